From an optimization exercise on the open Yosys and OpenROAD flow, aimed at small area; shortcuts taken in it are not production practice. Only simulation tests tie the RTL to the original design; equivalence was not proved. Runs are listed by start time; runs that overlapped did not see each other's results, and the first one shown may already differ from the original design. Not every run is shown, and edits may drop behaviour that the tests do not exercise. Power is estimated from default activity; no workload was simulated.

==> flow/run.sh <==
#!/bin/bash
# synth_recipe.tcl (not shown) runs the flow's synth.tcl, then flattens the netlist and writes it again
# the make line also repeats each setting of config.mk as NAME=value (left out here)
make -C /OpenROAD-flow-scripts/flow DESIGN_CONFIG=/design/flow/config.mk WORK_HOME=/design/flow/orfs CLKGATE_MAP_FILE= SYNTH_SCRIPT=/design/flow/synth_recipe.tcl finish
==> flow/config.mk <==
export PLATFORM = sky130hd
export DESIGN_NAME = des_top
export DESIGN_NICKNAME = des_top
export VERILOG_FILES = /design/flow/design.v
export SDC_FILE = /design/flow/constraint.sdc
export NUM_CORES = 4
export LEC_CHECK = 0
export CAP_MARGIN = 20
export CORE_MARGIN = 2
export CORE_UTILIZATION = 40
export SLEW_MARGIN = 20
==> flow/constraint.sdc <==
create_clock -name core_clock -period 10.0 [get_ports {clk}]
set_input_delay 2.0000 -clock core_clock [delete_from_list [all_inputs] [get_ports {clk}]]
set_output_delay 2.0000 -clock core_clock [all_outputs]
set_load 0.01 [all_outputs]
==> flow/design.v <==
package des_pkg;
    typedef logic [63:0] des_block_t;
    typedef logic [31:0] des_half_t;
    typedef logic [63:0] des_key_t;
    typedef logic [55:0] des_cd_t;
    typedef logic [47:0] des_round_key_t;
    typedef logic [3:0]  des_round_t;
    localparam int NUM_ROUNDS = 16;
    typedef enum logic [1:0] {
        IDLE,
        LOAD,
        ROUND,
        DONE
    } des_state_e;
    typedef enum logic [7:0] {
        KEY_HI    = 8'h00,
        KEY_LO    = 8'h04,
        DATA_HI   = 8'h08,
        DATA_LO   = 8'h0C,
        CTRL      = 8'h10,
        STATUS    = 8'h14,
        RESULT_HI = 8'h18,
        RESULT_LO = 8'h1C
    } apb_reg_e;
    localparam logic [511:0] IP_TBL = {
        8'd58, 8'd50, 8'd42, 8'd34, 8'd26, 8'd18, 8'd10, 8'd2, 8'd60, 8'd52, 8'd44, 8'd36, 8'd28, 8'd20, 8'd12, 8'd4,
        8'd62, 8'd54, 8'd46, 8'd38, 8'd30, 8'd22, 8'd14, 8'd6, 8'd64, 8'd56, 8'd48, 8'd40, 8'd32, 8'd24, 8'd16, 8'd8,
        8'd57, 8'd49, 8'd41, 8'd33, 8'd25, 8'd17, 8'd9, 8'd1, 8'd59, 8'd51, 8'd43, 8'd35, 8'd27, 8'd19, 8'd11, 8'd3,
        8'd61, 8'd53, 8'd45, 8'd37, 8'd29, 8'd21, 8'd13, 8'd5, 8'd63, 8'd55, 8'd47, 8'd39, 8'd31, 8'd23, 8'd15, 8'd7
    };
    localparam logic [511:0] FP_TBL = {
        8'd40, 8'd8, 8'd48, 8'd16, 8'd56, 8'd24, 8'd64, 8'd32, 8'd39, 8'd7, 8'd47, 8'd15, 8'd55, 8'd23, 8'd63, 8'd31,
        8'd38, 8'd6, 8'd46, 8'd14, 8'd54, 8'd22, 8'd62, 8'd30, 8'd37, 8'd5, 8'd45, 8'd13, 8'd53, 8'd21, 8'd61, 8'd29,
        8'd36, 8'd4, 8'd44, 8'd12, 8'd52, 8'd20, 8'd60, 8'd28, 8'd35, 8'd3, 8'd43, 8'd11, 8'd51, 8'd19, 8'd59, 8'd27,
        8'd34, 8'd2, 8'd42, 8'd10, 8'd50, 8'd18, 8'd58, 8'd26, 8'd33, 8'd1, 8'd41, 8'd9, 8'd49, 8'd17, 8'd57, 8'd25
    };
    localparam logic [447:0] PC1_TBL = {
        8'd57, 8'd49, 8'd41, 8'd33, 8'd25, 8'd17, 8'd9, 8'd1, 8'd58, 8'd50, 8'd42, 8'd34, 8'd26, 8'd18, 8'd10, 8'd2,
        8'd59, 8'd51, 8'd43, 8'd35, 8'd27, 8'd19, 8'd11, 8'd3, 8'd60, 8'd52, 8'd44, 8'd36, 8'd63, 8'd55, 8'd47, 8'd39,
        8'd31, 8'd23, 8'd15, 8'd7, 8'd62, 8'd54, 8'd46, 8'd38, 8'd30, 8'd22, 8'd14, 8'd6, 8'd61, 8'd53, 8'd45, 8'd37,
        8'd29, 8'd21, 8'd13, 8'd5, 8'd28, 8'd20, 8'd12, 8'd4
    };
    localparam logic [383:0] PC2_TBL = {
        8'd14, 8'd17, 8'd11, 8'd24, 8'd1, 8'd5, 8'd3, 8'd28, 8'd15, 8'd6, 8'd21, 8'd10, 8'd23, 8'd19, 8'd12, 8'd4,
        8'd26, 8'd8, 8'd16, 8'd7, 8'd27, 8'd20, 8'd13, 8'd2, 8'd41, 8'd52, 8'd31, 8'd37, 8'd47, 8'd55, 8'd30, 8'd40,
        8'd51, 8'd45, 8'd33, 8'd48, 8'd44, 8'd49, 8'd39, 8'd56, 8'd34, 8'd53, 8'd46, 8'd42, 8'd50, 8'd36, 8'd29, 8'd32
    };
    localparam logic [383:0] E_TBL = {
        8'd32, 8'd1, 8'd2, 8'd3, 8'd4, 8'd5, 8'd4, 8'd5, 8'd6, 8'd7, 8'd8, 8'd9, 8'd8, 8'd9, 8'd10, 8'd11,
        8'd12, 8'd13, 8'd12, 8'd13, 8'd14, 8'd15, 8'd16, 8'd17, 8'd16, 8'd17, 8'd18, 8'd19, 8'd20, 8'd21, 8'd20, 8'd21,
        8'd22, 8'd23, 8'd24, 8'd25, 8'd24, 8'd25, 8'd26, 8'd27, 8'd28, 8'd29, 8'd28, 8'd29, 8'd30, 8'd31, 8'd32, 8'd1
    };
    localparam logic [255:0] P_TBL = {
        8'd16, 8'd7, 8'd20, 8'd21, 8'd29, 8'd12, 8'd28, 8'd17, 8'd1, 8'd15, 8'd23, 8'd26, 8'd5, 8'd18, 8'd31, 8'd10,
        8'd2, 8'd8, 8'd24, 8'd14, 8'd32, 8'd27, 8'd3, 8'd9, 8'd19, 8'd13, 8'd30, 8'd6, 8'd22, 8'd11, 8'd4, 8'd25
    };
    localparam logic [127:0] SHIFT_TBL = {
        8'd1, 8'd1, 8'd2, 8'd2, 8'd2, 8'd2, 8'd2, 8'd2, 8'd1, 8'd2, 8'd2, 8'd2, 8'd2, 8'd2, 8'd2, 8'd1
    };
    localparam logic [2047:0] SBOX = {
        4'd14, 4'd4, 4'd13, 4'd1, 4'd2, 4'd15, 4'd11, 4'd8, 4'd3, 4'd10, 4'd6, 4'd12, 4'd5, 4'd9, 4'd0, 4'd7,
        4'd0, 4'd15, 4'd7, 4'd4, 4'd14, 4'd2, 4'd13, 4'd1, 4'd10, 4'd6, 4'd12, 4'd11, 4'd9, 4'd5, 4'd3, 4'd8,
        4'd4, 4'd1, 4'd14, 4'd8, 4'd13, 4'd6, 4'd2, 4'd11, 4'd15, 4'd12, 4'd9, 4'd7, 4'd3, 4'd10, 4'd5, 4'd0,
        4'd15, 4'd12, 4'd8, 4'd2, 4'd4, 4'd9, 4'd1, 4'd7, 4'd5, 4'd11, 4'd3, 4'd14, 4'd10, 4'd0, 4'd6, 4'd13,
        4'd15, 4'd1, 4'd8, 4'd14, 4'd6, 4'd11, 4'd3, 4'd4, 4'd9, 4'd7, 4'd2, 4'd13, 4'd12, 4'd0, 4'd5, 4'd10,
        4'd3, 4'd13, 4'd4, 4'd7, 4'd15, 4'd2, 4'd8, 4'd14, 4'd12, 4'd0, 4'd1, 4'd10, 4'd6, 4'd9, 4'd11, 4'd5,
        4'd0, 4'd14, 4'd7, 4'd11, 4'd10, 4'd4, 4'd13, 4'd1, 4'd5, 4'd8, 4'd12, 4'd6, 4'd9, 4'd3, 4'd2, 4'd15,
        4'd13, 4'd8, 4'd10, 4'd1, 4'd3, 4'd15, 4'd4, 4'd2, 4'd11, 4'd6, 4'd7, 4'd12, 4'd0, 4'd5, 4'd14, 4'd9,
        4'd10, 4'd0, 4'd9, 4'd14, 4'd6, 4'd3, 4'd15, 4'd5, 4'd1, 4'd13, 4'd12, 4'd7, 4'd11, 4'd4, 4'd2, 4'd8,
        4'd13, 4'd7, 4'd0, 4'd9, 4'd3, 4'd4, 4'd6, 4'd10, 4'd2, 4'd8, 4'd5, 4'd14, 4'd12, 4'd11, 4'd15, 4'd1,
        4'd13, 4'd6, 4'd4, 4'd9, 4'd8, 4'd15, 4'd3, 4'd0, 4'd11, 4'd1, 4'd2, 4'd12, 4'd5, 4'd10, 4'd14, 4'd7,
        4'd1, 4'd10, 4'd13, 4'd0, 4'd6, 4'd9, 4'd8, 4'd7, 4'd4, 4'd15, 4'd14, 4'd3, 4'd11, 4'd5, 4'd2, 4'd12,
        4'd7, 4'd13, 4'd14, 4'd3, 4'd0, 4'd6, 4'd9, 4'd10, 4'd1, 4'd2, 4'd8, 4'd5, 4'd11, 4'd12, 4'd4, 4'd15,
        4'd13, 4'd8, 4'd11, 4'd5, 4'd6, 4'd15, 4'd0, 4'd3, 4'd4, 4'd7, 4'd2, 4'd12, 4'd1, 4'd10, 4'd14, 4'd9,
        4'd10, 4'd6, 4'd9, 4'd0, 4'd12, 4'd11, 4'd7, 4'd13, 4'd15, 4'd1, 4'd3, 4'd14, 4'd5, 4'd2, 4'd8, 4'd4,
        4'd3, 4'd15, 4'd0, 4'd6, 4'd10, 4'd1, 4'd13, 4'd8, 4'd9, 4'd4, 4'd5, 4'd11, 4'd12, 4'd7, 4'd2, 4'd14,
        4'd2, 4'd12, 4'd4, 4'd1, 4'd7, 4'd10, 4'd11, 4'd6, 4'd8, 4'd5, 4'd3, 4'd15, 4'd13, 4'd0, 4'd14, 4'd9,
        4'd14, 4'd11, 4'd2, 4'd12, 4'd4, 4'd7, 4'd13, 4'd1, 4'd5, 4'd0, 4'd15, 4'd10, 4'd3, 4'd9, 4'd8, 4'd6,
        4'd4, 4'd2, 4'd1, 4'd11, 4'd10, 4'd13, 4'd7, 4'd8, 4'd15, 4'd9, 4'd12, 4'd5, 4'd6, 4'd3, 4'd0, 4'd14,
        4'd11, 4'd8, 4'd12, 4'd7, 4'd1, 4'd14, 4'd2, 4'd13, 4'd6, 4'd15, 4'd0, 4'd9, 4'd10, 4'd4, 4'd5, 4'd3,
        4'd12, 4'd1, 4'd10, 4'd15, 4'd9, 4'd2, 4'd6, 4'd8, 4'd0, 4'd13, 4'd3, 4'd4, 4'd14, 4'd7, 4'd5, 4'd11,
        4'd10, 4'd15, 4'd4, 4'd2, 4'd7, 4'd12, 4'd9, 4'd5, 4'd6, 4'd1, 4'd13, 4'd14, 4'd0, 4'd11, 4'd3, 4'd8,
        4'd9, 4'd14, 4'd15, 4'd5, 4'd2, 4'd8, 4'd12, 4'd3, 4'd7, 4'd0, 4'd4, 4'd10, 4'd1, 4'd13, 4'd11, 4'd6,
        4'd4, 4'd3, 4'd2, 4'd12, 4'd9, 4'd5, 4'd15, 4'd10, 4'd11, 4'd14, 4'd1, 4'd7, 4'd6, 4'd0, 4'd8, 4'd13,
        4'd4, 4'd11, 4'd2, 4'd14, 4'd15, 4'd0, 4'd8, 4'd13, 4'd3, 4'd12, 4'd9, 4'd7, 4'd5, 4'd10, 4'd6, 4'd1,
        4'd13, 4'd0, 4'd11, 4'd7, 4'd4, 4'd9, 4'd1, 4'd10, 4'd14, 4'd3, 4'd5, 4'd12, 4'd2, 4'd15, 4'd8, 4'd6,
        4'd1, 4'd4, 4'd11, 4'd13, 4'd12, 4'd3, 4'd7, 4'd14, 4'd10, 4'd15, 4'd6, 4'd8, 4'd0, 4'd5, 4'd9, 4'd2,
        4'd6, 4'd11, 4'd13, 4'd8, 4'd1, 4'd4, 4'd10, 4'd7, 4'd9, 4'd5, 4'd0, 4'd15, 4'd14, 4'd2, 4'd3, 4'd12,
        4'd13, 4'd2, 4'd8, 4'd4, 4'd6, 4'd15, 4'd11, 4'd1, 4'd10, 4'd9, 4'd3, 4'd14, 4'd5, 4'd0, 4'd12, 4'd7,
        4'd1, 4'd15, 4'd13, 4'd8, 4'd10, 4'd3, 4'd7, 4'd4, 4'd12, 4'd5, 4'd6, 4'd11, 4'd0, 4'd14, 4'd9, 4'd2,
        4'd7, 4'd11, 4'd4, 4'd1, 4'd9, 4'd12, 4'd14, 4'd2, 4'd0, 4'd6, 4'd10, 4'd13, 4'd15, 4'd3, 4'd5, 4'd8,
        4'd2, 4'd1, 4'd14, 4'd7, 4'd4, 4'd10, 4'd8, 4'd13, 4'd15, 4'd12, 4'd9, 4'd0, 4'd3, 4'd5, 4'd6, 4'd11
    };
    function automatic des_block_t ip_perm(input des_block_t din);
        des_block_t dout;
        for (int i = 0; i < 64; i++)
        begin
            dout[63 - i] = din[64 - IP_TBL[(63 - i) * 8 +: 8]];
        end
        ip_perm = dout;
    endfunction
    function automatic des_block_t fp_perm(input des_block_t din);
        des_block_t dout;
        for (int i = 0; i < 64; i++)
        begin
            dout[63 - i] = din[64 - FP_TBL[(63 - i) * 8 +: 8]];
        end
        fp_perm = dout;
    endfunction
    function automatic des_cd_t pc1_perm(input des_key_t din);
        des_cd_t dout;
        for (int i = 0; i < 56; i++)
        begin
            dout[55 - i] = din[64 - PC1_TBL[(55 - i) * 8 +: 8]];
        end
        pc1_perm = dout;
    endfunction
    function automatic des_round_key_t pc2_perm(input des_cd_t din);
        des_round_key_t dout;
        for (int i = 0; i < 48; i++)
        begin
            dout[47 - i] = din[56 - PC2_TBL[(47 - i) * 8 +: 8]];
        end
        pc2_perm = dout;
    endfunction
    function automatic des_round_key_t expand(input des_half_t din);
        des_round_key_t dout;
        for (int i = 0; i < 48; i++)
        begin
            dout[47 - i] = din[32 - E_TBL[(47 - i) * 8 +: 8]];
        end
        expand = dout;
    endfunction
    function automatic des_half_t p_perm(input des_half_t din);
        des_half_t dout;
        for (int i = 0; i < 32; i++)
        begin
            dout[31 - i] = din[32 - P_TBL[(31 - i) * 8 +: 8]];
        end
        p_perm = dout;
    endfunction
    function automatic logic [3:0] sbox_lookup(input int box, input logic [5:0] six);
        sbox_lookup = SBOX[(511 - (box * 64 + 32'({six[5], six[0], six[4:1]}))) * 4 +: 4];
    endfunction
    function automatic logic [1:0] shift_amount(input des_round_t round);
        shift_amount = SHIFT_TBL[(15 - 32'(round)) * 8 +: 2];
    endfunction
endpackage
`timescale 1ns/1ps
module des_key_sched (
    input  logic                    clk,
    input  logic                    reset,
    input  des_pkg::des_key_t       key,
    input  logic                    load,
    input  logic                    step,
    input  des_pkg::des_round_t     round,
    output des_pkg::des_round_key_t round_key
);
    des_pkg::des_cd_t     cd_q;
    des_pkg::des_cd_t     cd_rot;
    logic [27:0] c_half, d_half;
    assign c_half = cd_q[55:28];
    assign d_half = cd_q[27:0];
    always_comb
    begin
        if (des_pkg::shift_amount(round) == 2'd2)
        begin
            cd_rot = {c_half[25:0], c_half[27:26], d_half[25:0], d_half[27:26]};
        end
        else
        begin
            cd_rot = {c_half[26:0], c_half[27], d_half[26:0], d_half[27]};
        end
    end
    assign round_key = des_pkg::pc2_perm(cd_rot);
    always_ff @(posedge clk)
    begin
        if (reset)
        begin
            cd_q <= '0;
        end
        else if (load)
        begin
            cd_q <= des_pkg::pc1_perm(key);
        end
        else if (step)
        begin
            cd_q <= cd_rot;
        end
    end
endmodule
`timescale 1ns/1ps
module des_round (
    input  des_pkg::des_half_t      right,
    input  des_pkg::des_round_key_t round_key,
    output des_pkg::des_half_t      f_out
);
    des_pkg::des_round_key_t mixed;
    des_pkg::des_half_t      sbox_out;
    assign mixed = des_pkg::expand(right) ^ round_key;
    always_comb
    begin
        for (int b = 0; b < 8; b++)
        begin
            sbox_out[31 - 4 * b -: 4] = des_pkg::sbox_lookup(b, mixed[47 - 6 * b -: 6]);
        end
    end
    assign f_out = des_pkg::p_perm(sbox_out);
endmodule
`timescale 1ns/1ps
module des_state (
    input  logic                clk,
    input  logic                reset,
    input  logic                load,
    input  logic                step,
    input  des_pkg::des_block_t block_in,
    input  des_pkg::des_half_t  f_out,
    output des_pkg::des_half_t  right,
    output des_pkg::des_block_t result
);
    des_pkg::des_half_t  l_q, r_q;
    des_pkg::des_block_t ip_blk;
    assign ip_blk = des_pkg::ip_perm(block_in);
    always_ff @(posedge clk)
    begin
        if (reset)
        begin
            l_q <= '0;
            r_q <= '0;
        end
        else if (load)
        begin
            l_q <= ip_blk[63:32];
            r_q <= ip_blk[31:0];
        end
        else if (step)
        begin
            l_q <= r_q;
            r_q <= l_q ^ f_out;
        end
    end
    assign right = r_q;
    assign result = des_pkg::fp_perm({r_q, l_q});
endmodule
`timescale 1ns/1ps
module des_apb_ctrl #(
    parameter int addr_width = 5
) (
    input  logic                    clk,
    input  logic                    reset,
    input  logic [addr_width-1:0]   paddr,
    input  logic                    psel,
    input  logic                    penable,
    input  logic                    pwrite,
    input  des_pkg::des_half_t      pwdata,
    output des_pkg::des_half_t      prdata,
    output logic                    pready,
    output logic                    pslverr,
    input  des_pkg::des_block_t     result,
    output des_pkg::des_key_t       key,
    output des_pkg::des_block_t     block_in,
    output logic                    load,
    output logic                    step,
    output des_pkg::des_round_t     round
);
    des_pkg::des_state_e state;
    des_pkg::apb_reg_e   offset;
    des_pkg::des_half_t  key_hi, key_lo, data_hi, data_lo, result_hi, result_lo;
    des_pkg::des_half_t  rdata;
    logic       wr_en, rd_en, wr_ok, reg_err, start_wr;
    logic       start_q, busy, done;
    assign offset = des_pkg::apb_reg_e'(8'(paddr));
    assign wr_en  = psel && penable && pwrite;
    assign rd_en  = psel && penable && !pwrite;
    always_comb
    begin
        rdata   = '0;
        reg_err = 1'b0;
        case (offset)
            des_pkg::KEY_HI:    begin rdata = key_hi;    reg_err = pwrite && busy; end
            des_pkg::KEY_LO:    begin rdata = key_lo;    reg_err = pwrite && busy; end
            des_pkg::DATA_HI:   begin rdata = data_hi;   reg_err = pwrite && busy; end
            des_pkg::DATA_LO:   begin rdata = data_lo;   reg_err = pwrite && busy; end
            des_pkg::CTRL:      reg_err = pwrite && busy;
            des_pkg::STATUS:    begin rdata = {30'd0, done, busy}; reg_err = pwrite; end
            des_pkg::RESULT_HI: begin rdata = result_hi; reg_err = pwrite; end
            des_pkg::RESULT_LO: begin rdata = result_lo; reg_err = pwrite; end
            default:   reg_err = 1'b1;
        endcase
    end
    assign prdata   = rd_en ? rdata : '0;
    assign pslverr  = psel && penable && reg_err;
    assign pready   = 1'b1;
    assign wr_ok    = wr_en && !reg_err;
    assign start_wr = wr_ok && (offset == des_pkg::CTRL) && pwdata[0];
    always_ff @(posedge clk)
    begin
        if (wr_ok)
        begin
            case (offset)
                des_pkg::KEY_HI:  key_hi  <= pwdata;
                des_pkg::KEY_LO:  key_lo  <= pwdata;
                des_pkg::DATA_HI: data_hi <= pwdata;
                des_pkg::DATA_LO: data_lo <= pwdata;
                default: ;
            endcase
        end
    end
    assign key      = {key_hi, key_lo};
    assign block_in = {data_hi, data_lo};
    assign load     = (state == des_pkg::LOAD);
    assign step     = (state == des_pkg::ROUND);
    always_ff @(posedge clk)
    begin
        if (reset)
        begin
            state   <= des_pkg::IDLE;
            round   <= '0;
            start_q <= 1'b0;
            busy    <= 1'b0;
            done    <= 1'b0;
        end
        else
        begin
            if (start_wr)
            begin
                start_q <= 1'b1;
                busy    <= 1'b1;
                done    <= 1'b0;
            end
            case (state)
                des_pkg::IDLE, des_pkg::DONE:
                begin
                    if (start_q)
                    begin
                        state   <= des_pkg::LOAD;
                        start_q <= 1'b0;
                    end
                end
                des_pkg::LOAD:
                begin
                    state <= des_pkg::ROUND;
                    round <= '0;
                end
                des_pkg::ROUND:
                begin
                    round <= round + 1'b1;
                    if (round == des_pkg::des_round_t'(des_pkg::NUM_ROUNDS - 1))
                    begin
                        state <= des_pkg::DONE;
                        busy  <= 1'b0;
                        done  <= 1'b1;
                    end
                end
                default: state <= des_pkg::IDLE;
            endcase
        end
    end
    always_ff @(posedge clk)
    begin
        if (reset)
        begin
            result_hi <= '0;
            result_lo <= '0;
        end
        else if (state == des_pkg::DONE)
        begin
            result_hi <= result[63:32];
            result_lo <= result[31:0];
        end
    end
endmodule
`timescale 1ns/1ps
module des_top #(
    parameter int addr_width = 5
) (
    input  logic                    clk,
    input  logic                    reset,
    input  logic [addr_width-1:0]   paddr,
    input  logic                    psel,
    input  logic                    penable,
    input  logic                    pwrite,
    input  des_pkg::des_half_t      pwdata,
    output des_pkg::des_half_t      prdata,
    output logic                    pready,
    output logic                    pslverr
);
    des_pkg::des_key_t       key;
    des_pkg::des_block_t     block_in;
    des_pkg::des_block_t     result;
    des_pkg::des_round_t     round;
    des_pkg::des_round_key_t round_key;
    des_pkg::des_half_t      right;
    des_pkg::des_half_t      f_out;
    logic           load;
    logic           step;
    des_apb_ctrl #(
        .addr_width (addr_width)
    ) u_ctrl (
        .clk      (clk),
        .reset    (reset),
        .paddr    (paddr),
        .psel     (psel),
        .penable  (penable),
        .pwrite   (pwrite),
        .pwdata   (pwdata),
        .prdata   (prdata),
        .pready   (pready),
        .pslverr  (pslverr),
        .result   (result),
        .key      (key),
        .block_in (block_in),
        .load     (load),
        .step     (step),
        .round    (round)
    );
    des_key_sched u_key_sched (
        .clk       (clk),
        .reset     (reset),
        .key       (key),
        .load      (load),
        .step      (step),
        .round     (round),
        .round_key (round_key)
    );
    des_round u_round (
        .right     (right),
        .round_key (round_key),
        .f_out     (f_out)
    );
    des_state u_state (
        .clk      (clk),
        .reset    (reset),
        .load     (load),
        .step     (step),
        .block_in (block_in),
        .f_out    (f_out),
        .right    (right),
        .result   (result)
    );
endmodule
==> results of run 1 <==
sequential cells by signal (all words and copies together), names as in the netlist:
signal	cells
u_ctrl.done	1
u_state.r_q	32
u_ctrl.data_lo	32
u_key_sched.cd_q	56
u_ctrl.result_hi	32
u_ctrl.key_hi	32
u_ctrl.round	4
u_ctrl.busy	1
u_ctrl.state	2
u_ctrl.result_lo	32
u_ctrl.start_q	1
u_ctrl.key_lo	32
u_ctrl.data_hi	32
u_state.l_q	32
Yosys cell counts (37+ instances only):
master    count
ha_1         63
mux2i_1     205
a22oi_1     109
nor2_1      376
clkbuf_1     97
nand2_1      78
xnor2_1      53
dfxtp_1     193
edfxtp_1    128
nor3_1       37
nand3_1      37
a21oi_1     198
a31oi_1      42
cells in the final DEF, fill, tap and decap left out, drive strengths merged, types with 44 or more instances in the layout:
cell type      instances
a21oi                198
a22oi                109
clkbuf                46
clkdlybuf4s50         73
dfxtp                193
edfxtp               128
ha                    63
mux2i                227
nand2                 78
nor2                 376
o21ai                 44
xnor2                 87
logic make-up (layout without fill, tap and decap cells):
family | count (synthesis) | count (layout) | synth area share (%)
xor+xnor | 128 | 128 | 7.80
compound gates | 557 | 557 | 18.5
simple gates | 580 | 580 | 12.4
mux | 247 | 247 | 13.7
flops | 321 | 321 | 39.3
other cells | 1 | 2 | 0.0191
fa+ha+maj | 63 | 63 | 4.02
buf+inv | 199 | 211 | 4.27
stage by stage:
step | hold slack (ns) | setup WS (ns) | cell area, um^2 | util [%] | power, mW
floorplan | 0.460 | 3.49 | 19600 | - | 4.49
global placement | 0.474 | 2.81 | 20800 | 42.8 | 5.33
detailed placement | 0.485 | 2.74 | 20800 | 42.8 | 5.40
CTS | 0.501 | 2.74 | 22000 | 45.2 | 6.74
global route | 0.508 | 2.67 | 22100 | 45.4 | 7.21
finish | 0.495 | 2.79 | 22100 | 45.4 | 6.78
metal layers:
layer  up-vias  global-route usage (%)  wire [um]
li1       7628                       -          -
met1      7988                    33.2      27000
met2       585                    38.2      28800
met3        90                    3.79       4430
met4         4                    8.48       1870
met5         -                       0         23
critical path, stage by stage:
cell and delay (ns):
clkdlybuf4s50_1 0.74, nand2b_1 0.31, nor2_4 0.50, buf_4 0.42, a22oi_1 0.15, a31oi_1 0.43
clkdlybuf4s50_1 0.63
worst paths after layout:
check                                          from             endpoint  slack (ns)  cells after the start
worst max-delay path                       paddr[3]           prdata[12]        2.79                      7
worst min-delay path            u_ctrl.result_lo[4]  u_ctrl.result_lo[4]        0.50                      2
worst max register to register      u_ctrl.round[0]      u_state.r_q[15]        4.66                     17
worst min register to register  u_ctrl.result_lo[4]  u_ctrl.result_lo[4]        0.50                      2
where the power goes:
part	switching, mW	internal [mW]
logic	2.30	1.43
clock network	0.554	0.779
registers	0.232	1.48
layout make-up:
type                    instances  area, um^2
clock buffers                  46        1020
diodes                          1        2.50
flip-flops and latches        321        7710
multi-input cells            1576       11200
inverters                      38         143
well taps                     622         778
clock inverters                18         170
repair buffers                109        1040
fillers                      4691       26600
==> metrics.yaml, run 1 <==
syn_nets: 2201
required_ns: 8.00
setup_tns_ns: 0
rows: 81
fin_cells: 2731
synth-edff-count: 128
cts_made_buffers: 35
pin_count: 76
clock_path_buffers: 3
dr.pass1.iters: 6
relSlewSlack_pct: 26.3
dp_hpwl_mm: 42.3
avgSynthCellArea_um2: 9.36
post_cts_buffers: 0
place_inst: 2664
cp.arrival_ns: 5.21
drv_cap: 0
finalHoldViolations: 0
area_delta_synth_final_pct: 12.5
gp_congestion: 0.899
drv_slew: 0
grt_pass1_wl_mm: 93.3
rsz0062_at_grt: "false"
fmax_mhz: 139
path_class: "primary input to output pin"
start_util_pct: 40.3
wl_per_cell_um: 22.8
fin_crit_ns: 7.21
drt-initial-drc-count: 1678
cellLeakagePower_nw: 7.90
clk_latency_ns: 0.54
synth_seq_cells: 321
die_y_um: 225
setup.worst_path.start_class: "primary input"
ys.flop_type: "dfxtp_1"
post_drt_via_cell_ratio: 5.97
cts_tree: "built"
ys_types: 80
synthCells: 2096
antenna_found_initial: 3
ant_nets: 0
setup_viol: 0
worst_pin_slew_ns: 1.10
drcViolationCount: 0
vdd_drop_max_mv: 0.263
crit_path_end_kind: "output pin"
yosysSeqAreaShare_pct: 39.3
syn_area_um2: 19600
htreeDepth: 2
finalCritPeriodShare_pct: 72.1
power_density_nw_per_um2: 307
die_area_um2: 50800
synth_top_cell_by_area: "dfxtp_1"
grt_use_total_pct: 24.0
grt_max_degree: 84
grt_pass1_vias: 15300
hold_buffers: 0
num_vias: 16300
root_buffer: "clkbuf_16"
core_um2: 48600
port_buffers: 74
cts_resized: 0
cp_max_fo: 17
drive_gt1_share_pct: 9.96
clock-sinks: 321
synth_top_cell_area_share_pct: 19.7
skew_ns: 0.0290
grt.overflow.total: 0
final_nets: 2186
clkSlewWorstSetupHoldPaths_ns: 0.06
async_flop_share_pct: 0
die_w_um: 225
outcome: "finished clean"
yosysWarnings: 4
hp-class: "flop to flop"
finalWirelength_mm: 62.2
yosys-top-cells-area: "dfxtp_1, edfxtp_1, mux2i_1"
==> run 2, diff against run 1 <==
==> flow/design.v (replaced) <==
package des_pkg;
endpackage
`timescale 1ns/1ps
module des_top #(
    parameter int addr_width = 5
) (
    input  logic                    clk,
    input  logic                    reset,
    input  logic [addr_width-1:0]   paddr,
    input  logic                    psel,
    input  logic                    penable,
    input  logic                    pwrite,
    input  logic [31:0]             pwdata,
    output logic [31:0]             prdata,
    output logic                    pready,
    output logic                    pslverr
);
    logic [4:0]  ph;
    logic [55:0] cd;       
    logic [7:0]  par;      
    logic [63:0] q;        
    logic [31:0] l_q, r_q;   
    logic [1:0]  st;       
    logic        done;
    logic        busy;
    localparam logic [1:0] S_IDLE = 2'd0, S_WAIT = 2'd1, S_LOAD = 2'd2, S_RUN = 2'd3;
    assign busy = (st != S_IDLE);
    logic        acc, al, is_key, is_data, rd_lo, key_ok, data_ok;
    logic [2:0]  a;
    assign acc     = psel & penable;
    assign a       = paddr[4:2];
    assign al      = (paddr[1:0] == 2'b00);
    assign is_key  = al & (a[2:1] == 2'b00);
    assign is_data = al & (a[2:1] == 2'b01);
    assign rd_lo   = ~pwrite & a[0];
    assign key_ok  = (ph == (rd_lo ? 5'd25 : 5'd1));
    assign data_ok = (ph[1:0] == {rd_lo, 1'b0});
    assign pready  = ~((is_key & ~key_ok) | (is_data & ~data_ok));
    assign pslverr = ~al | (pwrite & ((a[2] & (a[1] | a[0])) | busy));
    logic wr_ok, wr_kh, wr_kl, wr_dh, wr_dl, start_wr;
    assign wr_ok    = acc & pwrite & al & ~busy;
    assign wr_kh    = wr_ok & (a == 3'd0) & (ph == 5'd1);
    assign wr_kl    = wr_ok & (a == 3'd1) & (ph == 5'd1);
    assign wr_dh    = wr_ok & (a == 3'd2) & (ph[1:0] == 2'b00);
    assign wr_dl    = wr_ok & (a == 3'd3) & (ph[1:0] == 2'b00);
    assign start_wr = wr_ok & (a == 3'd4) & pwdata[0];
    always_ff @(posedge clk)
    begin
        if (reset)
            ph <= 5'd0;
        else
            ph <= (ph == 5'd27) ? 5'd0 : ph + 5'd1;
    end
    always_ff @(posedge clk)
    begin
        if (reset)
        begin
            st   <= S_IDLE;
            done <= 1'b0;
        end
        else
        begin
            case (st)
                S_IDLE:
                    if (start_wr)
                    begin
                        st   <= S_WAIT;
                        done <= 1'b0;
                    end
                S_WAIT: if (ph == 5'd0) st <= S_LOAD;
                S_LOAD: st <= S_RUN;
                default:
                    if (ph == 5'd1)
                    begin
                        st   <= S_IDLE;
                        done <= 1'b1;
                    end
            endcase
        end
    end
    logic rph;
    always_comb
    begin
        case (ph)
            5'd0, 5'd1, 5'd2, 5'd3, 5'd5, 5'd7, 5'd9, 5'd11, 5'd13, 5'd15, 5'd16, 5'd18, 5'd20, 5'd22, 5'd24, 5'd26: rph = 1'b1;
            default: rph = 1'b0;
        endcase
    end
    always_ff @(posedge clk)
    begin
        cd[0] <= wr_kl ? pwdata[15] : cd[1];
        cd[1] <= wr_kl ? pwdata[23] : cd[2];
        cd[2] <= wr_kl ? pwdata[31] : cd[3];
        cd[3] <= wr_kh ? pwdata[7] : cd[4];
        cd[4] <= wr_kh ? pwdata[15] : cd[5];
        cd[5] <= wr_kh ? pwdata[23] : cd[6];
        cd[6] <= wr_kh ? pwdata[31] : cd[7];
        cd[7] <= wr_kl ? pwdata[6] : cd[8];
        cd[8] <= wr_kl ? pwdata[14] : cd[9];
        cd[9] <= wr_kl ? pwdata[22] : cd[10];
        cd[10] <= wr_kl ? pwdata[30] : cd[11];
        cd[11] <= wr_kh ? pwdata[6] : cd[12];
        cd[12] <= wr_kh ? pwdata[14] : cd[13];
        cd[13] <= wr_kh ? pwdata[22] : cd[14];
        cd[14] <= wr_kh ? pwdata[30] : cd[15];
        cd[15] <= wr_kl ? pwdata[5] : cd[16];
        cd[16] <= wr_kl ? pwdata[13] : cd[17];
        cd[17] <= wr_kl ? pwdata[21] : cd[18];
        cd[18] <= wr_kl ? pwdata[29] : cd[19];
        cd[19] <= wr_kh ? pwdata[5] : cd[20];
        cd[20] <= wr_kh ? pwdata[13] : cd[21];
        cd[21] <= wr_kh ? pwdata[21] : cd[22];
        cd[22] <= wr_kh ? pwdata[29] : cd[23];
        cd[23] <= wr_kl ? pwdata[4] : cd[24];
        cd[24] <= wr_kl ? pwdata[12] : cd[25];
        cd[25] <= wr_kl ? pwdata[20] : cd[26];
        cd[26] <= wr_kl ? pwdata[28] : cd[27];
        cd[27] <= wr_kl ? pwdata[7] : cd[0];
        cd[28] <= wr_kl ? pwdata[9] : cd[29];
        cd[29] <= wr_kl ? pwdata[17] : cd[30];
        cd[30] <= wr_kl ? pwdata[25] : cd[31];
        cd[31] <= wr_kh ? pwdata[1] : cd[32];
        cd[32] <= wr_kh ? pwdata[9] : cd[33];
        cd[33] <= wr_kh ? pwdata[17] : cd[34];
        cd[34] <= wr_kh ? pwdata[25] : cd[35];
        cd[35] <= wr_kl ? pwdata[2] : cd[36];
        cd[36] <= wr_kl ? pwdata[10] : cd[37];
        cd[37] <= wr_kl ? pwdata[18] : cd[38];
        cd[38] <= wr_kl ? pwdata[26] : cd[39];
        cd[39] <= wr_kh ? pwdata[2] : cd[40];
        cd[40] <= wr_kh ? pwdata[10] : cd[41];
        cd[41] <= wr_kh ? pwdata[18] : cd[42];
        cd[42] <= wr_kh ? pwdata[26] : cd[43];
        cd[43] <= wr_kl ? pwdata[3] : cd[44];
        cd[44] <= wr_kl ? pwdata[11] : cd[45];
        cd[45] <= wr_kl ? pwdata[19] : cd[46];
        cd[46] <= wr_kl ? pwdata[27] : cd[47];
        cd[47] <= wr_kh ? pwdata[3] : cd[48];
        cd[48] <= wr_kh ? pwdata[11] : cd[49];
        cd[49] <= wr_kh ? pwdata[19] : cd[50];
        cd[50] <= wr_kh ? pwdata[27] : cd[51];
        cd[51] <= wr_kh ? pwdata[4] : cd[52];
        cd[52] <= wr_kh ? pwdata[12] : cd[53];
        cd[53] <= wr_kh ? pwdata[20] : cd[54];
        cd[54] <= wr_kh ? pwdata[28] : cd[55];
        cd[55] <= wr_kl ? pwdata[1] : cd[28];
    end
    always_ff @(posedge clk)
    begin
        if (wr_kh) par[7:4] <= {pwdata[24], pwdata[16], pwdata[8], pwdata[0]};
        if (wr_kl) par[3:0] <= {pwdata[24], pwdata[16], pwdata[8], pwdata[0]};
    end
    always_ff @(posedge clk)
    begin
        q[0] <= wr_dl ? pwdata[30] : q[33];
        q[1] <= wr_dh ? pwdata[31] : q[0];
        q[2] <= wr_dl ? pwdata[28] : q[35];
        q[3] <= wr_dh ? pwdata[29] : q[2];
        q[4] <= wr_dl ? pwdata[26] : q[37];
        q[5] <= wr_dh ? pwdata[27] : q[4];
        q[6] <= wr_dl ? pwdata[24] : q[39];
        q[7] <= wr_dh ? pwdata[25] : q[6];
        q[8] <= wr_dl ? pwdata[22] : q[41];
        q[9] <= wr_dh ? pwdata[23] : q[8];
        q[10] <= wr_dl ? pwdata[20] : q[43];
        q[11] <= wr_dh ? pwdata[21] : q[10];
        q[12] <= wr_dl ? pwdata[18] : q[45];
        q[13] <= wr_dh ? pwdata[19] : q[12];
        q[14] <= wr_dl ? pwdata[16] : q[47];
        q[15] <= wr_dh ? pwdata[17] : q[14];
        q[16] <= wr_dl ? pwdata[14] : q[49];
        q[17] <= wr_dh ? pwdata[15] : q[16];
        q[18] <= wr_dl ? pwdata[12] : q[51];
        q[19] <= wr_dh ? pwdata[13] : q[18];
        q[20] <= wr_dl ? pwdata[10] : q[53];
        q[21] <= wr_dh ? pwdata[11] : q[20];
        q[22] <= wr_dl ? pwdata[8] : q[55];
        q[23] <= wr_dh ? pwdata[9] : q[22];
        q[24] <= wr_dl ? pwdata[6] : q[57];
        q[25] <= wr_dh ? pwdata[7] : q[24];
        q[26] <= wr_dl ? pwdata[4] : q[59];
        q[27] <= wr_dh ? pwdata[5] : q[26];
        q[28] <= wr_dl ? pwdata[2] : q[61];
        q[29] <= wr_dh ? pwdata[3] : q[28];
        q[30] <= wr_dl ? pwdata[0] : q[63];
        q[31] <= wr_dh ? pwdata[1] : q[30];
        q[32] <= wr_dh ? pwdata[30] : q[1];
        q[33] <= wr_dl ? pwdata[31] : q[32];
        q[34] <= wr_dh ? pwdata[28] : q[3];
        q[35] <= wr_dl ? pwdata[29] : q[34];
        q[36] <= wr_dh ? pwdata[26] : q[5];
        q[37] <= wr_dl ? pwdata[27] : q[36];
        q[38] <= wr_dh ? pwdata[24] : q[7];
        q[39] <= wr_dl ? pwdata[25] : q[38];
        q[40] <= wr_dh ? pwdata[22] : q[9];
        q[41] <= wr_dl ? pwdata[23] : q[40];
        q[42] <= wr_dh ? pwdata[20] : q[11];
        q[43] <= wr_dl ? pwdata[21] : q[42];
        q[44] <= wr_dh ? pwdata[18] : q[13];
        q[45] <= wr_dl ? pwdata[19] : q[44];
        q[46] <= wr_dh ? pwdata[16] : q[15];
        q[47] <= wr_dl ? pwdata[17] : q[46];
        q[48] <= wr_dh ? pwdata[14] : q[17];
        q[49] <= wr_dl ? pwdata[15] : q[48];
        q[50] <= wr_dh ? pwdata[12] : q[19];
        q[51] <= wr_dl ? pwdata[13] : q[50];
        q[52] <= wr_dh ? pwdata[10] : q[21];
        q[53] <= wr_dl ? pwdata[11] : q[52];
        q[54] <= wr_dh ? pwdata[8] : q[23];
        q[55] <= wr_dl ? pwdata[9] : q[54];
        q[56] <= wr_dh ? pwdata[6] : q[25];
        q[57] <= wr_dl ? pwdata[7] : q[56];
        q[58] <= wr_dh ? pwdata[4] : q[27];
        q[59] <= wr_dl ? pwdata[5] : q[58];
        q[60] <= wr_dh ? pwdata[2] : q[29];
        q[61] <= wr_dl ? pwdata[3] : q[60];
        q[62] <= wr_dh ? pwdata[0] : q[31];
        q[63] <= wr_dl ? pwdata[1] : q[62];
    end
    logic [47:0] kx;    
    logic [31:0] sb;    
    logic [31:0] fo;    
    assign kx[47] = r_q[0] ^ cd[13];
    assign kx[46] = r_q[31] ^ cd[16];
    assign kx[45] = r_q[30] ^ cd[10];
    assign kx[44] = r_q[29] ^ cd[23];
    assign kx[43] = r_q[28] ^ cd[0];
    assign kx[42] = r_q[27] ^ cd[4];
    assign kx[41] = r_q[28] ^ cd[2];
    assign kx[40] = r_q[27] ^ cd[27];
    assign kx[39] = r_q[26] ^ cd[14];
    assign kx[38] = r_q[25] ^ cd[5];
    assign kx[37] = r_q[24] ^ cd[20];
    assign kx[36] = r_q[23] ^ cd[9];
    assign kx[35] = r_q[24] ^ cd[22];
    assign kx[34] = r_q[23] ^ cd[18];
    assign kx[33] = r_q[22] ^ cd[11];
    assign kx[32] = r_q[21] ^ cd[3];
    assign kx[31] = r_q[20] ^ cd[25];
    assign kx[30] = r_q[19] ^ cd[7];
    assign kx[29] = r_q[20] ^ cd[15];
    assign kx[28] = r_q[19] ^ cd[6];
    assign kx[27] = r_q[18] ^ cd[26];
    assign kx[26] = r_q[17] ^ cd[19];
    assign kx[25] = r_q[16] ^ cd[12];
    assign kx[24] = r_q[15] ^ cd[1];
    assign kx[23] = r_q[16] ^ cd[40];
    assign kx[22] = r_q[15] ^ cd[51];
    assign kx[21] = r_q[14] ^ cd[30];
    assign kx[20] = r_q[13] ^ cd[36];
    assign kx[19] = r_q[12] ^ cd[46];
    assign kx[18] = r_q[11] ^ cd[54];
    assign kx[17] = r_q[12] ^ cd[29];
    assign kx[16] = r_q[11] ^ cd[39];
    assign kx[15] = r_q[10] ^ cd[50];
    assign kx[14] = r_q[9] ^ cd[44];
    assign kx[13] = r_q[8] ^ cd[32];
    assign kx[12] = r_q[7] ^ cd[47];
    assign kx[11] = r_q[8] ^ cd[43];
    assign kx[10] = r_q[7] ^ cd[48];
    assign kx[9] = r_q[6] ^ cd[38];
    assign kx[8] = r_q[5] ^ cd[55];
    assign kx[7] = r_q[4] ^ cd[33];
    assign kx[6] = r_q[3] ^ cd[52];
    assign kx[5] = r_q[4] ^ cd[45];
    assign kx[4] = r_q[3] ^ cd[41];
    assign kx[3] = r_q[2] ^ cd[49];
    assign kx[2] = r_q[1] ^ cd[35];
    assign kx[1] = r_q[0] ^ cd[28];
    assign kx[0] = r_q[31] ^ cd[31];
    des_sbox1 u_s1 (.x(kx[47:42]), .y(sb[31:28]));
    des_sbox2 u_s2 (.x(kx[41:36]), .y(sb[27:24]));
    des_sbox3 u_s3 (.x(kx[35:30]), .y(sb[23:20]));
    des_sbox4 u_s4 (.x(kx[29:24]), .y(sb[19:16]));
    des_sbox5 u_s5 (.x(kx[23:18]), .y(sb[15:12]));
    des_sbox6 u_s6 (.x(kx[17:12]), .y(sb[11:8]));
    des_sbox7 u_s7 (.x(kx[11:6]), .y(sb[7:4]));
    des_sbox8 u_s8 (.x(kx[5:0]), .y(sb[3:0]));
    assign fo[31] = sb[16];
    assign fo[30] = sb[25];
    assign fo[29] = sb[12];
    assign fo[28] = sb[11];
    assign fo[27] = sb[3];
    assign fo[26] = sb[20];
    assign fo[25] = sb[4];
    assign fo[24] = sb[15];
    assign fo[23] = sb[31];
    assign fo[22] = sb[17];
    assign fo[21] = sb[9];
    assign fo[20] = sb[6];
    assign fo[19] = sb[27];
    assign fo[18] = sb[14];
    assign fo[17] = sb[1];
    assign fo[16] = sb[22];
    assign fo[15] = sb[30];
    assign fo[14] = sb[24];
    assign fo[13] = sb[8];
    assign fo[12] = sb[18];
    assign fo[11] = sb[0];
    assign fo[10] = sb[5];
    assign fo[9] = sb[29];
    assign fo[8] = sb[23];
    assign fo[7] = sb[13];
    assign fo[6] = sb[19];
    assign fo[5] = sb[2];
    assign fo[4] = sb[26];
    assign fo[3] = sb[10];
    assign fo[2] = sb[21];
    assign fo[1] = sb[28];
    assign fo[0] = sb[7];
    logic lr_en, lr_load;
    assign lr_en   = ((st == S_WAIT) & (ph == 5'd0)) | (st == S_LOAD) | ((st == S_RUN) & rph);
    assign lr_load = (st != S_RUN);
    logic [31:0] ipq;   
    assign ipq[31] = q[57];
    assign ipq[30] = q[49];
    assign ipq[29] = q[41];
    assign ipq[28] = q[33];
    assign ipq[27] = q[25];
    assign ipq[26] = q[17];
    assign ipq[25] = q[9];
    assign ipq[24] = q[1];
    assign ipq[23] = q[59];
    assign ipq[22] = q[51];
    assign ipq[21] = q[43];
    assign ipq[20] = q[35];
    assign ipq[19] = q[27];
    assign ipq[18] = q[19];
    assign ipq[17] = q[11];
    assign ipq[16] = q[3];
    assign ipq[15] = q[61];
    assign ipq[14] = q[53];
    assign ipq[13] = q[45];
    assign ipq[12] = q[37];
    assign ipq[11] = q[29];
    assign ipq[10] = q[21];
    assign ipq[9] = q[13];
    assign ipq[8] = q[5];
    assign ipq[7] = q[63];
    assign ipq[6] = q[55];
    assign ipq[5] = q[47];
    assign ipq[4] = q[39];
    assign ipq[3] = q[31];
    assign ipq[2] = q[23];
    assign ipq[1] = q[15];
    assign ipq[0] = q[7];
    always_ff @(posedge clk)
    begin
        if (lr_en)
        begin
            l_q <= r_q;
            r_q <= lr_load ? ipq : (l_q ^ fo);
        end
    end
    logic [31:0] kh, kl, dw, rh, rl;
    assign kh[31] = cd[7];
    assign kl[31] = cd[7];
    assign dw[31] = q[0];
    assign rh[31] = l_q[24];
    assign rl[31] = l_q[28];
    assign kh[30] = cd[15];
    assign kl[30] = cd[15];
    assign dw[30] = q[1];
    assign rh[30] = r_q[24];
    assign rl[30] = r_q[28];
    assign kh[29] = cd[23];
    assign kl[29] = cd[23];
    assign dw[29] = q[2];
    assign rh[29] = l_q[16];
    assign rl[29] = l_q[20];
    assign kh[28] = cd[55];
    assign kl[28] = cd[3];
    assign dw[28] = q[3];
    assign rh[28] = r_q[16];
    assign rl[28] = r_q[20];
    assign kh[27] = cd[51];
    assign kl[27] = cd[51];
    assign dw[27] = q[4];
    assign rh[27] = l_q[8];
    assign rl[27] = l_q[12];
    assign kh[26] = cd[43];
    assign kl[26] = cd[43];
    assign dw[26] = q[5];
    assign rh[26] = r_q[8];
    assign rl[26] = r_q[12];
    assign kh[25] = cd[35];
    assign kl[25] = cd[35];
    assign dw[25] = q[6];
    assign rh[25] = l_q[0];
    assign rl[25] = l_q[4];
    assign kh[24] = par[7];
    assign kl[24] = par[3];
    assign dw[24] = q[7];
    assign rh[24] = r_q[0];
    assign rl[24] = r_q[4];
    assign kh[23] = cd[6];
    assign kl[23] = cd[6];
    assign dw[23] = q[8];
    assign rh[23] = l_q[25];
    assign rl[23] = l_q[29];
    assign kh[22] = cd[14];
    assign kl[22] = cd[14];
    assign dw[22] = q[9];
    assign rh[22] = r_q[25];
    assign rl[22] = r_q[29];
    assign kh[21] = cd[22];
    assign kl[21] = cd[22];
    assign dw[21] = q[10];
    assign rh[21] = l_q[17];
    assign rl[21] = l_q[21];
    assign kh[20] = cd[54];
    assign kl[20] = cd[2];
    assign dw[20] = q[11];
    assign rh[20] = r_q[17];
    assign rl[20] = r_q[21];
    assign kh[19] = cd[50];
    assign kl[19] = cd[50];
    assign dw[19] = q[12];
    assign rh[19] = l_q[9];
    assign rl[19] = l_q[13];
    assign kh[18] = cd[42];
    assign kl[18] = cd[42];
    assign dw[18] = q[13];
    assign rh[18] = r_q[9];
    assign rl[18] = r_q[13];
    assign kh[17] = cd[34];
    assign kl[17] = cd[34];
    assign dw[17] = q[14];
    assign rh[17] = l_q[1];
    assign rl[17] = l_q[5];
    assign kh[16] = par[6];
    assign kl[16] = par[2];
    assign dw[16] = q[15];
    assign rh[16] = r_q[1];
    assign rl[16] = r_q[5];
    assign kh[15] = cd[5];
    assign kl[15] = cd[5];
    assign dw[15] = q[16];
    assign rh[15] = l_q[26];
    assign rl[15] = l_q[30];
    assign kh[14] = cd[13];
    assign kl[14] = cd[13];
    assign dw[14] = q[17];
    assign rh[14] = r_q[26];
    assign rl[14] = r_q[30];
    assign kh[13] = cd[21];
    assign kl[13] = cd[21];
    assign dw[13] = q[18];
    assign rh[13] = l_q[18];
    assign rl[13] = l_q[22];
    assign kh[12] = cd[53];
    assign kl[12] = cd[1];
    assign dw[12] = q[19];
    assign rh[12] = r_q[18];
    assign rl[12] = r_q[22];
    assign kh[11] = cd[49];
    assign kl[11] = cd[49];
    assign dw[11] = q[20];
    assign rh[11] = l_q[10];
    assign rl[11] = l_q[14];
    assign kh[10] = cd[41];
    assign kl[10] = cd[41];
    assign dw[10] = q[21];
    assign rh[10] = r_q[10];
    assign rl[10] = r_q[14];
    assign kh[9] = cd[33];
    assign kl[9] = cd[33];
    assign dw[9] = q[22];
    assign rh[9] = l_q[2];
    assign rl[9] = l_q[6];
    assign kh[8] = par[5];
    assign kl[8] = par[1];
    assign dw[8] = q[23];
    assign rh[8] = r_q[2];
    assign rl[8] = r_q[6];
    assign kh[7] = cd[4];
    assign kl[7] = cd[4];
    assign dw[7] = q[24];
    assign rh[7] = l_q[27];
    assign rl[7] = l_q[31];
    assign kh[6] = cd[12];
    assign kl[6] = cd[12];
    assign dw[6] = q[25];
    assign rh[6] = r_q[27];
    assign rl[6] = r_q[31];
    assign kh[5] = cd[20];
    assign kl[5] = cd[20];
    assign dw[5] = q[26];
    assign rh[5] = l_q[19];
    assign rl[5] = l_q[23];
    assign kh[4] = cd[52];
    assign kl[4] = cd[0];
    assign dw[4] = q[27];
    assign rh[4] = r_q[19];
    assign rl[4] = r_q[23];
    assign kh[3] = cd[48];
    assign kl[3] = cd[48];
    assign dw[3] = q[28];
    assign rh[3] = l_q[11];
    assign rl[3] = l_q[15];
    assign kh[2] = cd[40];
    assign kl[2] = cd[40];
    assign dw[2] = q[29];
    assign rh[2] = r_q[11];
    assign rl[2] = r_q[15];
    assign kh[1] = cd[32];
    assign kl[1] = cd[32];
    assign dw[1] = q[30];
    assign rh[1] = l_q[3];
    assign rl[1] = l_q[7];
    assign kh[0] = par[4];
    assign kl[0] = par[0];
    assign dw[0] = q[31];
    assign rh[0] = r_q[3];
    assign rl[0] = r_q[7];
    always_comb
    begin
        case (a)
            3'd0:    prdata = kh;
            3'd1:    prdata = kl;
            3'd2:    prdata = dw;
            3'd3:    prdata = dw;
            3'd5:    prdata = {30'd0, done, busy};
            3'd6:    prdata = rh;
            3'd7:    prdata = rl;
            default: prdata = 32'd0;
        endcase
    end
endmodule
module des_sbox1 (
    input  logic [5:0] x,
    output logic [3:0] y
);
    always_comb
    begin
        case (x)
            6'd0: y = 4'd14;
            6'd1: y = 4'd0;
            6'd2: y = 4'd4;
            6'd3: y = 4'd15;
            6'd4: y = 4'd13;
            6'd5: y = 4'd7;
            6'd6: y = 4'd1;
            6'd7: y = 4'd4;
            6'd8: y = 4'd2;
            6'd9: y = 4'd14;
            6'd10: y = 4'd15;
            6'd11: y = 4'd2;
            6'd12: y = 4'd11;
            6'd13: y = 4'd13;
            6'd14: y = 4'd8;
            6'd15: y = 4'd1;
            6'd16: y = 4'd3;
            6'd17: y = 4'd10;
            6'd18: y = 4'd10;
            6'd19: y = 4'd6;
            6'd20: y = 4'd6;
            6'd21: y = 4'd12;
            6'd22: y = 4'd12;
            6'd23: y = 4'd11;
            6'd24: y = 4'd5;
            6'd25: y = 4'd9;
            6'd26: y = 4'd9;
            6'd27: y = 4'd5;
            6'd28: y = 4'd0;
            6'd29: y = 4'd3;
            6'd30: y = 4'd7;
            6'd31: y = 4'd8;
            6'd32: y = 4'd4;
            6'd33: y = 4'd15;
            6'd34: y = 4'd1;
            6'd35: y = 4'd12;
            6'd36: y = 4'd14;
            6'd37: y = 4'd8;
            6'd38: y = 4'd8;
            6'd39: y = 4'd2;
            6'd40: y = 4'd13;
            6'd41: y = 4'd4;
            6'd42: y = 4'd6;
            6'd43: y = 4'd9;
            6'd44: y = 4'd2;
            6'd45: y = 4'd1;
            6'd46: y = 4'd11;
            6'd47: y = 4'd7;
            6'd48: y = 4'd15;
            6'd49: y = 4'd5;
            6'd50: y = 4'd12;
            6'd51: y = 4'd11;
            6'd52: y = 4'd9;
            6'd53: y = 4'd3;
            6'd54: y = 4'd7;
            6'd55: y = 4'd14;
            6'd56: y = 4'd3;
            6'd57: y = 4'd10;
            6'd58: y = 4'd10;
            6'd59: y = 4'd0;
            6'd60: y = 4'd5;
            6'd61: y = 4'd6;
            6'd62: y = 4'd0;
            6'd63: y = 4'd13;
            default: y = 4'd0;
        endcase
    end
endmodule
module des_sbox2 (
    input  logic [5:0] x,
    output logic [3:0] y
);
    always_comb
    begin
        case (x)
            6'd0: y = 4'd15;
            6'd1: y = 4'd3;
            6'd2: y = 4'd1;
            6'd3: y = 4'd13;
            6'd4: y = 4'd8;
            6'd5: y = 4'd4;
            6'd6: y = 4'd14;
            6'd7: y = 4'd7;
            6'd8: y = 4'd6;
            6'd9: y = 4'd15;
            6'd10: y = 4'd11;
            6'd11: y = 4'd2;
            6'd12: y = 4'd3;
            6'd13: y = 4'd8;
            6'd14: y = 4'd4;
            6'd15: y = 4'd14;
            6'd16: y = 4'd9;
            6'd17: y = 4'd12;
            6'd18: y = 4'd7;
            6'd19: y = 4'd0;
            6'd20: y = 4'd2;
            6'd21: y = 4'd1;
            6'd22: y = 4'd13;
            6'd23: y = 4'd10;
            6'd24: y = 4'd12;
            6'd25: y = 4'd6;
            6'd26: y = 4'd0;
            6'd27: y = 4'd9;
            6'd28: y = 4'd5;
            6'd29: y = 4'd11;
            6'd30: y = 4'd10;
            6'd31: y = 4'd5;
            6'd32: y = 4'd0;
            6'd33: y = 4'd13;
            6'd34: y = 4'd14;
            6'd35: y = 4'd8;
            6'd36: y = 4'd7;
            6'd37: y = 4'd10;
            6'd38: y = 4'd11;
            6'd39: y = 4'd1;
            6'd40: y = 4'd10;
            6'd41: y = 4'd3;
            6'd42: y = 4'd4;
            6'd43: y = 4'd15;
            6'd44: y = 4'd13;
            6'd45: y = 4'd4;
            6'd46: y = 4'd1;
            6'd47: y = 4'd2;
            6'd48: y = 4'd5;
            6'd49: y = 4'd11;
            6'd50: y = 4'd8;
            6'd51: y = 4'd6;
            6'd52: y = 4'd12;
            6'd53: y = 4'd7;
            6'd54: y = 4'd6;
            6'd55: y = 4'd12;
            6'd56: y = 4'd9;
            6'd57: y = 4'd0;
            6'd58: y = 4'd3;
            6'd59: y = 4'd5;
            6'd60: y = 4'd2;
            6'd61: y = 4'd14;
            6'd62: y = 4'd15;
            6'd63: y = 4'd9;
            default: y = 4'd0;
        endcase
    end
endmodule
module des_sbox3 (
    input  logic [5:0] x,
    output logic [3:0] y
);
    always_comb
    begin
        case (x)
            6'd0: y = 4'd10;
            6'd1: y = 4'd13;
            6'd2: y = 4'd0;
            6'd3: y = 4'd7;
            6'd4: y = 4'd9;
            6'd5: y = 4'd0;
            6'd6: y = 4'd14;
            6'd7: y = 4'd9;
            6'd8: y = 4'd6;
            6'd9: y = 4'd3;
            6'd10: y = 4'd3;
            6'd11: y = 4'd4;
            6'd12: y = 4'd15;
            6'd13: y = 4'd6;
            6'd14: y = 4'd5;
            6'd15: y = 4'd10;
            6'd16: y = 4'd1;
            6'd17: y = 4'd2;
            6'd18: y = 4'd13;
            6'd19: y = 4'd8;
            6'd20: y = 4'd12;
            6'd21: y = 4'd5;
            6'd22: y = 4'd7;
            6'd23: y = 4'd14;
            6'd24: y = 4'd11;
            6'd25: y = 4'd12;
            6'd26: y = 4'd4;
            6'd27: y = 4'd11;
            6'd28: y = 4'd2;
            6'd29: y = 4'd15;
            6'd30: y = 4'd8;
            6'd31: y = 4'd1;
            6'd32: y = 4'd13;
            6'd33: y = 4'd1;
            6'd34: y = 4'd6;
            6'd35: y = 4'd10;
            6'd36: y = 4'd4;
            6'd37: y = 4'd13;
            6'd38: y = 4'd9;
            6'd39: y = 4'd0;
            6'd40: y = 4'd8;
            6'd41: y = 4'd6;
            6'd42: y = 4'd15;
            6'd43: y = 4'd9;
            6'd44: y = 4'd3;
            6'd45: y = 4'd8;
            6'd46: y = 4'd0;
            6'd47: y = 4'd7;
            6'd48: y = 4'd11;
            6'd49: y = 4'd4;
            6'd50: y = 4'd1;
            6'd51: y = 4'd15;
            6'd52: y = 4'd2;
            6'd53: y = 4'd14;
            6'd54: y = 4'd12;
            6'd55: y = 4'd3;
            6'd56: y = 4'd5;
            6'd57: y = 4'd11;
            6'd58: y = 4'd10;
            6'd59: y = 4'd5;
            6'd60: y = 4'd14;
            6'd61: y = 4'd2;
            6'd62: y = 4'd7;
            6'd63: y = 4'd12;
            default: y = 4'd0;
        endcase
    end
endmodule
module des_sbox4 (
    input  logic [5:0] x,
    output logic [3:0] y
);
    always_comb
    begin
        case (x)
            6'd0: y = 4'd7;
            6'd1: y = 4'd13;
            6'd2: y = 4'd13;
            6'd3: y = 4'd8;
            6'd4: y = 4'd14;
            6'd5: y = 4'd11;
            6'd6: y = 4'd3;
            6'd7: y = 4'd5;
            6'd8: y = 4'd0;
            6'd9: y = 4'd6;
            6'd10: y = 4'd6;
            6'd11: y = 4'd15;
            6'd12: y = 4'd9;
            6'd13: y = 4'd0;
            6'd14: y = 4'd10;
            6'd15: y = 4'd3;
            6'd16: y = 4'd1;
            6'd17: y = 4'd4;
            6'd18: y = 4'd2;
            6'd19: y = 4'd7;
            6'd20: y = 4'd8;
            6'd21: y = 4'd2;
            6'd22: y = 4'd5;
            6'd23: y = 4'd12;
            6'd24: y = 4'd11;
            6'd25: y = 4'd1;
            6'd26: y = 4'd12;
            6'd27: y = 4'd10;
            6'd28: y = 4'd4;
            6'd29: y = 4'd14;
            6'd30: y = 4'd15;
            6'd31: y = 4'd9;
            6'd32: y = 4'd10;
            6'd33: y = 4'd3;
            6'd34: y = 4'd6;
            6'd35: y = 4'd15;
            6'd36: y = 4'd9;
            6'd37: y = 4'd0;
            6'd38: y = 4'd0;
            6'd39: y = 4'd6;
            6'd40: y = 4'd12;
            6'd41: y = 4'd10;
            6'd42: y = 4'd11;
            6'd43: y = 4'd1;
            6'd44: y = 4'd7;
            6'd45: y = 4'd13;
            6'd46: y = 4'd13;
            6'd47: y = 4'd8;
            6'd48: y = 4'd15;
            6'd49: y = 4'd9;
            6'd50: y = 4'd1;
            6'd51: y = 4'd4;
            6'd52: y = 4'd3;
            6'd53: y = 4'd5;
            6'd54: y = 4'd14;
            6'd55: y = 4'd11;
            6'd56: y = 4'd5;
            6'd57: y = 4'd12;
            6'd58: y = 4'd2;
            6'd59: y = 4'd7;
            6'd60: y = 4'd8;
            6'd61: y = 4'd2;
            6'd62: y = 4'd4;
            6'd63: y = 4'd14;
            default: y = 4'd0;
        endcase
    end
endmodule
module des_sbox5 (
    input  logic [5:0] x,
    output logic [3:0] y
);
    always_comb
    begin
        case (x)
            6'd0: y = 4'd2;
            6'd1: y = 4'd14;
            6'd2: y = 4'd12;
            6'd3: y = 4'd11;
            6'd4: y = 4'd4;
            6'd5: y = 4'd2;
            6'd6: y = 4'd1;
            6'd7: y = 4'd12;
            6'd8: y = 4'd7;
            6'd9: y = 4'd4;
            6'd10: y = 4'd10;
            6'd11: y = 4'd7;
            6'd12: y = 4'd11;
            6'd13: y = 4'd13;
            6'd14: y = 4'd6;
            6'd15: y = 4'd1;
            6'd16: y = 4'd8;
            6'd17: y = 4'd5;
            6'd18: y = 4'd5;
            6'd19: y = 4'd0;
            6'd20: y = 4'd3;
            6'd21: y = 4'd15;
            6'd22: y = 4'd15;
            6'd23: y = 4'd10;
            6'd24: y = 4'd13;
            6'd25: y = 4'd3;
            6'd26: y = 4'd0;
            6'd27: y = 4'd9;
            6'd28: y = 4'd14;
            6'd29: y = 4'd8;
            6'd30: y = 4'd9;
            6'd31: y = 4'd6;
            6'd32: y = 4'd4;
            6'd33: y = 4'd11;
            6'd34: y = 4'd2;
            6'd35: y = 4'd8;
            6'd36: y = 4'd1;
            6'd37: y = 4'd12;
            6'd38: y = 4'd11;
            6'd39: y = 4'd7;
            6'd40: y = 4'd10;
            6'd41: y = 4'd1;
            6'd42: y = 4'd13;
            6'd43: y = 4'd14;
            6'd44: y = 4'd7;
            6'd45: y = 4'd2;
            6'd46: y = 4'd8;
            6'd47: y = 4'd13;
            6'd48: y = 4'd15;
            6'd49: y = 4'd6;
            6'd50: y = 4'd9;
            6'd51: y = 4'd15;
            6'd52: y = 4'd12;
            6'd53: y = 4'd0;
            6'd54: y = 4'd5;
            6'd55: y = 4'd9;
            6'd56: y = 4'd6;
            6'd57: y = 4'd10;
            6'd58: y = 4'd3;
            6'd59: y = 4'd4;
            6'd60: y = 4'd0;
            6'd61: y = 4'd5;
            6'd62: y = 4'd14;
            6'd63: y = 4'd3;
            default: y = 4'd0;
        endcase
    end
endmodule
module des_sbox6 (
    input  logic [5:0] x,
    output logic [3:0] y
);
    always_comb
    begin
        case (x)
            6'd0: y = 4'd12;
            6'd1: y = 4'd10;
            6'd2: y = 4'd1;
            6'd3: y = 4'd15;
            6'd4: y = 4'd10;
            6'd5: y = 4'd4;
            6'd6: y = 4'd15;
            6'd7: y = 4'd2;
            6'd8: y = 4'd9;
            6'd9: y = 4'd7;
            6'd10: y = 4'd2;
            6'd11: y = 4'd12;
            6'd12: y = 4'd6;
            6'd13: y = 4'd9;
            6'd14: y = 4'd8;
            6'd15: y = 4'd5;
            6'd16: y = 4'd0;
            6'd17: y = 4'd6;
            6'd18: y = 4'd13;
            6'd19: y = 4'd1;
            6'd20: y = 4'd3;
            6'd21: y = 4'd13;
            6'd22: y = 4'd4;
            6'd23: y = 4'd14;
            6'd24: y = 4'd14;
            6'd25: y = 4'd0;
            6'd26: y = 4'd7;
            6'd27: y = 4'd11;
            6'd28: y = 4'd5;
            6'd29: y = 4'd3;
            6'd30: y = 4'd11;
            6'd31: y = 4'd8;
            6'd32: y = 4'd9;
            6'd33: y = 4'd4;
            6'd34: y = 4'd14;
            6'd35: y = 4'd3;
            6'd36: y = 4'd15;
            6'd37: y = 4'd2;
            6'd38: y = 4'd5;
            6'd39: y = 4'd12;
            6'd40: y = 4'd2;
            6'd41: y = 4'd9;
            6'd42: y = 4'd8;
            6'd43: y = 4'd5;
            6'd44: y = 4'd12;
            6'd45: y = 4'd15;
            6'd46: y = 4'd3;
            6'd47: y = 4'd10;
            6'd48: y = 4'd7;
            6'd49: y = 4'd11;
            6'd50: y = 4'd0;
            6'd51: y = 4'd14;
            6'd52: y = 4'd4;
            6'd53: y = 4'd1;
            6'd54: y = 4'd10;
            6'd55: y = 4'd7;
            6'd56: y = 4'd1;
            6'd57: y = 4'd6;
            6'd58: y = 4'd13;
            6'd59: y = 4'd0;
            6'd60: y = 4'd11;
            6'd61: y = 4'd8;
            6'd62: y = 4'd6;
            6'd63: y = 4'd13;
            default: y = 4'd0;
        endcase
    end
endmodule
module des_sbox7 (
    input  logic [5:0] x,
    output logic [3:0] y
);
    always_comb
    begin
        case (x)
            6'd0: y = 4'd4;
            6'd1: y = 4'd13;
            6'd2: y = 4'd11;
            6'd3: y = 4'd0;
            6'd4: y = 4'd2;
            6'd5: y = 4'd11;
            6'd6: y = 4'd14;
            6'd7: y = 4'd7;
            6'd8: y = 4'd15;
            6'd9: y = 4'd4;
            6'd10: y = 4'd0;
            6'd11: y = 4'd9;
            6'd12: y = 4'd8;
            6'd13: y = 4'd1;
            6'd14: y = 4'd13;
            6'd15: y = 4'd10;
            6'd16: y = 4'd3;
            6'd17: y = 4'd14;
            6'd18: y = 4'd12;
            6'd19: y = 4'd3;
            6'd20: y = 4'd9;
            6'd21: y = 4'd5;
            6'd22: y = 4'd7;
            6'd23: y = 4'd12;
            6'd24: y = 4'd5;
            6'd25: y = 4'd2;
            6'd26: y = 4'd10;
            6'd27: y = 4'd15;
            6'd28: y = 4'd6;
            6'd29: y = 4'd8;
            6'd30: y = 4'd1;
            6'd31: y = 4'd6;
            6'd32: y = 4'd1;
            6'd33: y = 4'd6;
            6'd34: y = 4'd4;
            6'd35: y = 4'd11;
            6'd36: y = 4'd11;
            6'd37: y = 4'd13;
            6'd38: y = 4'd13;
            6'd39: y = 4'd8;
            6'd40: y = 4'd12;
            6'd41: y = 4'd1;
            6'd42: y = 4'd3;
            6'd43: y = 4'd4;
            6'd44: y = 4'd7;
            6'd45: y = 4'd10;
            6'd46: y = 4'd14;
            6'd47: y = 4'd7;
            6'd48: y = 4'd10;
            6'd49: y = 4'd9;
            6'd50: y = 4'd15;
            6'd51: y = 4'd5;
            6'd52: y = 4'd6;
            6'd53: y = 4'd0;
            6'd54: y = 4'd8;
            6'd55: y = 4'd15;
            6'd56: y = 4'd0;
            6'd57: y = 4'd14;
            6'd58: y = 4'd5;
            6'd59: y = 4'd2;
            6'd60: y = 4'd9;
            6'd61: y = 4'd3;
            6'd62: y = 4'd2;
            6'd63: y = 4'd12;
            default: y = 4'd0;
        endcase
    end
endmodule
module des_sbox8 (
    input  logic [5:0] x,
    output logic [3:0] y
);
    always_comb
    begin
        case (x)
            6'd0: y = 4'd13;
            6'd1: y = 4'd1;
            6'd2: y = 4'd2;
            6'd3: y = 4'd15;
            6'd4: y = 4'd8;
            6'd5: y = 4'd13;
            6'd6: y = 4'd4;
            6'd7: y = 4'd8;
            6'd8: y = 4'd6;
            6'd9: y = 4'd10;
            6'd10: y = 4'd15;
            6'd11: y = 4'd3;
            6'd12: y = 4'd11;
            6'd13: y = 4'd7;
            6'd14: y = 4'd1;
            6'd15: y = 4'd4;
            6'd16: y = 4'd10;
            6'd17: y = 4'd12;
            6'd18: y = 4'd9;
            6'd19: y = 4'd5;
            6'd20: y = 4'd3;
            6'd21: y = 4'd6;
            6'd22: y = 4'd14;
            6'd23: y = 4'd11;
            6'd24: y = 4'd5;
            6'd25: y = 4'd0;
            6'd26: y = 4'd0;
            6'd27: y = 4'd14;
            6'd28: y = 4'd12;
            6'd29: y = 4'd9;
            6'd30: y = 4'd7;
            6'd31: y = 4'd2;
            6'd32: y = 4'd7;
            6'd33: y = 4'd2;
            6'd34: y = 4'd11;
            6'd35: y = 4'd1;
            6'd36: y = 4'd4;
            6'd37: y = 4'd14;
            6'd38: y = 4'd1;
            6'd39: y = 4'd7;
            6'd40: y = 4'd9;
            6'd41: y = 4'd4;
            6'd42: y = 4'd12;
            6'd43: y = 4'd10;
            6'd44: y = 4'd14;
            6'd45: y = 4'd8;
            6'd46: y = 4'd2;
            6'd47: y = 4'd13;
            6'd48: y = 4'd0;
            6'd49: y = 4'd15;
            6'd50: y = 4'd6;
            6'd51: y = 4'd12;
            6'd52: y = 4'd10;
            6'd53: y = 4'd9;
            6'd54: y = 4'd13;
            6'd55: y = 4'd0;
            6'd56: y = 4'd15;
            6'd57: y = 4'd3;
            6'd58: y = 4'd3;
            6'd59: y = 4'd5;
            6'd60: y = 4'd5;
            6'd61: y = 4'd6;
            6'd62: y = 4'd8;
            6'd63: y = 4'd11;
            default: y = 4'd0;
        endcase
    end
endmodule
==> run 2 against run 1 <==
Compared with the run above:
- first-iteration DRC count is 44% lower
- critical endpoint is now prdata[16]
- clock power is 37% lower
- flip-flop and latch count is 120 lower
- clock skew is 0.0049 ns lower
- non-clock buffer count is 7 lower
- highest routed layer is now met4
- worst setup slack better by 0.87 ns
- area after synthesis is 31% lower
- sequential share of layout area is 4.2 points lower
- cell count is 30% lower
- global-route usage is 2.1 points lower
- utilization is 0.88 points higher
- maximum frequency is 14% higher
==> metrics.yaml, run 2 <==
path_class: "primary input to output pin"
rows: 67
root_buffer: "clkbuf_16"
die_w_um: 188
hold_buffers: 0
worst_pin_slew_ns: 1.16
grt_pass1_vias: 10600
finalHoldViolations: 0
drcViolationCount: 0
multi_input_area_um2: 8260
dp_slack_ns: 3.67
ant_nets: 0
place_area_um2: 14700
place_inst: 1877
cellLeakagePower_nw: 6.12
post_cts_buffers: 0
final_nets: 1561
port_buffers: 75
cts_made_buffers: 22
yosysSeqAreaShare_pct: 35.2
p_sw_mw: 0.909
combPwrFrac_pct: 32.4
htreeDepth: 1
start_util_pct: 40.4
fin_cells: 1917
crit_path_end_kind: "output pin"
required_ns: 8.00
drv_cap: 0
synth_commonest_cells: "nand2_1, dfxtp_1, mux2_2, nor2_1, a21oi_1"
clock-sinks: 201
gp_congestion: 0.912
avgSynthCellArea_um2: 9.56
syn_area_um2: 13500
drv_slew: 0
area_delta_synth_final_pct: 14.3
post_drt_via_cell_ratio: 5.85
async_flop_share_pct: 0
clkPwrFrac_pct: 31.2
worstHoldStart: "cd[53]"
outcome: "finished clean"
grt_pass1_wl_mm: 61.5
hp-class: "flop to flop"
clk_latency_ns: 0.52
grt_use_total_pct: 21.9
clock_path_buffers: 3
layout_common_cells: "nand2_1, dfxtp_1, mux2_2, nor2_1, a21oi_1"
synth_seq_cells: 201
grt_max_degree: 65
drive_gt1_share_pct: 14.7
synthCells: 1411
drt-initial-drc-count: 944
dr.pass1.iters: 6
rsz0062_at_grt: "false"
finalWirelength_mm: 39.4
critical_path.startpoint: "paddr[4]"
skew_ns: 0.0240
syn_nets: 1519
cp.arrival_ns: 4.34
power_density_nw_per_um2: 174
final-seq-area_um2: 4740
finalCritPeriodShare_pct: 63.4
yosys-top-cells-area: "dfxtp_1, edfxtp_1, mux2_2"
final_common_cell: "nand2_1"
fmax_mhz: 158
design_area_um2: 15400
wl_per_cell_um: 20.6
setup_viol: 0
fin_crit_ns: 6.34
cts_resized: 0
setup_slack_ns: 3.66
setup_tns_ns: 0
reg2reg_from: "r_q[4]"
seqPwrFrac_pct: 36.5
pin_count: 76
fill_cells: 3229
die_area_um2: 35200
die_y_um: 188
yosysWarnings: 9
grt.overflow.total: 0
setup.worst_path.start_class: "primary input"
cp_max_fo: 35
relSlewSlack_pct: 22.7
intPower_mw: 1.78
ys.flop_type: "dfxtp_1"
switching_share_pct: 33.8
vdd_drop_max_mv: 0.109
core_um2: 33400
top_regs: "q: 64 flops, cd: 56 flops"
dp_hpwl_mm: 27.8
top_register: "q"
yosysMostFrequentCell: "nand2_1"
synth-edff-count: 72
num_vias: 11200
ys_types: 67
synth_top_cell_area_share_pct: 19.1
largest_reg_flops: 64
cts_tree: "built"
insertedDiodeCount: 0
synth_top_cell_by_area: "dfxtp_1"
clkSlewWorstSetupHoldPaths_ns: 0.06
antenna_found_initial: 0
==> run 2: cell types whose count changed in the layout (fill, tap and decap cells not counted), moves of 27 or more <==
cell      previous run  this run
a21oi_1            198        93
a22oi_1            109        11
dfxtp_1            193       129
edfxtp_1           128        72
mux2_2              16       106
mux2i_1            205        64
mux4_2               2        29
nand2_1             78       166
nor2_1             372       105
xnor2_2             31         4
==> run 2: worst max-delay path, cell delays in order <==
cell and delay [ns]:
buf_2 0.33, nor2_4 0.60, buf_4 0.40, a22oi_1 0.15, a21oi_1 0.19, a21o_1 0.10, clkdlybuf4s50_1 0.54
==> run 2: cell families after synthesis <==
family	Yosys count	share of synthesized area [%]
and+or+nand+nor	356	11.0
AOI/OAI and AO/OA	334	16.7
DFF	201	35.2
muxes	200	18.6
buffers and inverters	131	3.98
xor gates and xnor gates	123	8.46
adders and majority gates	66	6.12
==> run 2: stage by stage <==
stage	power [mW]	hold slack [ns]	utilization, %
detailed placement	1.85	0.441	43.9
floorplan	1.61	0.423	-
finish	2.69	0.454	46.2
CTS	2.69	0.445	46.2
global route	2.82	0.465	46.2
global placement	1.84	0.435	43.9
==> run 2: path summary, 6_finish.rpt <==
kind	to	slack (ns)	depth (start not counted)
setup reg to reg	r_q[0]	6.10	9
hold reg to reg	cd[52]	0.45	2
setup / recovery	prdata[16]	3.66	7
hold / removal	cd[52]	0.45	2
==> run 2: power groups by stage <==
stage          clock (mW)  combinational [mW]  sequential (mW)
2_1_floorplan           0               0.637            0.972
3_3_place_gp            0               0.847            0.995
3_5_place_dp            0               0.858            0.996
4_1_cts             0.851               0.862            0.979
5_1_grt             0.882               0.956            0.986
6_report            0.838               0.870            0.980
==> run 2: routing by layer <==
metal | track usage, % | share of wire [%]
met1 | 30.9 | 45
met2 | 34.7 | 45
met3 | 2.96 | 6.5
met4 | 7.21 | 3.3
met5 | 0 | 0
==> run 2: layout make-up <==
type | count | share of cell area (%)
multi-input combinational | 1079 | 53.5
sequential | 201 | 30.7
tap | 448 | 3.63
inverter | 47 | 1.16
clock inverter | 6 | 0.251
clock buffer | 34 | 4.61
timing repair buffer | 102 | 6.08

==> what the ideal ports hide <==
How much do the figures lean on ideal ports? The routed layouts below were timed once more, with nothing changed but the port constraints. Step 1 assumes that a clkbuf_16 drives the clock port and a buf_2 every other input. Step 2, shift: input delay + t, output delay - t, t = (earliest + latest rising clock arrival at the registers) / 2. This alone moves slack from input paths to output paths. Slacks: no drivers / after step 1 / after step 2; pairs: no drivers / after step 1.
run | t (ns) | setup slack, ns | worst hold slack (ns) | worst register clock-pin slew, ns | worst data-port slew with drivers (ns)
run 1 | 0.577 | 2.792 / 2.768 / 2.768 | 0.495 / 0.495 / 0.495 | 0.07 / 0.07 | 0.11
run 2 | 0.558 | 3.665 / 3.646 / 3.646 | 0.454 / 0.454 / 0.454 | 0.07 / 0.07 | 0.04
After both steps setup and hold are still met in every run listed. For run 1, which loses most, drivers alone change the setup slack by -0.024 ns; drivers and shift together by -0.024 ns.
